What follows belongs to an exercise in optimizing a design on an open flow for small area; a production flow would make more cautious choices.
The RTL was checked by simulation tests, not by an equivalence proof against the original design.
Runs are listed by start time; runs that overlapped did not see each other's results, and the first one shown may already differ from the original design.
Some runs may be left out. An edit can pass the tests and still lose a function that they never use. No driver is modelled on the clock port, so clocking that relies on it looks cheaper here than on a real chip.

===== flow/run.sh =====
#!/bin/bash
# synth_recipe.tcl (not shown) runs the flow's synth.tcl, then flattens the netlist and writes it again
# the make line also repeats each setting of config.mk as NAME=value (left out here)
make -C /OpenROAD-flow-scripts/flow DESIGN_CONFIG=/design/flow/config.mk WORK_HOME=/design/flow/orfs CLKGATE_MAP_FILE= SYNTH_SCRIPT=/design/flow/synth_recipe.tcl finish

===== flow/config.mk =====
export PLATFORM = sky130hd
export DESIGN_NAME = fc_act_writeback
export DESIGN_NICKNAME = fc_act_writeback
export VERILOG_FILES = /design/flow/design.v
export SDC_FILE = /design/flow/constraint.sdc
export NUM_CORES = 4
export LEC_CHECK = 0
export CAP_MARGIN = 20
export CORE_MARGIN = 2
export CORE_UTILIZATION = 40
export SLEW_MARGIN = 20

===== flow/constraint.sdc =====
create_clock -name core_clock -period 6.5 [get_ports {clk}]
set_input_delay 1.3000 -clock core_clock [delete_from_list [all_inputs] [get_ports {clk}]]
set_output_delay 1.3000 -clock core_clock [all_outputs]
set_load 0.01 [all_outputs]

===== flow/design.v =====
package fc_pkg;
    typedef logic signed [7:0]  act_t;
    typedef logic signed [15:0] acc_t;
    typedef enum logic [1:0] {
        R_IDLE,
        R_FETCH,
        R_SEND
    } rd_state_t;
    localparam int ACT_MAX = 127;
    localparam int ACT_MIN = -128;
endpackage
module act_requant (
    input  fc_pkg::acc_t x_i,
    input  logic       relu_en_i,
    input  logic [3:0] shift_amt_i,
    output fc_pkg::act_t y_o,
    output logic       sat_o
);
    localparam logic signed [16:0] HI = 17'(fc_pkg::ACT_MAX);
    localparam logic signed [16:0] LO = 17'(fc_pkg::ACT_MIN);
    logic signed [16:0] v;
    logic signed [16:0] sum;
    logic signed [16:0] r;
    always_comb begin
        v     = (relu_en_i && x_i < 0) ? 17'sd0 : $signed({x_i[15], x_i});
        sum   = v;
        r     = v;
        if (shift_amt_i != 4'd0) begin
            sum = v + (17'sd1 <<< (shift_amt_i - 4'd1));
            r   = sum >>> shift_amt_i;
        end
        sat_o = 1'b0;
        y_o   = r[7:0];
        if (r > HI) begin
            y_o   = 8'(fc_pkg::ACT_MAX);
            sat_o = 1'b1;
        end else if (r < LO) begin
            y_o   = 8'(fc_pkg::ACT_MIN);
            sat_o = 1'b1;
        end
    end
endmodule
module fc_act_writeback #(
    parameter int NODES = 200,
    parameter int DW    = 16,
    parameter int OW    = 8,
    parameter int IW    = $clog2(NODES)
) (
    input  logic          clk,
    input  logic          rst,
    input  logic          in_valid,
    input  logic [DW-1:0] in_x,
    output logic          in_ready,
    input  logic          relu_en,
    input  logic [3:0]    shift_amt,
    output logic          out_valid,
    input  logic          out_ready,
    output logic [OW-1:0] out_data,
    output logic [IW-1:0] out_idx,
    output logic          out_last,
    output logic          sat_pulse
);
    localparam logic [IW-1:0] LAST_IDX = IW'(NODES - 1);
    logic signed [7:0] mem0_q [0:NODES-1];
    logic signed [7:0] mem1_q [0:NODES-1];
    logic [1:0]    full_q, full_d;
    logic          wr_bank_q, rd_bank_q;
    logic [IW-1:0] wr_cnt_q, out_idx_q, nxt_idx;
    logic          s1_valid_q, sat_pulse_q, out_valid_q;
    fc_pkg::act_t          s1_data_q;
    fc_pkg::act_t          rd_word_q;
    fc_pkg::act_t          out_data_q;
    fc_pkg::rd_state_t     rd_state_q;
    fc_pkg::rd_state_t     rd_state_d;
    fc_pkg::act_t          rq_y;
    logic          rq_sat, accept, last_wr;
    logic          rd_issue, rd_load, rd_adv, rd_free;
    act_requant u_requant (
        .x_i         (fc_pkg::acc_t'(in_x)),
        .relu_en_i   (relu_en),
        .shift_amt_i (shift_amt),
        .y_o         (rq_y),
        .sat_o       (rq_sat)
    );
    assign last_wr  = s1_valid_q && (wr_cnt_q == LAST_IDX);
    assign in_ready = !rst && !full_q[wr_bank_q] && !(last_wr && full_q[~wr_bank_q]);
    assign accept   = in_valid && in_ready;
    assign nxt_idx  = out_idx_q + IW'(1);
    always_comb begin
        rd_state_d = rd_state_q;
        rd_issue   = 1'b0;
        rd_load    = 1'b0;
        rd_adv     = 1'b0;
        rd_free    = 1'b0;
        case (rd_state_q)
            fc_pkg::R_IDLE: begin
                if (full_q[rd_bank_q]) begin
                    rd_issue   = 1'b1;
                    rd_state_d = fc_pkg::R_FETCH;
                end
            end
            fc_pkg::R_FETCH: begin
                rd_load    = 1'b1;
                rd_state_d = fc_pkg::R_SEND;
            end
            fc_pkg::R_SEND: begin
                if (out_ready) begin
                    if (out_idx_q == LAST_IDX) begin
                        rd_free    = 1'b1;
                        rd_state_d = fc_pkg::R_IDLE;
                    end else begin
                        rd_adv = 1'b1;
                    end
                end
            end
            default: rd_state_d = fc_pkg::R_IDLE;
        endcase
    end
    always_comb begin
        full_d = full_q;
        if (last_wr) full_d[wr_bank_q] = 1'b1;
        if (rd_free) full_d[rd_bank_q] = 1'b0;
    end
    always_ff @(posedge clk) begin
        if (s1_valid_q && !wr_bank_q) mem0_q[wr_cnt_q] <= s1_data_q;
        if (s1_valid_q &&  wr_bank_q) mem1_q[wr_cnt_q] <= s1_data_q;
    end
    always_ff @(posedge clk or posedge rst) begin
        if (rst) begin
            s1_valid_q  <= 1'b0;
            s1_data_q   <= '0;
            sat_pulse_q <= 1'b0;
            wr_cnt_q    <= '0;
            wr_bank_q   <= 1'b0;
            full_q      <= 2'b00;
        end else begin
            s1_valid_q  <= accept;
            sat_pulse_q <= accept && rq_sat;
            full_q      <= full_d;
            if (accept) s1_data_q <= rq_y;
            if (s1_valid_q) begin
                if (last_wr) begin
                    wr_cnt_q  <= '0;
                    wr_bank_q <= ~wr_bank_q;
                end else begin
                    wr_cnt_q <= wr_cnt_q + IW'(1);
                end
            end
        end
    end
    always_ff @(posedge clk or posedge rst) begin
        if (rst) begin
            rd_state_q  <= fc_pkg::R_IDLE;
            rd_bank_q   <= 1'b0;
            rd_word_q   <= '0;
            out_data_q  <= '0;
            out_idx_q   <= '0;
            out_valid_q <= 1'b0;
        end else begin
            rd_state_q <= rd_state_d;
            if (rd_issue) rd_word_q <= (rd_bank_q ? mem1_q[0] : mem0_q[0]);
            if (rd_load) begin
                out_data_q  <= rd_word_q;
                out_idx_q   <= '0;
                out_valid_q <= 1'b1;
            end
            if (rd_adv) begin
                out_data_q <= (rd_bank_q ? mem1_q[nxt_idx] : mem0_q[nxt_idx]);
                out_idx_q  <= nxt_idx;
            end
            if (rd_free) begin
                out_valid_q <= 1'b0;
                out_idx_q   <= '0;
                rd_bank_q   <= ~rd_bank_q;
            end
        end
    end
    assign out_valid = out_valid_q;
    assign out_data  = OW'(out_data_q);
    assign out_idx   = out_idx_q;
    assign out_last  = out_valid_q && (out_idx_q == LAST_IDX);
    assign sat_pulse = sat_pulse_q;
endmodule

==> flow_summary.ini, run 1 <==
[clocking]
tritoncts = built
cts_buffers = 339
cts_setup_buffers = 0
clock-sinks = 3249
ctsResizeCount = 0
cts-root-buf = clkbuf_16
cts_htree_levels = 5
clk_pin_slew_ns = 0.06
worst_skew_pair.late_latency_ns = 0.88
ctsHoldBuffers = 0
clockBufferDepth = 4

[route]
vias = 60310
drt_iter0_markers = 7560
drt_wl_total_mm = 310.6
via_per_inst = 5.761
drtPass1Iterations = 6
drc = 0
wire_per_inst_um = 29.67
antenna_left = 0

[floorplanning]
dieHeight_um = 569.9
core-area_mm2 = 0.3183
num_rows = 207
dieWidth_um = 569.9
die_area_mm2 = 0.3248
initial_utilization = 0.4024
ioPinCount = 45

[synth]
synth_top_area_frac = 0.7502
syn_inst = 5898
synthesis.nets = 5945
async_flop_share = 0.01508
synth_comb_area_leader = multiplexers
synth_area_leader_cell = edfxtp_1
synth.avg_cell_area_um2 = 21.72
synth-seq-area-share = 0.7597
synth_edf_count = 3200
synth_compound_gate_area_share = 0.01658
synth_area_mm2 = 0.1281
synthTopCellsByArea = edfxtp_1, mux4_2, nor2_1
synth_cell_types = 86
yosysWarnings = 2
synth_mux_area_frac = 0.1776
synth-xor-area-share = 0.001768
synth-adder-area-share = 0.002208
ys.flop_type = edfxtp_1
synthSimpleGateAreaFrac = 0.02995
ys_seq_elements = 3249

[min_path]
hold_path.class = reg -> reg

[timing]
min_period_over_period = 0.8619
clock-skew-final_ns = 0.04127
maxSlewViolCount = 0
fin_crit_ns = 5.602
fmax_mhz = 178.5
fin_tns_setup_ns = 0
worst_slew_pin_slew_ns = 1.231
setup_viol = 0
rsz0062_at_grt = false
hold_viol_final = 0
maxSlewHeadroom = 0.1790

[setup_path]
cp.required_ns = 5.20
critPathKind = reg -> out
crit_path_end_kind = output pin
cp.arrival_ns = 4.30
cp_max_fo = 11
crit_path_start_kind = flip-flop

[layout]
insertedDiodeCount = 0
final_cell_mix = edfxtp_1, mux4_2, nor2_1
layout.nets = 6069
final_common_cell = edfxtp_1
syn_to_final_growth_pct = 12.73
drive_gt1_frac = 0.2581

[global_route]
antenna_found_initial = 15
grt_pass1_wl_mm = 450.4
grt_start_max_net_pins = 228
overflow = 0
gr-usage-all-layers = 0.1903
grt_pass1_vias = 61440

[job]
max_cap_violations = 0

[place]
dp_hpwl_mm = 174.9
gp_congestion = 0.8416
io_buffer_count = 44

[outcome]
status = finished clean
-- routing by layer --
layer | up-vias | part of all wire | global-route usage
met3 | 445 | 0.069 | 0.02927
met5 | - | 0.00021 | 0
met1 | 32710 | 0.42 | 0.2747
met4 | 8 | 0.024 | 0.04832
met2 | 2188 | 0.48 | 0.3040
li1 | 24960 | - | -
-- registers in the layout, summed over array words and instances, names as in the netlist --
signal,cells
mem0_q,1600
mem1_q,1600
out_data_q,8
out_idx_q,8
rd_word_q,8
s1_data_q,8
wr_cnt_q,8
full_q,2
rd_state_q,2
out_valid_q,1
rd_bank_q,1
s1_valid_q,1
sat_pulse_q,1
wr_bank_q,1
-- kinds of logic after synthesis --
logic type | after synthesis
mux | 1021
fa+ha+maj | 22
simple gates | 914
buf+inv | 374
xor+xnor | 25
compound gates | 293
flops | 3249
-- cell usage after synthesis (3+ instances only) --
| library cell | instances |
|---|---|
| xor2_1 | 10 |
| a22oi_1 | 11 |
| edfxtp_1 | 3200 |
| or3_1 | 3 |
| ha_1 | 21 |
| dfrtp_1 | 49 |
| nor3_1 | 23 |
| a21oi_1 | 39 |
| o2111ai_1 | 3 |
| nand3_1 | 47 |
| nor2_1 | 466 |
| nor4_1 | 3 |
| mux4_2 | 1001 |
| and3_2 | 3 |
| a21o_1 | 7 |
| mux2i_1 | 19 |
| clkbuf_1 | 198 |
| a31oi_1 | 37 |
| nand2_1 | 263 |
| buf_2 | 107 |
| buf_1 | 49 |
| and2_1 | 55 |
| inv_1 | 13 |
| nand4_1 | 3 |
| xnor2_1 | 14 |
| o22ai_1 | 8 |
| nor2b_1 | 19 |
| o21ai_0 | 47 |
| a211oi_1 | 68 |
| o21a_1 | 5 |
| o211ai_1 | 10 |
| nand2b_1 | 6 |
| o31ai_1 | 3 |
| buf_6 | 3 |
| and3_1 | 9 |
| a2111oi_0 | 3 |
| a311oi_1 | 7 |
-- final timing paths --
| path | endpoint | slack, ns | startpoint | depth (start not counted) |
|---|---|---|---|---|
| hold reg to reg | rd_word_q[0]$_DFFE_PP0P_ | 0.50 | rd_word_q[0]$_DFFE_PP0P_ | 2 |
| setup / recovery | in_ready | 0.90 | wr_cnt_q[2]$_DFFE_PP0P_ | 7 |
| min in group asynchronous | s1_data_q[0]$_DFFE_PP0P_ | 0.96 | rst | 3 |
| setup reg to reg | out_data_q[2]$_DFFE_PP0P_ | 1.42 | out_idx_q[0]$_DFFE_PP0P_ | 10 |
| hold / removal | rd_word_q[0]$_DFFE_PP0P_ | 0.50 | rd_word_q[0]$_DFFE_PP0P_ | 2 |
| max in group asynchronous | out_idx_q[0]$_DFFE_PP0P_ | 4.96 | rst | 3 |
-- worst max-delay path, stage by stage (launching register included) --
cell	delay, ns
dfrtp_1	0.69
nor2b_1	0.68
nand2_4	0.08
nor4_1	0.59
o21ai_0	0.16
a21oi_1	0.49
nor2_1	0.21
clkdlybuf4s50_1	0.53
-- stage by stage --
step                utilization  cells  setup slack (ns)  hold slack [ns]  cell area [um^2]
global route             0.4536  10470            0.6271           0.5393            144400
finish                   0.4536  10470            0.8978           0.5007            144400
detailed placement       0.4200   9856            0.2430           0.4842            133700
global placement         0.4199   9855            0.1222           0.4821            133700
floorplan                     -   5898            0.5377           0.4497            128100
CTS                      0.4533  10460            0.7706           0.5004            144300
-- layout make-up --
class	instances	area (um^2)
Fill cell	26140	173900
Sequential cell	3249	97350
Multi-Input combinational cell	2275	29450
Clock buffer	419	8889
Tap cell	4180	5230
Clock inverter	189	1719
Timing Repair Buffer	142	1699
Inverter	15	56.30
Power of run 1 is not shown: the default activity estimate is doubtful for this run.
==> run 2, diff against run 1 <==
==> flow/design.v (replaced) <==
package fc_pkg;
    typedef logic signed [7:0]  act_t;
    typedef logic signed [15:0] acc_t;
    typedef enum logic [1:0] {
        R_IDLE,
        R_FETCH,
        R_SEND
    } rd_state_t;
    localparam int ACT_MAX = 127;
    localparam int ACT_MIN = -128;
endpackage
module act_requant (
    input  fc_pkg::acc_t x_i,
    input  logic       relu_en_i,
    input  logic [3:0] shift_amt_i,
    output fc_pkg::act_t y_o,
    output logic       sat_o
);
    localparam logic signed [16:0] HI = 17'(fc_pkg::ACT_MAX);
    localparam logic signed [16:0] LO = 17'(fc_pkg::ACT_MIN);
    logic signed [16:0] v;
    logic signed [16:0] sum;
    logic signed [16:0] r;
    always_comb begin
        v     = (relu_en_i && x_i < 0) ? 17'sd0 : $signed({x_i[15], x_i});
        sum   = v;
        r     = v;
        if (shift_amt_i != 4'd0) begin
            sum = v + (17'sd1 <<< (shift_amt_i - 4'd1));
            r   = sum >>> shift_amt_i;
        end
        sat_o = 1'b0;
        y_o   = r[7:0];
        if (r > HI) begin
            y_o   = 8'(fc_pkg::ACT_MAX);
            sat_o = 1'b1;
        end else if (r < LO) begin
            y_o   = 8'(fc_pkg::ACT_MIN);
            sat_o = 1'b1;
        end
    end
endmodule
module fc_act_writeback #(
    parameter int NODES = 200,
    parameter int DW    = 16,
    parameter int OW    = 8,
    parameter int IW    = $clog2(NODES)
) (
    input  logic          clk,
    input  logic          rst,
    input  logic          in_valid,
    input  logic [DW-1:0] in_x,
    output logic          in_ready,
    input  logic          relu_en,
    input  logic [3:0]    shift_amt,
    output logic          out_valid,
    input  logic          out_ready,
    output logic [OW-1:0] out_data,
    output logic [IW-1:0] out_idx,
    output logic          out_last,
    output logic          sat_pulse
);
    localparam logic [IW-1:0] LAST_IDX = IW'(NODES - 1);
    localparam int MB = 8 * NODES;
    logic [MB-1:0] bank0_q;
    logic [MB-1:0] bank1_q;
    logic [1:0]    full_q, full_d;
    logic          wr_bank_q, rd_bank_q;
    logic [IW-1:0] wr_cnt_q, out_idx_q;
    logic          s1_valid_q, sat_pulse_q, out_valid_q, fetch_q;
    fc_pkg::act_t  rq_y;
    logic          rq_sat, accept, last_wr, wr_tgt, out_at_last;
    logic          rd_issue, rd_adv, rd_free, shift0, shift1;
    act_requant u_requant (
        .x_i         (fc_pkg::acc_t'(in_x)),
        .relu_en_i   (relu_en),
        .shift_amt_i (shift_amt),
        .y_o         (rq_y),
        .sat_o       (rq_sat)
    );
    assign last_wr  = s1_valid_q && (wr_cnt_q == LAST_IDX);
    assign in_ready = !rst && !full_q[wr_bank_q] && !(last_wr && full_q[~wr_bank_q]);
    assign accept   = in_valid && in_ready;
    assign wr_tgt   = wr_bank_q ^ last_wr;
    assign out_at_last = (out_idx_q == LAST_IDX);
    assign rd_issue = !fetch_q && !out_valid_q && full_q[rd_bank_q];
    assign rd_adv   = out_valid_q && out_ready && !out_at_last;
    assign rd_free  = out_valid_q && out_ready && out_at_last;
    assign shift0 = (accept && !wr_tgt) || (rd_adv && !rd_bank_q);
    assign shift1 = (accept &&  wr_tgt) || (rd_adv &&  rd_bank_q);
    always_comb begin
        full_d = full_q;
        if (last_wr) full_d[wr_bank_q] = 1'b1;
        if (rd_free) full_d[rd_bank_q] = 1'b0;
    end
    always_ff @(posedge clk) begin
        if (shift0) bank0_q <= {bank0_q[MB-9:0], rq_y};
        if (shift1) bank1_q <= {bank1_q[MB-9:0], rq_y};
    end
    always_ff @(posedge clk or posedge rst) begin
        if (rst) begin
            s1_valid_q  <= 1'b0;
            sat_pulse_q <= 1'b0;
            wr_cnt_q    <= '0;
            wr_bank_q   <= 1'b0;
            full_q      <= 2'b00;
        end else begin
            s1_valid_q  <= accept;
            sat_pulse_q <= accept && rq_sat;
            full_q      <= full_d;
            if (s1_valid_q) begin
                if (last_wr) begin
                    wr_cnt_q  <= '0;
                    wr_bank_q <= ~wr_bank_q;
                end else begin
                    wr_cnt_q <= wr_cnt_q + IW'(1);
                end
            end
        end
    end
    always_ff @(posedge clk or posedge rst) begin
        if (rst) begin
            fetch_q     <= 1'b0;
            out_valid_q <= 1'b0;
            rd_bank_q   <= 1'b0;
            out_idx_q   <= '0;
        end else begin
            fetch_q <= rd_issue;
            if (fetch_q) out_valid_q <= 1'b1;
            if (rd_adv) out_idx_q <= out_idx_q + IW'(1);
            if (rd_free) begin
                out_valid_q <= 1'b0;
                out_idx_q   <= '0;
                rd_bank_q   <= ~rd_bank_q;
            end
        end
    end
    assign out_valid = out_valid_q;
    assign out_data  = rd_bank_q ? bank1_q[MB-1 -: 8] : bank0_q[MB-1 -: 8];
    assign out_idx   = out_idx_q;
    assign out_last  = out_valid_q && out_at_last;
    assign sat_pulse = sat_pulse_q;
endmodule
==> flow_summary.ini, run 2 <==
[outcome]
status = finished clean

[global_route]
grt_pass1_vias = 34140
gr-usage-all-layers = 0.08872
overflow = 0
antenna_found_initial = 4
grt_pass1_wl_mm = 185.2
grt_start_max_net_pins = 190

[setup_path]
critPathKind = in -> reg
cp.arrival_ns = 6.32
cpMostUsedCell = o211ai_1
cpMaxStageDelayCell = clkdlybuf4s50_1
cp_max_fo = 15
worst-path-buf-inv = 2
slowest_delay_ns = 0.60
reg2reg_to = bank1_q[18]$_DFFE_PP_
crit_path_start_kind = input pin
cpLargestDelayFamily = compound AO/OA/AOI/OAI gates
rr_worst_depth = 13
path_cells = clkdlybuf4s50_1 > inv_1 > nand2_1 > nor2_1 > ha_1 > o211ai_1 > o211ai_1 > a21o_1 > a211oi_2 > or2_0 > a21oi_1 > a211o_1 > or3_4 > nor3b_1 > o22ai_1
cp-startpoint = shift_amt[1]
crit_path_end_kind = flip-flop
cp.required_ns = 7.09
r2r_slack_ns = 2.35
rr_startpoint = wr_cnt_q[0]$_DFFE_PP0P_

[layout]
final_util = 0.4629
final_common_cell = edfxtp_1
layout.nets = 4131
fillCellCount = 20010
drive_gt1_frac = 0.1223
final_cell_mix = edfxtp_1, clkbuf_16, clkinv_1
reg_top3 = bank0_q: 1600 flops, bank1_q: 1600 flops
syn_to_final_growth_pct = 15.25
multi_input_area_mm2 = 0.002880
seq_area_mm2 = 0.09669

[synth]
synth_mux_area_frac = 0.002585
syn_inst = 3689
synth_top_area_frac = 0.9639
synth_edf_count = 3200
synthTopCellsByArea = edfxtp_1, dfrtp_1, ha_1
synthesis.nets = 3733
ys_seq_elements = 3224
synthSimpleGateAreaFrac = 0.01012
ys.flop_type = edfxtp_1
synth_area_mm2 = 0.09969
synth_cell_types = 74
synth_common_cells = edfxtp_1, nand2_1, nor2_1
async_flop_share = 0.007444
synth-seq-area-share = 0.9699
synth_compound_gate_area_share = 0.01102
synth-xor-area-share = 0.002209
synth_area_leader_cell = edfxtp_1
synth_comb_area_leader = compound AO/OA/AOI/OAI gates
synth.avg_cell_area_um2 = 27.02
synth-adder-area-share = 0.002460
yosysMostFrequentCell = edfxtp_1
yosysWarnings = 2

[floorplanning]
die_area_mm2 = 0.2532
initial_utilization = 0.4017
ioPinCount = 45
dieHeight_um = 503.2
dieWidth_um = 503.2
core-area_mm2 = 0.2482
num_rows = 183

[clocking]
clk_pin_slew_ns = 0.06
ctsHoldBuffers = 0
worst_skew_pair.late_latency_ns = 0.92
ctsResizeCount = 0
tritoncts = built
cts_setup_buffers = 0
cts_buffers = 318
cts_htree_levels = 5
clockBufferDepth = 4
clock-sinks = 3224
cts-root-buf = clkbuf_16

[timing]
fin_crit_ns = 5.733
worst_slew_pin_slew_ns = 1.089
maxSlewViolCount = 0
fin_tns_setup_ns = 0
maxSlewHeadroom = 0.2738
fmax_mhz = 174.4
hold_viol_final = 0
min_period_over_period = 0.8819
clock-skew-final_ns = 0.06658
rsz0062_at_grt = false
setup_viol = 0

[route]
wire_per_inst_um = 14.88
drtPass1Iterations = 7
via_per_inst = 4.511
drt_iter0_markers = 3889
antenna_left = 0
vias = 34500
drc = 0
drt_wl_total_mm = 113.8

[place]
gp_congestion = 0.7805
io_buffer_count = 44
dp_hpwl_mm = 49.83

[min_path]
min_path_cells = 0
hold_path.class = reg -> reg
whs_endpoint = bank1_q[888]$_DFFE_PP_
min-delay-start = bank1_q[880]$_DFFE_PP_

[job]
max_cap_violations = 0
-- run 2: changes by cell type in the layout (fill, tap and decap cells not counted), moves of 14 or more --
cell / before / now
nand3_1: 43 / 13
nor2b_1: 19 / 0
clkbuf_16: 343 / 323
buf_4: 58 / 33
a211oi_1: 68 / 11
nand2_1: 251 / 57
and2_1: 55 / 17
clkinv_1: 78 / 64
nor2_1: 466 / 53
mux4_2: 1001 / 0
o21ai_0: 47 / 19
dfrtp_1: 39 / 24
a31oi_1: 37 / 6
-- run 2: cells by family after synthesis --
logic type | count (synthesis)
compound gates | 148
xor+xnor | 23
fa+ha+maj | 19
buf+inv | 43
flops | 3224
mux | 24
simple gates | 208
-- run 2: layout make-up --
| type | instances | area share |
|---|---|---|
| Sequential cell | 3224 | 0.8415 |
| Clock buffer | 384 | 0.07234 |
| Tap cell | 3330 | 0.03626 |
| Multi-Input combinational cell | 422 | 0.02507 |
| Clock inverter | 165 | 0.01355 |
| Timing Repair Buffer | 103 | 0.01058 |
| Inverter | 18 | 0.0005880 |
| Antenna cell | 3 | 0.00006534 |
-- run 2: how the worst max path moves through the flow --
stage                                end  slack (ns)  cells after the start
global route        bank1_q[3]$_DFFE_PP_        0.56                     15
floorplan           bank0_q[0]$_DFFE_PP_      -21.84                      3
global placement    bank0_q[2]$_DFFE_PP_        0.31                     15
CTS                 bank1_q[3]$_DFFE_PP_        1.03                     15
detailed placement  bank0_q[3]$_DFFE_PP_        0.11                     15
finish              bank1_q[3]$_DFFE_PP_        0.77                     15
-- run 2: metal layers --
layer	vias up	wire, um	GRT usage
met4	0	4342	0.04060
met2	681	46150	0.1152
li1	15780	-	-
met1	17620	58040	0.1381
met5	-	0	0
met3	421	5305	0.02364
-- run 2: stage by stage --
stage,worst slack (ns),hold WS [ns],area [um^2],instances
2_1_floorplan,-21.84,0.4003,99740,3689
3_3_place_gp,0.3114,0.4006,105000,7096
3_5_place_dp,0.1091,0.4045,105000,7096
4_1_cts,1.033,0.3709,114900,7645
5_1_grt,0.5600,0.3857,114900,7649
6_report,0.7673,0.3763,114900,7649
Power of run 2 is not shown: the default activity estimate is doubtful for this run.
==> run 3, diff against run 2 <==
--- a/flow/design.v
+++ b/flow/design.v
@@ -68,9 +68,12 @@
     logic          wr_bank_q, rd_bank_q;
     logic [IW-1:0] wr_cnt_q, out_idx_q;
     logic          s1_valid_q, sat_pulse_q, out_valid_q, fetch_q;
+    fc_pkg::act_t  s1_data_q;
+    logic          sh0_q, sh1_q, hold0_q, hold1_q;
     fc_pkg::act_t  rq_y;
     logic          rq_sat, accept, last_wr, wr_tgt, out_at_last;
     logic          rd_issue, rd_adv, rd_free, shift0, shift1;
+    fc_pkg::act_t  tail0, tail1;
     act_requant u_requant (
         .x_i         (fc_pkg::acc_t'(in_x)),
         .relu_en_i   (relu_en),
@@ -94,8 +97,13 @@
         if (rd_free) full_d[rd_bank_q] = 1'b0;
     end
     always_ff @(posedge clk) begin
-        if (shift0) bank0_q <= {bank0_q[MB-9:0], rq_y};
-        if (shift1) bank1_q <= {bank1_q[MB-9:0], rq_y};
+        s1_data_q <= rq_y;
+        sh0_q     <= shift0;
+        hold0_q   <= !shift0;
+        sh1_q     <= shift1;
+        hold1_q   <= !shift1;
+        bank0_q   <= ({bank0_q[MB-9:0], s1_data_q} & {MB{sh0_q}}) | (bank0_q & {MB{hold0_q}});
+        bank1_q   <= ({bank1_q[MB-9:0], s1_data_q} & {MB{sh1_q}}) | (bank1_q & {MB{hold1_q}});
     end
     always_ff @(posedge clk or posedge rst) begin
         if (rst) begin
@@ -135,8 +143,10 @@
             end
         end
     end
+    assign tail0 = sh0_q ? bank0_q[MB-9 -: 8] : bank0_q[MB-1 -: 8];
+    assign tail1 = sh1_q ? bank1_q[MB-9 -: 8] : bank1_q[MB-1 -: 8];
     assign out_valid = out_valid_q;
-    assign out_data  = rd_bank_q ? bank1_q[MB-1 -: 8] : bank0_q[MB-1 -: 8];
+    assign out_data  = rd_bank_q ? tail1 : tail0;
     assign out_idx   = out_idx_q;
     assign out_last  = out_valid_q && out_at_last;
     assign sat_pulse = sat_pulse_q;
==> flow_summary.ini, run 3 <==
[outcome]
status = finished clean

[route]
vias = 58620
drc = 0
drt_wl_total_mm = 159.9
antenna_left = 0
drt_iter0_markers = 3739
drtPass1Iterations = 5
via_per_inst = 5.409
wire_per_inst_um = 14.76

[layout]
seq_area_mm2 = 0.06492
final_common_cell = dfxtp_1
layout.nets = 7418
fillCellCount = 21840
reg_top3 = bank0_q: 1600 flops, bank1_q: 1600 flops
layout.cells.non_filler = 10840
drive_gt1_frac = 0.08233
final_cell_mix = dfxtp_1, a22o_1, clkbuf_16
multi_input_area_mm2 = 0.03101
postLayoutCellArea_mm2 = 0.1123
syn_to_final_growth_pct = 13.70

[synth]
synth.avg_cell_area_um2 = 12.92
yosysWarnings = 2
yosysMostFrequentCell = dfxtp_1
synthesis.nets = 7689
synth_common_cells = dfxtp_1, a22o_1, clkbuf_1
synth_top_area_frac = 0.6508
synth_area_leader_cell = dfxtp_1
ys_seq_elements = 3236
ys.flop_type = dfxtp_1
synth_edf_count = 0
synth_cell_types = 79
synthTopCellsByArea = dfxtp_1, a22o_1, clkbuf_1
syn_inst = 7645
synth_area_mm2 = 0.09880
synth-seq-area-share = 0.6569
async_flop_share = 0.007417

[clocking]
cts_htree_levels = 5
ctsHoldBuffers = 0
cts_buffers = 340
clk_pin_slew_ns = 0.06
tritoncts = built
cts_setup_buffers = 0
worst_skew_pair.late_latency_ns = 0.94
clockBufferDepth = 4
cts-root-buf = clkbuf_16
clock-sinks = 3236
ctsResizeCount = 0

[floorplanning]
ioPinCount = 45
dieWidth_um = 501.0
initial_utilization = 0.4021
core-area_mm2 = 0.2457
num_rows = 182
dieHeight_um = 501.0
die_area_mm2 = 0.2510

[min_path]
min_path_cells = 1
whs_endpoint = bank0_q[1110]$_DFF_P_
min-delay-start = bank0_q[1102]$_DFF_P_
hold_path.class = reg -> reg

[setup_path]
r2r_slack_ns = 2.90
rr_startpoint = sh0_q$_DFF_P_
reg2reg_to = bank0_q[496]$_DFF_P_
cp.depth = 15
cpMaxStageDelayCell = clkdlybuf4s50_1
cp.arrival_ns = 6.08
cp_max_fo = 9
path_cells = clkdlybuf4s50_1 > inv_1 > nand2_1 > nor2_1 > ha_1 > a21o_1 > o21bai_4 > a31oi_1 > xnor2_1 > a221oi_1 > o211ai_1 > a2111o_1 > or4b_4 > o21ai_2 > nand3_1
rr_worst_depth = 4
cp.required_ns = 7.23
slowest_delay_ns = 0.65
critPathKind = in -> reg
crit_path_end_kind = flip-flop
worst-path-buf-inv = 2
crit_path_start_kind = input pin
cpLargestDelayFamily = compound AO/OA/AOI/OAI gates

[timing]
clock-skew-final_ns = 0.08773
maxSlewHeadroom = 0.1307
fmax_mhz = 186.8
min_period_over_period = 0.8236
worst_slew_pin_slew_ns = 1.304
fin_tns_setup_ns = 0
hold_viol_final = 0
setup_viol = 0
fin_crit_ns = 5.354
rsz0062_at_grt = false
maxSlewViolCount = 0

[global_route]
gr-usage-all-layers = 0.1241
overflow = 0
grt_start_max_net_pins = 273
grt_pass1_wl_mm = 276.7
antenna_found_initial = 4
grt_pass1_vias = 57610

[place]
io_buffer_count = 44
gp_congestion = 0.7468
dpl-instance-area_mm2 = 0.1014
dp_hpwl_mm = 81.54
dp_cells = 10250

[job]
max_cap_violations = 0
[run 3: cells by family (layout without fill, tap and decap cells)]
family,Yosys count,in the layout,share of synthesized area
muxes,23,23,0.003039
other,0,1,0
xor gates and xnor gates,18,18,0.001596
adders and majority gates,19,19,0.002482
AOI/OAI and AO/OA,3372,3372,0.2961
buffers and inverters,763,734,0.02923
and+or+nand+nor,214,214,0.01060
DFF,3236,3236,0.6569
[run 3: cell type report]
cell class,instances,area share
Sequential cell,3236,0.5779
Timing Repair Buffer,128,0.01197
Clock buffer,496,0.08892
Multi-Input combinational cell,3646,0.2760
Antenna cell,1,0.00002228
Clock inverter,88,0.008543
Tap cell,3220,0.03587
Inverter,22,0.0007351
[run 3: metal layers]
layer / global-route usage / share of wire
met1: 0.1695 / 0.51
met2: 0.1955 / 0.43
met3: 0.02357 / 0.034
met4: 0.04421 / 0.028
met5: 0 / 0
[run 3: how the worst max path moves through the flow]
stage / startpoint / endpoint
detailed placement: shift_amt[1] / s1_data_q[2]$_SDFF_PN1_
CTS: shift_amt[1] / s1_data_q[6]$_SDFF_PN1_
global placement: shift_amt[1] / s1_data_q[6]$_SDFF_PN1_
finish: shift_amt[1] / s1_data_q[2]$_SDFF_PN1_
global route: shift_amt[1] / s1_data_q[6]$_SDFF_PN1_
floorplan: shift_amt[1] / s1_data_q[0]$_SDFF_PN1_
[run 3: through the flow]
step           hold slack (ns)    util  worst slack, ns
2_1_floorplan           0.4093       -            1.480
3_3_place_gp            0.4217  0.4125           0.2778
3_5_place_dp            0.4288  0.4125           0.2650
4_1_cts                 0.4015  0.4570            1.223
5_1_grt                 0.4217  0.4572           0.8913
6_report                0.4010  0.4572            1.146
Power of run 3 is not shown: the default activity estimate is doubtful for this run.
==> run 4, diff against run 3 <==
==> flow/flow/run.sh (new file) <==
#!/bin/bash
set -e
export CTS_ARGS="-sink_clustering_enable -repair_clock_nets -dont_use_dummy_load -sink_clustering_size 30 -sink_clustering_max_diameter 100"
bash standard.sh > standard.log 2>&1
==> flow/standard.sh (new file) <==
#!/bin/bash
# synth_recipe.tcl (not shown) runs the flow's synth.tcl, then flattens the netlist and writes it again
# the make line also repeats each setting of config.mk as NAME=value (left out here)
make -C /OpenROAD-flow-scripts/flow DESIGN_CONFIG=/design/flow/config.mk WORK_HOME=/design/flow/orfs CLKGATE_MAP_FILE= SYNTH_SCRIPT=/design/flow/synth_recipe.tcl "${@:-finish}"
--- a/flow/config.mk
+++ b/flow/config.mk
@@ -7,5 +7,5 @@
 export LEC_CHECK = 0
 export CAP_MARGIN = 20
 export CORE_MARGIN = 2
-export CORE_UTILIZATION = 40
+export CORE_UTILIZATION = 65
 export SLEW_MARGIN = 20
removed: flow/run.sh
==> flow_summary.ini, run 4 <==
[outcome]
status = finished clean

[route]
drtPass1Iterations = 7
drt_iter0_markers = 3850
antenna_left = 0
via_per_inst = 6.131
drt_wl_total_mm = 149.5
vias = 56320
drc = 0
wire_per_inst_um = 16.27

[timing]
fmax_mhz = 186.1
rsz0062_at_grt = false
clock-skew-final_ns = 0.05008
hold_viol_final = 0
setup_viol = 0
fin_crit_ns = 5.375
fin_tns_setup_ns = 0
worst_slew_pin_slew_ns = 1.157
maxSlewViolCount = 0
min_period_over_period = 0.8269
maxSlewHeadroom = 0.2285

[floorplanning]
dieHeight_um = 393.9
dieWidth_um = 393.9
num_rows = 143
core-area_mm2 = 0.1514
initial_utilization = 0.6527
die_area_mm2 = 0.1551
ioPinCount = 45

[clocking]
worst_skew_pair.late_latency_ns = 0.76
cts_setup_buffers = 0
clk_pin_slew_ns = 0.11
clock-sinks = 3236
cts_buffers = 117
cts_htree_levels = 3
ctsResizeCount = 0
tritoncts = built
ctsHoldBuffers = 0
clockBufferDepth = 3
cts-root-buf = clkbuf_16

[synth]
yosysWarnings = 2
synth_top_area_frac = 0.6508
syn_inst = 7645
synth.avg_cell_area_um2 = 12.92
synth-seq-area-share = 0.6569
ys.flop_type = dfxtp_1
async_flop_share = 0.007417
synth_common_cells = dfxtp_1, a22o_1, clkbuf_1
yosysMostFrequentCell = dfxtp_1
synthTopCellsByArea = dfxtp_1, a22o_1, clkbuf_1
synthesis.nets = 7689
synth_area_mm2 = 0.09880
ys_seq_elements = 3236
synth_edf_count = 0
synth_cell_types = 79
synth_area_leader_cell = dfxtp_1

[global_route]
grt_util_met2 = 0.2818
antenna_found_initial = 1
grt_busiest_layer = met1
grt_start_max_net_pins = 247
met3_usage = 0.02220
grt_use_met1 = 0.2903
gr-usage-all-layers = 0.1869
overflow = 0
grt_pass1_vias = 52950
grt_pass1_wl_mm = 259.6

[setup_path]
crit_path_start_kind = input pin
rr_worst_depth = 4
critPathKind = in -> reg
rr_startpoint = sh0_q$_DFF_P_
cp.required_ns = 7.10
cp.arrival_ns = 5.98
cp_max_fo = 9
r2r_slack_ns = 3.03
reg2reg_to = bank0_q[497]$_DFF_P_
crit_path_end_kind = flip-flop

[layout]
layout.nets = 7201
syn_to_final_growth_pct = 4.122
reg_top3 = bank0_q: 1600 flops, bank1_q: 1600 flops
drive_gt1_frac = 0.03298
insertedDiodeCount = 0
final_common_cell = dfxtp_1
final_cell_mix = dfxtp_1, a22o_1, clkbuf_16

[min_path]
whs_endpoint = bank0_q[1200]$_DFF_P_
min-delay-start = bank0_q[1192]$_DFF_P_
min_path_cells = 1
hold_path.class = reg -> reg

[job]
max_cap_violations = 0

[place]
gp_congestion = 0.7668
io_buffer_count = 44
dp_hpwl_mm = 83.30
==> run 4: cell type report <==
cell class                 instances  area, um^2
sequential                      3236       64920
fill                           11120       48500
multi-input combinational       3646       31010
clock buffer                     117        2928
tap                             2030        2540
timing repair buffer             134        1395
inverter                          22       82.58
==> run 4: worst max path at each step <==
stage / startpoint / endpoint / slack, ns / depth (start not counted)
6_report: shift_amt[3] / s1_data_q[2]$_SDFF_PN1_ / 1.13 / 14
5_1_grt: shift_amt[3] / s1_data_q[2]$_SDFF_PN1_ / 0.94 / 14
4_1_cts: in_x[15] / s1_data_q[6]$_SDFF_PN1_ / 1.21 / 15
3_5_place_dp: in_x[15] / s1_data_q[6]$_SDFF_PN1_ / 0.41 / 15
3_3_place_gp: in_x[15] / s1_data_q[6]$_SDFF_PN1_ / 0.41 / 16
2_1_floorplan: shift_amt[1] / s1_data_q[0]$_SDFF_PN1_ / 1.48 / 17
==> run 4: metrics by stage <==
stage / hold slack, ns / util / setup WS [ns] / std cells / instance area (um^2)
6_report: 0.4332 / 0.6796 / 1.125 / 9185 / 102900
3_5_place_dp: 0.4327 / 0.6602 / 0.4140 / 9068 / 99940
5_1_grt: 0.4591 / 0.6796 / 0.9386 / 9185 / 102900
3_3_place_gp: 0.4215 / 0.6602 / 0.4132 / 9068 / 99940
4_1_cts: 0.4320 / 0.6796 / 1.210 / 9185 / 102900
2_1_floorplan: 0.4093 / - / 1.480 / 7645 / 98800
==> run 4: kinds of logic after synthesis <==
logic type,after synthesis,synth area share
flops,3236,0.6569
mux,23,0.003039
compound gates,3372,0.2961
simple gates,214,0.01060
xor+xnor,18,0.001596
buf+inv,763,0.02923
fa+ha+maj,19,0.002482
==> run 4: critical path, cell delays in order <==
cell and delay, ns:
clkdlybuf4s50_1 0.64, or2_2 0.48, nor2_1 0.31, ha_1 0.33
a211oi_2 0.31, o21bai_4 0.14, a31oi_1 0.31, xnor2_1 0.19
a221oi_1 0.38, o211ai_1 0.24, a2111o_1 0.43, or4b_4 0.56
o21ai_2 0.25, nand3_1 0.11
==> run 4: routing by layer <==
layer	part of all wire	vias to the layer above
li1	-	28230
met1	0.54	27570
met2	0.42	382
met3	0.024	129
met4	0.013	0
met5	0	-
Power of run 4 is not shown: the default activity estimate is doubtful for this run.
==> run 5, diff against run 4 <==
--- a/flow/config.mk
+++ b/flow/config.mk
@@ -7,5 +7,5 @@
 export LEC_CHECK = 0
 export CAP_MARGIN = 20
 export CORE_MARGIN = 2
-export CORE_UTILIZATION = 65
+export CORE_UTILIZATION = 40
 export SLEW_MARGIN = 20
==> flow_summary.ini, run 5 <==
[place]
dp_hpwl_mm = 81.54
gp_congestion = 0.7468
dpl_worst_slack_ns = 0.2650
io_buffer_count = 44

[setup_path]
cp.required_ns = 7.11
cp.arrival_ns = 6.03
critPathKind = in -> reg
crit_path_start_kind = input pin
crit_path_end_kind = flip-flop
cp_max_fo = 10

[clocking]
worst_skew_pair.late_latency_ns = 0.82
cts_setup_buffers = 0
cts-root-buf = clkbuf_16
clockBufferDepth = 3
ctsHoldBuffers = 0
clock-sinks = 3236
cts_htree_levels = 3
clk_pin_slew_ns = 0.11
ctsResizeCount = 0
cts_buffers = 120
tritoncts = built

[timing]
fmax_mhz = 184.4
rsz0062_at_grt = false
hold_viol_final = 0
clock-skew-final_ns = 0.1131
maxSlewHeadroom = 0.1248
setup_viol = 0
worst_slew_pin_slew_ns = 1.313
setup_slack_ns = 1.076
fin_crit_ns = 5.424
timing.hold.ws_ns = 0.3707
fin_tns_setup_ns = 0
min_period_over_period = 0.8345
maxSlewViolCount = 0

[synth]
yosysWarnings = 2
synthTopCellsByArea = dfxtp_1, a22o_1, clkbuf_1
synth.avg_cell_area_um2 = 12.92
yosysMostFrequentCell = dfxtp_1
synthSimpleGateAreaFrac = 0.01060
synth_area_leader_cell = dfxtp_1
synthesis.nets = 7689
ys_seq_elements = 3236
synth_edf_count = 0
async_flop_share = 0.007417
synth_area_mm2 = 0.09880
synth-adder-area-share = 0.002482
synth-xor-area-share = 0.001596
syn_inst = 7645
synth_compound_gate_area_share = 0.2961
synth-seq-area-share = 0.6569
synth_mux_area_frac = 0.003039
ys.flop_type = dfxtp_1
synth_cell_types = 79
synth_comb_area_leader = compound AO/OA/AOI/OAI gates
synth_common_cells = dfxtp_1, a22o_1, clkbuf_1
synth_top_area_frac = 0.6508

[layout]
final_cell_mix = dfxtp_1, a22o_1, clkbuf_16
drive_gt1_frac = 0.03271
final_common_cell = dfxtp_1
final_util = 0.4249
fillCellCount = 22450
syn_to_final_growth_pct = 5.681
multi_input_area_mm2 = 0.03101
seq_area_mm2 = 0.06492
reg_top3 = bank0_q: 1600 flops, bank1_q: 1600 flops
layout.nets = 7199

[floorplanning]
dieHeight_um = 501.0
num_rows = 182
die_area_mm2 = 0.2510
dieWidth_um = 501.0
initial_utilization = 0.4021
ioPinCount = 45
core-area_mm2 = 0.2457

[job]
max_cap_violations = 0

[global_route]
grt_pass1_vias = 56030
antenna_found_initial = 4
grt_pass1_wl_mm = 267.2
overflow = 0
gr-usage-all-layers = 0.1191
grt_start_max_net_pins = 273

[route]
drtPass1Iterations = 5
drt_iter0_markers = 3565
via_per_inst = 5.483
drc = 0
drt_wl_total_mm = 153.7
antenna_left = 0
wire_per_inst_um = 14.82
vias = 56880

[outcome]
status = finished clean

[min_path]
hold_path.class = reg -> reg
-- run 5: changes by cell type in the layout (fill, tap and decap cells not counted), sizes merged --
cell	change
inv	-1
buf	-5
clkbuf	+3
clkinv	+1
diode	+1
-- run 5: cell type report --
| cell class | count | share of cell area |
|---|---|---|
| flip-flops and latches | 3236 | 0.6217 |
| inverters | 22 | 0.0007909 |
| repair buffers | 129 | 0.01311 |
| diodes | 1 | 0.00002397 |
| well taps | 3220 | 0.03859 |
| multi-input cells | 3646 | 0.2970 |
| clock buffers | 120 | 0.02876 |
-- run 5: final timing paths --
kind / start / to / slack [ns] / cells after the start
min in group asynchronous: rst / out_idx_q[1]$_DFFE_PP0P_ / 0.92 / 2
worst max register to register: sh1_q$_DFF_P_ / bank1_q[354]$_DFF_P_ / 2.85 / 4
worst min-delay path: bank0_q[148]$_DFF_P_ / bank0_q[156]$_DFF_P_ / 0.37 / 1
max in group asynchronous: rst / sat_pulse_q$_DFF_PP0_ / 5.14 / 2
worst min register to register: bank0_q[148]$_DFF_P_ / bank0_q[156]$_DFF_P_ / 0.37 / 1
worst max-delay path: shift_amt[1] / s1_data_q[2]$_SDFF_PN1_ / 1.08 / 15
-- run 5: metrics by stage --
| step | cell area [um^2] | std cells |
|---|---|---|
| global placement | 101400 | 10250 |
| global route | 104400 | 10370 |
| CTS | 104400 | 10370 |
| detailed placement | 101400 | 10250 |
| floorplan | 98800 | 7645 |
| finish | 104400 | 10370 |
-- run 5: cell families (layout without fill, tap and decap cells) --
group	count (synthesis)	count (layout)
simple gates	214	214
fa+ha+maj	19	19
xor+xnor	18	18
buf+inv	763	271
other cells	0	1
flops	3236	3236
compound gates	3372	3372
mux	23	23
-- run 5: metal layers --
layer / GRT usage / vias to the layer above / wire (um) / part of all wire
li1: - / 28270 / - / -
met1: 0.1622 / 28110 / 79360 / 0.52
met2: 0.2001 / 342 / 67770 / 0.44
met3: 0.01625 / 161 / 3560 / 0.023
met4: 0.02706 / 0 / 3048 / 0.020
met5: 0 / - / 0 / 0
-- run 5: worst max-delay path, cell delays in order --
cell and delay (ns):
clkdlybuf4s50_1 0.75, nand2_1 0.26, buf_4 0.23, nor2_1 0.25, ha_1 0.42, a21oi_1 0.13
o21ai_0 0.49, nor2_1 0.14, xnor2_1 0.17, a221oi_1 0.35, o211ai_1 0.23, a2111o_1 0.42
or4b_4 0.56, o21ai_2 0.23, nand3_1 0.10
Power of run 5 is not shown: the default activity estimate is doubtful for this run.
==> run 6, diff against run 5 <==
--- a/flow/design.v
+++ b/flow/design.v
@@ -16,28 +16,22 @@
     output fc_pkg::act_t y_o,
     output logic       sat_o
 );
-    localparam logic signed [16:0] HI = 17'(fc_pkg::ACT_MAX);
-    localparam logic signed [16:0] LO = 17'(fc_pkg::ACT_MIN);
-    logic signed [16:0] v;
-    logic signed [16:0] sum;
-    logic signed [16:0] r;
+    logic signed [16:0] a;
+    logic [6:0]  diff;
+    logic        hi_ok, pos, in_range, kill;
+    logic [7:0]  rnd;
     always_comb begin
-        v     = (relu_en_i && x_i < 0) ? 17'sd0 : $signed({x_i[15], x_i});
-        sum   = v;
-        r     = v;
-        if (shift_amt_i != 4'd0) begin
-            sum = v + (17'sd1 <<< (shift_amt_i - 4'd1));
-            r   = sum >>> shift_amt_i;
-        end
-        sat_o = 1'b0;
-        y_o   = r[7:0];
-        if (r > HI) begin
-            y_o   = 8'(fc_pkg::ACT_MAX);
-            sat_o = 1'b1;
-        end else if (r < LO) begin
-            y_o   = 8'(fc_pkg::ACT_MIN);
-            sat_o = 1'b1;
-        end
+        a     = $signed({x_i, 1'b0}) >>> shift_amt_i;
+        diff  = x_i[14:8] ^ {7{x_i[15]}};
+        hi_ok = ~|(diff & (7'h7f << shift_amt_i));
+        pos   = ~x_i[15];
+        in_range = hi_ok & (pos ? (~a[8] & ~&a[7:0]) : (a[8] | &a[7:0]));
+        rnd   = a[8:1] + {7'd0, a[0]};
+        kill  = relu_en_i & x_i[15];
+        sat_o = ~kill & ~in_range;
+        if (kill)          y_o = 8'sd0;
+        else if (in_range) y_o = rnd;
+        else               y_o = pos ? 8'sd127 : -8'sd128;
     end
 endmodule
 module fc_act_writeback #(
==> flow/flow/run.sh (replaced) <==
#!/bin/bash
set -e
export CTS_ARGS="-sink_clustering_enable -repair_clock_nets -dont_use_dummy_load -sink_clustering_size 30 -sink_clustering_max_diameter 100"
export BUFFER_PORTS_ARGS="-buffer_cell sky130_fd_sc_hd__buf_1"
bash standard.sh > standard.log 2>&1
==> flow_summary.ini, run 6 <==
[outcome]
status = finished clean

[route]
top_layer_used = met4
drt_wl_total_mm = 142.4
drt_iter0_markers = 3694
wire_per_inst_um = 14.14
wl_met3_mm = 3.605
antenna_left = 0
drc = 0
vias = 54640
wl_met1_mm = 74.76
via_per_inst = 5.425
wl_met2_mm = 61.31
drtPass1Iterations = 5

[setup_path]
critPathKind = in -> reg
cp.required_ns = 7.11
crit_path_start_kind = input pin
rr_worst_depth = 4
rr_startpoint = sh1_q$_DFF_P_
path_cells = buf_1 > buf_4 > mux4_1 > mux4_1 > ha_1 > nor3b_1 > o211ai_2 > nand3b_1 > ha_1 > inv_1 > o31ai_1 > o21ai_0
cpMaxStageDelayCell = mux4_1
crit_path_end_kind = flip-flop
r2r_slack_ns = 3.10
cp_max_fo = 19
cp.arrival_ns = 5.05
slowest_delay_ns = 0.62
reg2reg_to = bank1_q[777]$_DFF_P_

[synth]
synth_edf_count = 0
synth_area_mm2 = 0.09748
syn_inst = 7384
synth_mux_area_frac = 0.006623
synth_top_area_frac = 0.6597
synthTopCellsByArea = dfxtp_1, a22o_1, clkbuf_1
synthSimpleGateAreaFrac = 0.003953
synth-xor-area-share = 0.001707
ys.flop_type = dfxtp_1
synth_common_cells = dfxtp_1, a22o_1, clkbuf_1
ys_seq_elements = 3236
yosysWarnings = 2
synth_compound_gate_area_share = 0.2923
async_flop_share = 0.007417
synth_cell_types = 55
synth-seq-area-share = 0.6658
synth.avg_cell_area_um2 = 13.20
synth_area_leader_cell = dfxtp_1
synthesis.nets = 7414
synth_comb_area_leader = compound AO/OA/AOI/OAI gates
synth-adder-area-share = 0.0006418
yosysMostFrequentCell = dfxtp_1

[clocking]
ctsHoldBuffers = 0
cts-root-buf = clkbuf_16
ctsResizeCount = 0
tritoncts = built
cts_buffers = 120
cts_htree_levels = 3
clockBufferDepth = 3
worst_skew_pair.late_latency_ns = 0.80
cts_setup_buffers = 0
clk_pin_slew_ns = 0.10
clock-sinks = 3236

[global_route]
grt_pass1_vias = 52900
grt_start_max_net_pins = 262
gr-usage-all-layers = 0.1097
grt_pass1_wl_mm = 247.4
overflow = 0
antenna_found_initial = 3

[place]
io_buffer_count = 44
dp_hpwl_mm = 72.48
dpl_worst_slack_ns = 1.260
gp_congestion = 0.7153

[min_path]
min_path_cells = 1
min-delay-start = bank1_q[173]$_DFF_P_
hold_path.class = reg -> reg
whs_endpoint = bank1_q[181]$_DFF_P_

[floorplanning]
dieWidth_um = 497.7
dieHeight_um = 497.7
core-area_mm2 = 0.2428
die_area_mm2 = 0.2477
ioPinCount = 45
initial_utilization = 0.4015
num_rows = 181

[timing]
fmax_mhz = 225.3
worst_slew_pin_slew_ns = 1.212
maxSlewViolCount = 0
fin_tns_setup_ns = 0
fin_crit_ns = 4.438
hold_viol_final = 0
clock-skew-final_ns = 0.1104
rsz0062_at_grt = false
min_period_over_period = 0.6828
maxSlewHeadroom = 0.1919
setup_viol = 0
setup_slack_ns = 2.062

[layout]
final_util = 0.4224
reg_top3 = bank0_q: 1600 flops, bank1_q: 1600 flops
syn_to_final_growth_pct = 5.196
drive_gt1_frac = 0.02882
final_common_cell = dfxtp_1
final_cell_mix = dfxtp_1, a22o_1, clkbuf_16
layout.nets = 6902

[job]
max_cap_violations = 0
run 6: worst max-delay path, delay by kind of cell:
| kind | cells | cell delay, ns |
|---|---|---|
| AO/OA/AOI/OAI | 3 | 1.03 |
| buffers and inverters | 3 | 0.84 |
| adder cells (fa/ha/maj) | 2 | 0.42 |
| AND/OR/NAND/NOR | 2 | 0.31 |
| multiplexers | 2 | 1.16 |
run 6: cell families after synthesis:
kind of cell,after synthesis
fa+ha+maj,5
buf+inv,743
compound gates,3270
flops,3236
simple gates,72
mux,39
xor+xnor,19
run 6: cell type report:
class                      count  area, um^2
clock buffer                 120        3003
timing repair buffer          99       819.5
antenna                        1       2.502
fill                       21980      140200
sequential                  3236       64920
inverter                      10       37.54
tap                         3202        4006
multi-input combinational   3405       29760
run 6: stage by stage:
stage / area [um^2] / hold WS, ns / cells
floorplan: 97480 / 0.4093 / 7384
global placement: 99530 / 0.4197 / 9952
detailed placement: 99530 / 0.4223 / 9952
CTS: 102500 / 0.3982 / 10070
global route: 102500 / 0.4158 / 10070
finish: 102500 / 0.3977 / 10070
run 6: worst max path at each step:
stage / cells past startpoint / start / end / slack (ns)
after floorplan: 12 / shift_amt[0] / s1_data_q[0]$_SDFF_PP0_ / 2.23
after global placement: 12 / shift_amt[0] / s1_data_q[1]$_SDFF_PP0_ / 1.38
after detailed placement: 12 / shift_amt[0] / s1_data_q[0]$_SDFF_PP0_ / 1.26
after CTS: 12 / shift_amt[0] / s1_data_q[0]$_SDFF_PP0_ / 2.16
after global routing: 12 / shift_amt[0] / s1_data_q[0]$_SDFF_PP0_ / 1.85
final: 12 / shift_amt[0] / s1_data_q[0]$_SDFF_PP0_ / 2.06
run 6: routing by layer:
layer,vias up,global-route usage
met5,-,0
met4,0,0.02959
met3,163,0.01580
met2,288,0.1795
met1,26900,0.1511
li1,27290,-
Power of run 6 is not shown: the default activity estimate is doubtful for this run.
==> run 7, diff against run 6 <==
--- a/flow/design.v
+++ b/flow/design.v
@@ -63,7 +63,7 @@
     logic [IW-1:0] wr_cnt_q, out_idx_q;
     logic          s1_valid_q, sat_pulse_q, out_valid_q, fetch_q;
     fc_pkg::act_t  s1_data_q;
-    logic          sh0_q, sh1_q, hold0_q, hold1_q;
+    logic          sh0_q, sh1_q, hold0_q, hold1_q, phase_q;
     fc_pkg::act_t  rq_y;
     logic          rq_sat, accept, last_wr, wr_tgt, out_at_last;
     logic          rd_issue, rd_adv, rd_free, shift0, shift1;
@@ -91,22 +91,24 @@
         if (rd_free) full_d[rd_bank_q] = 1'b0;
     end
     always_ff @(posedge clk) begin
-        s1_data_q <= rq_y;
+        s1_data_q <= rq_y ^ {8{~phase_q}};
         sh0_q     <= shift0;
         hold0_q   <= !shift0;
         sh1_q     <= shift1;
         hold1_q   <= !shift1;
-        bank0_q   <= ({bank0_q[MB-9:0], s1_data_q} & {MB{sh0_q}}) | (bank0_q & {MB{hold0_q}});
-        bank1_q   <= ({bank1_q[MB-9:0], s1_data_q} & {MB{sh1_q}}) | (bank1_q & {MB{hold1_q}});
+        bank0_q   <= ~((bank0_q | {MB{sh0_q}}) & ({bank0_q[MB-9:0], s1_data_q} | {MB{hold0_q}}));
+        bank1_q   <= ~((bank1_q | {MB{sh1_q}}) & ({bank1_q[MB-9:0], s1_data_q} | {MB{hold1_q}}));
     end
     always_ff @(posedge clk or posedge rst) begin
         if (rst) begin
+            phase_q     <= 1'b0;
             s1_valid_q  <= 1'b0;
             sat_pulse_q <= 1'b0;
             wr_cnt_q    <= '0;
             wr_bank_q   <= 1'b0;
             full_q      <= 2'b00;
         end else begin
+            phase_q     <= ~phase_q;
             s1_valid_q  <= accept;
             sat_pulse_q <= accept && rq_sat;
             full_q      <= full_d;
@@ -140,7 +142,7 @@
     assign tail0 = sh0_q ? bank0_q[MB-9 -: 8] : bank0_q[MB-1 -: 8];
     assign tail1 = sh1_q ? bank1_q[MB-9 -: 8] : bank1_q[MB-1 -: 8];
     assign out_valid = out_valid_q;
-    assign out_data  = rd_bank_q ? tail1 : tail0;
+    assign out_data  = (rd_bank_q ? tail1 : tail0) ^ {8{phase_q}};
     assign out_idx   = out_idx_q;
     assign out_last  = out_valid_q && out_at_last;
     assign sat_pulse = sat_pulse_q;
==> flow_summary.ini, run 7 <==
[synth]
yosysMostFrequentCell = dfxtp_1
synth_cell_types = 65
yosysWarnings = 2
synthesis.nets = 7453
synth-seq-area-share = 0.7231
synth_area_leader_cell = dfxtp_1
synth_mux_area_frac = 0.005658
synth-adder-area-share = 0.0006967
synthTopCellsByArea = dfxtp_1, o22ai_1, clkbuf_1
synth_top_area_frac = 0.7161
synth.avg_cell_area_um2 = 12.10
synth_compound_gate_area_share = 0.2293
ys_seq_elements = 3237
synth_edf_count = 0
ys.flop_type = dfxtp_1
async_flop_share = 0.007723
synthSimpleGateAreaFrac = 0.005727
synth_common_cells = dfxtp_1, o22ai_1, clkbuf_1
synth_area_mm2 = 0.08979
synth_comb_area_leader = compound AO/OA/AOI/OAI gates
syn_inst = 7423
synth-xor-area-share = 0.003121

[route]
top_layer_used = met4
drc = 0
wl_met3_mm = 3.039
wire_per_inst_um = 13.62
antenna_left = 0
vias = 53750
drt_iter0_markers = 2993
drt_wl_total_mm = 134.7
via_per_inst = 5.435
drtPass1Iterations = 5
wl_met2_mm = 59.66
wl_met1_mm = 69.52

[clocking]
cts_setup_buffers = 0
ctsResizeCount = 0
cts_buffers = 119
cts-root-buf = clkbuf_16
worst_skew_pair.late_latency_ns = 0.81
cts_htree_levels = 3
ctsHoldBuffers = 0
clk_pin_slew_ns = 0.11
clockBufferDepth = 3
clock-sinks = 3237
tritoncts = built

[setup_path]
crit_path_start_kind = input pin
critPathKind = in -> reg
rr_startpoint = sh1_q$_DFF_P_
crit_path_end_kind = flip-flop
reg2reg_to = bank1_q[1]$_DFF_P_
rr_worst_depth = 4
r2r_slack_ns = 2.62
cp_max_fo = 15
cp.arrival_ns = 5.37
cp.required_ns = 7.16

[timing]
rsz0062_at_grt = false
clock-skew-final_ns = 0.08506
setup_slack_ns = 1.791
worst_slew_pin_slew_ns = 1.068
fmax_mhz = 212.4
maxSlewViolCount = 0
fin_crit_ns = 4.709
timing.hold.ws_ns = 0.3774
maxSlewHeadroom = 0.2877
setup_viol = 0
fin_tns_setup_ns = 0
min_period_over_period = 0.7244
hold_viol_final = 0

[global_route]
grt_pass1_vias = 51330
grt_start_max_net_pins = 266
antenna_found_initial = 1
gr-usage-all-layers = 0.1139
overflow = 0
grt_pass1_wl_mm = 236.4

[layout]
drive_gt1_frac = 0.03038
layout.nets = 6945
syn_to_final_growth_pct = 5.293
layout.cells.non_filler = 9890
final_cell_mix = dfxtp_1, o22ai_1, clkbuf_16
reg_top3 = bank0_q: 1600 flops, bank1_q: 1600 flops
final_common_cell = dfxtp_1

[job]
max_cap_violations = 0

[place]
dp_hpwl_mm = 71.31
io_buffer_count = 44
dpl_worst_slack_ns = 0.9995
gp_congestion = 0.7105
dp_cells = 9768

[floorplanning]
dieWidth_um = 477.8
dieHeight_um = 477.8
initial_utilization = 0.4031
die_area_mm2 = 0.2283
num_rows = 173
ioPinCount = 45
core-area_mm2 = 0.2227

[min_path]
whs_endpoint = bank1_q[33]$_DFF_P_
min-delay-start = bank1_q[25]$_DFF_P_
hold_path.class = reg -> reg
min_path_cells = 1

[outcome]
status = finished clean
[run 7: metal layers]
layer / vias to the layer above / global-route usage
met3: 146 / 0.01489
met4: 0 / 0.02964
met2: 259 / 0.1928
met1: 25680 / 0.1531
met5: - / 0
li1: 27660 / -
[run 7: final cells by class]
class | count | area [um^2]
Multi-Input combinational cell | 3441 | 21950
Fill cell | 20580 | 128200
Timing Repair Buffer | 103 | 880.8
Antenna cell | 2 | 5.005
Tap cell | 2975 | 3722
Sequential cell | 3237 | 64940
Clock buffer | 119 | 2978
Inverter | 13 | 62.56
[run 7: cells by family after synthesis]
kind of cell / Yosys count
buf+inv: 745
fa+ha+maj: 5
mux: 31
compound gates: 3279
simple gates: 94
xor+xnor: 32
flops: 3237
[run 7: worst max-delay path: stages]
cell and delay (ns):
buf_1 0.64, buf_4 0.34, mux4_2 0.55, nand2_1 0.09, nand2_1 0.08, nand2_1 0.06
o21ai_0 0.11, ha_1 0.30, and3b_1 0.21, a32o_1 0.23, a41oi_2 0.20, nor3b_1 0.11
nand3_1 0.09, ha_1 0.18, xor2_1 0.24, nand3b_4 0.19, mux2i_1 0.17, a21oi_1 0.16
xnor2_1 0.13
[run 7: worst max-delay path by stage]
stage,start,to,slack (ns)
3_3_place_gp,shift_amt[0],s1_data_q[7]$_DFF_P_,1.00
2_1_floorplan,shift_amt[0],s1_data_q[6]$_DFF_P_,2.05
6_report,shift_amt[0],s1_data_q[7]$_DFF_P_,1.79
5_1_grt,shift_amt[0],s1_data_q[7]$_DFF_P_,1.46
3_5_place_dp,shift_amt[0],s1_data_q[3]$_DFF_P_,1.0
4_1_cts,sh1_q$_DFF_P_,out_data[3],1.84
[run 7: per-stage QoR]
stage	instance area, um^2	utilization
after detailed placement	91520	0.4109
after global placement	91500	0.4108
after CTS	94500	0.4243
final	94540	0.4245
after global routing	94540	0.4244
after floorplan	89790	-
Power of run 7 is not shown: the default activity estimate is doubtful for this run.
==> run 8, diff against run 7 <==
--- a/flow/config.mk
+++ b/flow/config.mk
@@ -7,5 +7,6 @@
 export LEC_CHECK = 0
 export CAP_MARGIN = 20
 export CORE_MARGIN = 2
-export CORE_UTILIZATION = 40
+export CORE_UTILIZATION = 70
+export PLACE_DENSITY = 0.8
 export SLEW_MARGIN = 20
==> flow_summary.ini, run 8 <==
[synth]
syn_inst = 7423
synth.avg_cell_area_um2 = 12.10
yosysMostFrequentCell = dfxtp_1
synth_common_cells = dfxtp_1, o22ai_1, clkbuf_1
synth-seq-area-share = 0.7231
async_flop_share = 0.007723
ys_seq_elements = 3237
synth_edf_count = 0
synth_area_leader_cell = dfxtp_1
yosysWarnings = 2
synth_cell_types = 65
synth_area_mm2 = 0.08979
synthesis.nets = 7453
ys.flop_type = dfxtp_1
synth_top_area_frac = 0.7161
synthTopCellsByArea = dfxtp_1, o22ai_1, clkbuf_1

[global_route]
gr-usage-all-layers = 0.1943
antenna_found_initial = 1
grt_start_max_net_pins = 268
overflow = 0
grt_pass1_wl_mm = 227.7
grt_pass1_vias = 51110

[clocking]
ctsResizeCount = 0
cts_buffers = 117
clock-sinks = 3237
cts-root-buf = clkbuf_16
tritoncts = built
cts_setup_buffers = 0
ctsHoldBuffers = 0
worst_skew_pair.late_latency_ns = 0.75
clockBufferDepth = 3
clk_pin_slew_ns = 0.10
cts_htree_levels = 3

[floorplanning]
num_rows = 131
ioPinCount = 45
die_area_mm2 = 0.1311
initial_utilization = 0.7050
core-area_mm2 = 0.1274
dieHeight_um = 362.1
dieWidth_um = 362.1

[timing]
fin_crit_ns = 4.629
fin_tns_setup_ns = 0
rsz0062_at_grt = false
hold_viol_final = 0
maxSlewHeadroom = 0.2067
fmax_mhz = 216.0
worst_slew_pin_slew_ns = 1.190
setup_viol = 0
min_period_over_period = 0.7121
clock-skew-final_ns = 0.03113
maxSlewViolCount = 0

[job]
max_cap_violations = 0

[setup_path]
cpMaxStageDelayCell = dfxtp_4
path_cells = buf_4 > mux2i_1 > a21oi_1 > xnor2_1 > buf_1
slowest_delay_ns = 0.96
cp.arrival_ns = 3.33
cp.required_ns = 5.20
cpLargestDelayFamily = flip-flops
cp_max_fo = 95
crit_path_start_kind = flip-flop
r2r_slack_ns = 2.93
worst-path-buf-inv = 2
crit_path_end_kind = output pin
critPathKind = reg -> out

[layout]
reg_top3 = bank0_q: 1600 flops, bank1_q: 1600 flops
syn_to_final_growth_pct = 3.304
insertedDiodeCount = 0
layout.nets = 6935
final_cell_mix = dfxtp_1, o22ai_1, clkbuf_16
final_common_cell = dfxtp_1
fillCellCount = 8622
drive_gt1_frac = 0.02912
postLayoutCellArea_mm2 = 0.09276
layout.cells.non_filler = 8565

[route]
drt_iter0_markers = 3183
vias = 53670
via_per_inst = 6.266
wire_per_inst_um = 15.19
drc = 0
drt_wl_total_mm = 130.1
drtPass1Iterations = 5
antenna_left = 0

[min_path]
hold_path.class = reg -> reg

[place]
dp_hpwl_mm = 72.79
dp_cells = 8448
gp_congestion = 0.7544
dpl-instance-area_mm2 = 0.08982
io_buffer_count = 44

[outcome]
status = finished clean
==> run 8: cell counts after synthesis <==
Identical to the previous run, type by type.
==> run 8: area by class of cell <==
cell class,instances,area [um^2],share of cell area
Inverter,13,62.56,0.0006745
Multi-Input combinational cell,3441,21950,0.2366
Tap cell,1662,2079,0.02242
Sequential cell,3237,64940,0.7001
Timing Repair Buffer,95,793.3,0.008552
Clock buffer,117,2928,0.03156
==> run 8: cells by family after synthesis <==
family,count (synthesis),synth area share
DFF,3237,0.7231
AOI/OAI and AO/OA,3279,0.2293
and+or+nand+nor,94,0.005727
buffers and inverters,745,0.03243
muxes,31,0.005658
xor gates and xnor gates,32,0.003121
adders and majority gates,5,0.0006967
==> run 8: layer usage <==
metal / GRT usage / part of all wire / up-vias
li1: - / - / 27710
met5: 0 / 0 / -
met1: 0.2566 / 0.49 / 25470
met4: 0.04722 / 0.016 / 0
met2: 0.3416 / 0.47 / 344
met3: 0.02316 / 0.023 / 143
==> run 8: through the flow <==
step	hold slack (ns)	util	setup WS (ns)
final	0.4272	0.7283	1.871
after detailed placement	0.4280	0.7053	1.109
after CTS	0.4260	0.7283	1.792
after global routing	0.4303	0.7283	1.576
after floorplan	0.4093	-	2.049
after global placement	0.4163	0.7053	1.167
==> run 8: worst paths after layout <==
kind	end	from	depth (start not counted)
worst max-delay path	out_data[2]	sh1_q$_DFF_P_	5
worst min-delay path	bank0_q[1185]$_DFF_P_	bank0_q[1177]$_DFF_P_	1
worst max register to register	bank1_q[1209]$_DFF_P_	sh1_q$_DFF_P_	4
worst min register to register	bank0_q[1185]$_DFF_P_	bank0_q[1177]$_DFF_P_	1
max in group asynchronous	sat_pulse_q$_DFF_PP0_	rst	2
min in group asynchronous	out_idx_q[5]$_DFFE_PP0P_	rst	2
Power of run 8 is not shown: the default activity estimate is doubtful for this run.
==> run 9, diff against run 8 <==
==> flow/flow/run.sh (replaced) <==
#!/bin/bash
set -e
export CTS_ARGS="-sink_clustering_enable -repair_clock_nets -dont_use_dummy_load -sink_clustering_size 20 -sink_clustering_max_diameter 60 -buf_list sky130_fd_sc_hd__clkbuf_8"
export BUFFER_PORTS_ARGS="-buffer_cell sky130_fd_sc_hd__buf_1"
bash standard.sh > standard.log 2>&1
--- a/flow/config.mk
+++ b/flow/config.mk
@@ -5,8 +5,9 @@
 export SDC_FILE = /design/flow/constraint.sdc
 export NUM_CORES = 4
 export LEC_CHECK = 0
-export CAP_MARGIN = 20
+export ABC_AREA = 1
+export CAP_MARGIN = 0
 export CORE_MARGIN = 2
 export CORE_UTILIZATION = 70
 export PLACE_DENSITY = 0.8
-export SLEW_MARGIN = 20
+export SLEW_MARGIN = 0
==> flow_summary.ini, run 9 <==
[timing]
min_period_over_period = 0.6682
fin_crit_ns = 4.343
worst_slew_pin_slew_ns = 1.141
setup_viol = 0
rsz0062_at_grt = false
hold_viol_final = 0
maxSlewHeadroom = 0.2395
fmax_mhz = 230.3
fin_tns_setup_ns = 0
clock-skew-final_ns = 0.1305
timing.hold.ws_ns = 0.3253
maxSlewViolCount = 0

[synth]
synth_edf_count = 0
async_flop_share = 0.007723
synth_top_area_frac = 0.7176
synthesis.nets = 7573
syn_inst = 7543
ys.flop_type = dfxtp_1
yosysWarnings = 2
ys_seq_elements = 3237
synth_area_mm2 = 0.08960
synth_common_cells = dfxtp_1, o22ai_1, clkbuf_1
synth_area_leader_cell = dfxtp_1
synth.avg_cell_area_um2 = 11.88
synth-seq-area-share = 0.7246
synth_cell_types = 37
synthTopCellsByArea = dfxtp_1, o22ai_1, clkbuf_1
yosysMostFrequentCell = dfxtp_1

[route]
wl_met2_mm = 63.87
wl_met1_mm = 69.78
drt_wl_total_mm = 141.0
vias = 54610
via_per_inst = 6.230
drtPass1Iterations = 5
antenna_left = 0
top_layer_used = met5
drc = 0
wl_met3_mm = 4.741
wire_per_inst_um = 16.08
drt_iter0_markers = 3067

[layout]
final_cell_mix = dfxtp_1, o22ai_1, clkbuf_8
reg_top3 = bank0_q: 1600 flops, bank1_q: 1600 flops
layout.nets = 7126
layout.cells.non_filler = 8765
drive_gt1_frac = 0.03552
final_common_cell = dfxtp_1
fillCellCount = 8712
syn_to_final_growth_pct = 3.029

[global_route]
overflow = 0
grt_pass1_wl_mm = 239.0
antenna_found_initial = 20
grt_pass1_vias = 52070
gr-usage-all-layers = 0.2087
grt_start_max_net_pins = 250

[place]
dp_cells = 8573
dp_hpwl_mm = 82.09
io_buffer_count = 44
gp_congestion = 0.7549

[clocking]
tritoncts = built
clock-sinks = 3237
cts-root-buf = clkbuf_8
cts_htree_levels = 4
ctsHoldBuffers = 0
clockBufferDepth = 3
clk_pin_slew_ns = 0.11
ctsResizeCount = 0
cts_buffers = 183
worst_skew_pair.late_latency_ns = 0.95
cts_setup_buffers = 0

[setup_path]
cp.arrival_ns = 3.04
critPathKind = reg -> out
cp.required_ns = 5.20
cp_max_fo = 91
crit_path_start_kind = flip-flop
crit_path_end_kind = output pin

[floorplanning]
die_area_mm2 = 0.1309
ioPinCount = 45
num_rows = 131
dieWidth_um = 361.8
dieHeight_um = 361.8
core-area_mm2 = 0.1274
initial_utilization = 0.7036

[min_path]
hold_path.class = reg -> reg

[outcome]
status = finished clean

[job]
max_cap_violations = 0
[run 9: changes by cell type after synthesis, moves of 12 or more]
cell,previous run,this run
a21oi_1,22,10
buf_1,77,31
clkbuf_1,644,684
inv_1,10,45
mux2i_1,14,0
nand2_1,23,105
nand3_1,6,75
nor2_1,14,30
nor2b_1,14,0
o21ai_0,9,35
xnor2_1,26,4
xor2_1,6,21
[run 9: final timing paths]
path / startpoint / slack (ns) / end / depth (start not counted)
max in group asynchronous: rst / 5.71 / out_idx_q[5]$_DFFE_PP0P_ / 3
worst max-delay path: sh0_q$_DFF_P_ / 2.16 / out_data[0] / 5
worst min register to register: bank0_q[19]$_DFF_P_ / 0.33 / bank0_q[27]$_DFF_P_ / 1
worst max register to register: sh0_q$_DFF_P_ / 2.96 / bank0_q[176]$_DFF_P_ / 4
worst min-delay path: bank0_q[19]$_DFF_P_ / 0.33 / bank0_q[27]$_DFF_P_ / 1
min in group asynchronous: rst / 0.46 / out_idx_q[1]$_DFFE_PP0P_ / 3
[run 9: worst max-delay path, cell delays in order (launching register included)]
cell	delay, ns
dfxtp_4	0.73
buf_4	0.74
nor2_1	0.11
o22ai_1	0.21
xor2_1	0.16
buf_1	0.18
[run 9: per-layer routing]
| layer | vias up | global-route usage |
|---|---|---|
| met5 | - | 0 |
| met1 | 25690 | 0.2843 |
| met3 | 209 | 0.03656 |
| li1 | 28250 | - |
| met4 | 10 | 0.05596 |
| met2 | 453 | 0.3464 |
[run 9: stage by stage]
stage / utilization / cell area (um^2) / worst slack (ns)
2_1_floorplan: - / 89600 / 2.794
3_3_place_gp: 0.7049 / 89780 / 1.642
3_5_place_dp: 0.7049 / 89780 / 1.671
4_1_cts: 0.7247 / 92290 / 2.030
5_1_grt: 0.7248 / 92310 / 1.859
6_report: 0.7249 / 92320 / 2.157
[run 9: final cells by class]
cell class	instances	area, um^2	area share
inverters	50	187.7	0.002033
clock buffers	183	2519	0.02728
well taps	1662	2079	0.02253
flip-flops and latches	3237	64940	0.7035
diodes	9	22.52	0.0002440
multi-input cells	3526	21700	0.2350
repair buffers	98	870.8	0.009433
[run 9: cell families after synthesis]
group | count (synthesis) | share of synthesized area
simple gates | 226 | 0.01107
fa+ha+maj | 5 | 0.0006982
flops | 3237 | 0.7246
buf+inv | 780 | 0.03326
xor+xnor | 25 | 0.002444
compound gates | 3270 | 0.2279
Power of run 9 is not shown: the default activity estimate is doubtful for this run.
==> run 10, diff against run 9 <==
--- a/flow/config.mk
+++ b/flow/config.mk
@@ -6,8 +6,8 @@
 export NUM_CORES = 4
 export LEC_CHECK = 0
 export ABC_AREA = 1
-export CAP_MARGIN = 0
+export CAP_MARGIN = 20
 export CORE_MARGIN = 2
 export CORE_UTILIZATION = 70
 export PLACE_DENSITY = 0.8
-export SLEW_MARGIN = 0
+export SLEW_MARGIN = 20
==> flow_summary.ini, run 10 <==
[outcome]
status = finished clean

[floorplanning]
dieHeight_um = 361.8
initial_utilization = 0.7036
core-area_mm2 = 0.1274
dieWidth_um = 361.8
die_area_mm2 = 0.1309
ioPinCount = 45
num_rows = 131

[setup_path]
cpMaxStageDelayCell = buf_4
cpLargestDelayFamily = buffers and inverters
rr_startpoint = sh0_q$_DFF_P_
critPathKind = reg -> out
path_cells = buf_4 > nor2_1 > o22ai_1 > xor2_1 > buf_1
slowest_delay_ns = 0.74
crit_path_start_kind = flip-flop
cp.arrival_ns = 3.04
rr_worst_depth = 4
crit_path_end_kind = output pin
cp.required_ns = 5.20
r2r_slack_ns = 2.96
cp_max_fo = 91
worst-path-buf-inv = 2
reg2reg_to = bank0_q[176]$_DFF_P_

[job]
max_cap_violations = 0

[timing]
maxSlewHeadroom = 0.2395
fmax_mhz = 230.3
timing.hold.ws_ns = 0.3253
min_period_over_period = 0.6682
fin_tns_setup_ns = 0
maxSlewViolCount = 0
setup_slack_ns = 2.157
hold_viol_final = 0
setup_viol = 0
fin_crit_ns = 4.343
worst_slew_pin_slew_ns = 1.141
clock-skew-final_ns = 0.1305
rsz0062_at_grt = false

[route]
drtPass1Iterations = 5
drc = 0
vias = 54610
via_per_inst = 6.230
drt_iter0_markers = 3067
wire_per_inst_um = 16.08
antenna_left = 0
drt_wl_total_mm = 141.0

[synth]
synth_area_leader_cell = dfxtp_1
synthesis.nets = 7573
synth_common_cells = dfxtp_1, o22ai_1, clkbuf_1
syn_inst = 7543
synth_top_area_frac = 0.7176
synthTopCellsByArea = dfxtp_1, o22ai_1, clkbuf_1
synth_area_mm2 = 0.08960
synth.avg_cell_area_um2 = 11.88
ys.flop_type = dfxtp_1
ys_seq_elements = 3237
synth_edf_count = 0
yosysWarnings = 2
synth_cell_types = 37
synth-seq-area-share = 0.7246
async_flop_share = 0.007723
yosysMostFrequentCell = dfxtp_1

[layout]
drive_gt1_frac = 0.03552
reg_top3 = bank0_q: 1600 flops, bank1_q: 1600 flops
syn_to_final_growth_pct = 3.029
final_common_cell = dfxtp_1
layout.nets = 7126
final_cell_mix = dfxtp_1, o22ai_1, clkbuf_8
final_util = 0.7249

[global_route]
gr-usage-all-layers = 0.2087
antenna_found_initial = 20
grt_pass1_wl_mm = 239.0
grt_start_max_net_pins = 250
overflow = 0
grt_pass1_vias = 52070

[place]
dpl_worst_slack_ns = 1.671
io_buffer_count = 44
gp_congestion = 0.7549
dp_hpwl_mm = 82.09

[clocking]
clock-sinks = 3237
cts_setup_buffers = 0
ctsHoldBuffers = 0
tritoncts = built
ctsResizeCount = 0
cts_htree_levels = 4
cts-root-buf = clkbuf_8
cts_buffers = 183
clk_pin_slew_ns = 0.11
clockBufferDepth = 3
worst_skew_pair.late_latency_ns = 0.95

[min_path]
hold_path.class = reg -> reg
whs_endpoint = bank0_q[27]$_DFF_P_
min-delay-start = bank0_q[19]$_DFF_P_
min_path_cells = 1
==> run 10: cell counts in the layout (fill, tap and decap cells not counted) <==
Identical to the previous run, type by type.
==> run 10: stage by stage <==
| step | instances | cell area, um^2 |
|---|---|---|
| 2_1_floorplan | 7543 | 89600 |
| 6_report | 8765 | 92320 |
| 4_1_cts | 8756 | 92290 |
| 5_1_grt | 8761 | 92310 |
| 3_3_place_gp | 8573 | 89780 |
| 3_5_place_dp | 8573 | 89780 |
==> run 10: cell type report <==
type	count	area, um^2
repair buffers	98	870.8
multi-input cells	3526	21700
flip-flops and latches	3237	64940
diodes	9	22.52
fillers	8712	35040
clock buffers	183	2519
well taps	1662	2079
inverters	50	187.7
==> run 10: logic make-up (layout without fill, tap and decap cells) <==
kind of cell,after synthesis,after routing,synth area share
fa+ha+maj,5,5,0.0006982
other cells,0,9,0
buf+inv,780,331,0.03326
xor+xnor,25,25,0.002444
compound gates,3270,3270,0.2279
flops,3237,3237,0.7246
simple gates,226,226,0.01107
==> run 10: worst max path at each step <==
| stage | from | endpoint | slack [ns] | depth (start not counted) |
|---|---|---|---|---|
| 4_1_cts | sh0_q$_DFF_P_ | out_data[0] | 2.03 | 5 |
| 3_5_place_dp | shift_amt[0] | s1_data_q[0]$_DFF_P_ | 1.67 | 18 |
| 5_1_grt | sh0_q$_DFF_P_ | out_data[0] | 1.86 | 5 |
| 3_3_place_gp | shift_amt[0] | s1_data_q[1]$_DFF_P_ | 1.64 | 18 |
| 6_report | sh0_q$_DFF_P_ | out_data[0] | 2.16 | 5 |
| 2_1_floorplan | shift_amt[2] | s1_data_q[0]$_DFF_P_ | 2.79 | 17 |
==> run 10: per-layer routing <==
metal	up-vias	track usage	part of all wire	routed length [um]
met2	453	0.3464	0.45	63870
met1	25690	0.2843	0.49	69780
met4	10	0.05596	0.018	2531
li1	28250	-	-	-
met3	209	0.03656	0.034	4741
met5	-	0	0.00041	58
==> run 10: worst reg2reg max path: stages, from the launching register on <==
cell	delay, ns
dfxtp_4	0.73
buf_12	0.63
buf_12	0.73
buf_4	1.05
o22ai_1	0.20
Power of run 10 is not shown: the default activity estimate is doubtful for this run.
==> run 11, diff against run 10 <==
--- a/flow/config.mk
+++ b/flow/config.mk
@@ -8,6 +8,6 @@
 export ABC_AREA = 1
 export CAP_MARGIN = 20
 export CORE_MARGIN = 2
-export CORE_UTILIZATION = 70
-export PLACE_DENSITY = 0.8
+export CORE_UTILIZATION = 85
+export PLACE_DENSITY = 0.92
 export SLEW_MARGIN = 20
==> flow_summary.ini, run 11 <==
[outcome]
status = finished clean

[layout]
layout.cells.non_filler = 8483
syn_to_final_growth_pct = 2.574
reg_top3 = bank0_q: 1600 flops, bank1_q: 1600 flops
drive_gt1_frac = 0.03498
multi_input_area_mm2 = 0.02170
seq_area_mm2 = 0.06494
layout.nets = 7121
final_common_cell = dfxtp_1
fillCellCount = 4535
postLayoutCellArea_mm2 = 0.09191
final_cell_mix = dfxtp_1, o22ai_1, clkbuf_8

[route]
antenna_left = 0
drc = 0
wire_per_inst_um = 19.96
drtPass1Iterations = 6
via_per_inst = 6.817
drt_iter0_markers = 4947
drt_wl_total_mm = 169.3
vias = 57830

[place]
io_buffer_count = 44
dp_cells = 8298
dpl-instance-area_mm2 = 0.08936
dp_hpwl_mm = 95.22
gp_congestion = 0.7532

[clocking]
clockBufferDepth = 3
cts_buffers = 180
ctsResizeCount = 0
cts_htree_levels = 4
cts_setup_buffers = 0
tritoncts = built
clk_pin_slew_ns = 0.11
clock-sinks = 3237
ctsHoldBuffers = 0
cts-root-buf = clkbuf_8
worst_skew_pair.late_latency_ns = 0.91

[global_route]
overflow = 0
gr-usage-all-layers = 0.3028
grt_pass1_wl_mm = 276.8
grt_pass1_vias = 56570
grt_start_max_net_pins = 280
antenna_found_initial = 7

[timing]
maxSlewViolCount = 0
fin_crit_ns = 4.473
maxSlewHeadroom = 0.1749
rsz0062_at_grt = false
hold_viol_final = 0
setup_viol = 0
worst_slew_pin_slew_ns = 1.238
min_period_over_period = 0.6881
fin_tns_setup_ns = 0
fmax_mhz = 223.6
timing.hold.ws_ns = 0.3955
clock-skew-final_ns = 0.05930

[synth]
synth-seq-area-share = 0.7246
ys_seq_elements = 3237
yosysWarnings = 2
syn_inst = 7543
synth.avg_cell_area_um2 = 11.88
async_flop_share = 0.007723
synth_area_leader_cell = dfxtp_1
synthesis.nets = 7573
synth_common_cells = dfxtp_1, o22ai_1, clkbuf_1
yosysMostFrequentCell = dfxtp_1
synth_cell_types = 37
synth_top_area_frac = 0.7176
synth_area_mm2 = 0.08960
synth_edf_count = 0
ys.flop_type = dfxtp_1
synthTopCellsByArea = dfxtp_1, o22ai_1, clkbuf_1

[setup_path]
critPathKind = reg -> out
cp.arrival_ns = 3.17
rr_startpoint = sh1_q$_DFF_P_
rr_worst_depth = 4
cp_max_fo = 78
crit_path_end_kind = output pin
crit_path_start_kind = flip-flop
reg2reg_to = bank1_q[1328]$_DFF_P_
cp-startpoint = sh1_q$_DFF_P_
r2r_slack_ns = 2.92
cp.required_ns = 5.20

[job]
max_cap_violations = 0

[min_path]
min-delay-start = bank0_q[184]$_DFF_P_
min_path_cells = 1
hold_path.class = reg -> reg
whs_endpoint = bank0_q[192]$_DFF_P_

[floorplanning]
die_area_mm2 = 0.1080
num_rows = 119
ioPinCount = 45
dieWidth_um = 328.7
core-area_mm2 = 0.1050
initial_utilization = 0.8536
dieHeight_um = 328.7
[run 11: cell counts after synthesis]
Identical to the previous run, type by type.
[run 11: metrics by stage]
step	utilization	setup slack, ns
after CTS	0.8749	1.966
after detailed placement	0.8513	1.601
after global routing	0.8755	1.810
after global placement	0.8513	1.636
after floorplan	-	2.794
final	0.8756	2.027
[run 11: critical path: stages (launching register included)]
cell and delay (ns):
dfxtp_4 0.82, buf_4 0.71, o21ai_0 0.16, o22ai_1 0.23
xor2_1 0.19, buf_1 0.17
[run 11: logic make-up (layout without fill, tap and decap cells)]
| group | count (synthesis) | in the layout | share of synthesized area |
|---|---|---|---|
| AOI/OAI and AO/OA | 3270 | 3270 | 0.2279 |
| DFF | 3237 | 3237 | 0.7246 |
| buffers and inverters | 780 | 326 | 0.03326 |
| and+or+nand+nor | 226 | 226 | 0.01107 |
| xor gates and xnor gates | 25 | 25 | 0.002444 |
| adders and majority gates | 5 | 5 | 0.0006982 |
| other | 0 | 3 | 0 |
[run 11: worst max path at each step]
stage / cells past startpoint / slack [ns] / endpoint
floorplan: 17 / 2.79 / s1_data_q[0]$_DFF_P_
global placement: 17 / 1.64 / s1_data_q[1]$_DFF_P_
global route: 5 / 1.81 / out_data[6]
detailed placement: 17 / 1.60 / s1_data_q[1]$_DFF_P_
CTS: 5 / 1.97 / out_data[6]
finish: 5 / 2.03 / out_data[6]
[run 11: layout make-up]
class | instances | area share
sequential | 3237 | 0.7066
timing repair buffer | 96 | 0.009325
tap | 1391 | 0.01894
clock buffer | 180 | 0.02695
inverter | 50 | 0.002042
antenna | 3 | 0.00008168
multi-input combinational | 3526 | 0.2361
[run 11: per-layer routing]
metal / global-route usage / vias up / routed length (um)
met3: 0.04957 / 400 / 7517
li1: - / 28210 / -
met4: 0.1005 / 6 / 4407
met1: 0.4015 / 27870 / 72570
met2: 0.5111 / 1352 / 84750
met5: 0 / - / 34
Power of run 11 is not shown: the default activity estimate is doubtful for this run.
==> run 12, diff against run 11 <==
--- a/flow/config.mk
+++ b/flow/config.mk
@@ -8,6 +8,7 @@
 export ABC_AREA = 1
 export CAP_MARGIN = 20
 export CORE_MARGIN = 2
-export CORE_UTILIZATION = 85
-export PLACE_DENSITY = 0.92
+export CORE_UTILIZATION = 70
+export GPL_TIMING_DRIVEN = 0
+export PLACE_DENSITY = 0.8
 export SLEW_MARGIN = 20
==> flow_summary.ini, run 12 <==
[place]
dp_hpwl_mm = 114.2
dpl-instance-area_mm2 = 0.09184
io_buffer_count = 42
gp_congestion = 0.8517

[setup_path]
cp.required_ns = 5.20
path_cells = clkbuf_1 > clkbuf_1 > o21ai_0 > o22ai_1 > xor2_1 > buf_1
crit_path_end_kind = output pin
worst-path-buf-inv = 3
crit_path_start_kind = flip-flop
slowest_delay_ns = 0.58
cp.arrival_ns = 3.07
reg2reg_to = bank1_q[972]$_DFF_P_
cpMaxStageDelayCell = clkbuf_1
cpLargestDelayFamily = buffers and inverters
critPathKind = reg -> out
rr_startpoint = hold1_q$_DFF_P_
r2r_slack_ns = 3.47
rr_worst_depth = 5
cp_max_fo = 10
cpMostUsedCell = clkbuf_1

[clocking]
tritoncts = built
ctsHoldBuffers = 0
cts_setup_buffers = 0
clockBufferDepth = 3
cts-root-buf = clkbuf_8
clock-sinks = 3237
worst_skew_pair.late_latency_ns = 0.95
cts_htree_levels = 4
cts_buffers = 182
clk_pin_slew_ns = 0.11
ctsResizeCount = 0

[min_path]
hold_path.class = reg -> reg
min-delay-start = bank1_q[166]$_DFF_P_
whs_endpoint = bank1_q[174]$_DFF_P_
min_path_cells = 1

[floorplanning]
dieHeight_um = 361.8
dieWidth_um = 361.8
die_area_mm2 = 0.1309
ioPinCount = 45
num_rows = 131
initial_utilization = 0.7036
core-area_mm2 = 0.1274

[synth]
synth_edf_count = 0
yosysMostFrequentCell = dfxtp_1
synthTopCellsByArea = dfxtp_1, o22ai_1, clkbuf_1
synth_common_cells = dfxtp_1, o22ai_1, clkbuf_1
ys_seq_elements = 3237
async_flop_share = 0.007723
synthesis.nets = 7573
synth_top_area_frac = 0.7176
yosysWarnings = 2
synth.avg_cell_area_um2 = 11.88
ys.flop_type = dfxtp_1
synth_area_mm2 = 0.08960
synth_area_leader_cell = dfxtp_1
syn_inst = 7543
synth_cell_types = 37
synth-seq-area-share = 0.7246

[route]
wire_per_inst_um = 17.54
drt_wl_total_mm = 165.6
drt_iter0_markers = 3499
antenna_left = 0
vias = 59150
drtPass1Iterations = 5
via_per_inst = 6.264
drc = 0

[layout]
layout.nets = 7799
reg_top3 = bank0_q: 1600 flops, bank1_q: 1600 flops
final_cell_mix = dfxtp_1, o22ai_1, clkbuf_1
postLayoutCellArea_mm2 = 0.09438
final_common_cell = dfxtp_1
syn_to_final_growth_pct = 5.330
drive_gt1_frac = 0.02704

[global_route]
grt_pass1_vias = 57740
grt_start_max_net_pins = 27
overflow = 0
gr-usage-all-layers = 0.2477
antenna_found_initial = 15
grt_pass1_wl_mm = 278.6

[timing]
rsz0062_at_grt = false
fmax_mhz = 228.8
fin_crit_ns = 4.371
hold_viol_final = 0
maxSlewHeadroom = 0.2490
min_period_over_period = 0.6725
fin_tns_setup_ns = 0
clock-skew-final_ns = 0.08067
setup_viol = 0
worst_slew_pin_slew_ns = 1.127
maxSlewViolCount = 0

[outcome]
status = finished clean

[job]
max_cap_violations = 0
-- run 12: cell counts after synthesis --
Identical to the previous run, type by type.
-- run 12: layer usage --
layer,vias to the layer above,GRT usage,routed length (um)
met3,236,0.04090,6844
met1,28530,0.3465,77860
met5,-,0,46
met4,8,0.06103,3081
met2,817,0.4050,77750
li1,29560,-,-
-- run 12: final cells by class --
cell class / instances / area (um^2)
antenna: 13 / 32.53
buffer: 730 / 2794
clock buffer: 182 / 2505
fill: 8549 / 32980
inverter: 50 / 187.7
multi-input combinational: 3526 / 21700
sequential: 3237 / 64930
tap: 1662 / 2079
timing repair buffer: 42 / 157.7
-- run 12: kinds of logic after synthesis --
| logic type | after synthesis | synth area share |
|---|---|---|
| adders and majority gates | 5 | 0.0006982 |
| buffers and inverters | 780 | 0.03326 |
| AOI/OAI and AO/OA | 3270 | 0.2279 |
| xor gates and xnor gates | 25 | 0.002444 |
| and+or+nand+nor | 226 | 0.01107 |
| DFF | 3237 | 0.7246 |
-- run 12: worst register-to-register path: cells and delay by family (launching register included) --
kind | cells | cell delay (ns)
flops | 1 | 0.33
compound gates | 1 | 0.17
buf+inv | 4 | 2.42
-- run 12: worst max path at each step --
stage | start | end | slack (ns) | cells after the start
after global routing | sh1_q$_DFF_P_ | out_data[0] | 2.03 | 6
after floorplan | shift_amt[2] | s1_data_q[0]$_DFF_P_ | 2.79 | 17
after CTS | sh1_q$_DFF_P_ | out_data[2] | 2.11 | 6
after detailed placement | in_x[2] | s1_data_q[1]$_DFF_P_ | 2.12 | 17
after global placement | rst | in_ready | 2.11 | 7
final | sh1_q$_DFF_P_ | out_data[2] | 2.13 | 6
-- run 12: metrics by stage --
step           std cells  hold WS, ns  utilization  setup WS (ns)
2_1_floorplan       7543       0.4112            -          2.794
3_3_place_gp        9247       0.4159       0.7211          2.113
3_5_place_dp        9247       0.4230       0.7211          2.116
4_1_cts             9429       0.3813       0.7408          2.113
5_1_grt             9434       0.4096       0.7409          2.034
6_report            9442       0.3960       0.7411          2.129
Power of run 12 is not shown: the default activity estimate is doubtful for this run.
==> run 13, diff against run 12 <==
--- a/flow/config.mk
+++ b/flow/config.mk
@@ -6,9 +6,9 @@
 export NUM_CORES = 4
 export LEC_CHECK = 0
 export ABC_AREA = 1
-export CAP_MARGIN = 20
+export CAP_MARGIN = 0
 export CORE_MARGIN = 2
 export CORE_UTILIZATION = 70
 export GPL_TIMING_DRIVEN = 0
 export PLACE_DENSITY = 0.8
-export SLEW_MARGIN = 20
+export SLEW_MARGIN = 0
==> flow_summary.ini, run 13 <==
[synth]
synth_edf_count = 0
synth_top_area_frac = 0.7176
syn_inst = 7543
synth_area_mm2 = 0.08960
synthTopCellsByArea = dfxtp_1, o22ai_1, clkbuf_1
yosysWarnings = 2
async_flop_share = 0.007723
synthesis.nets = 7573
synth-seq-area-share = 0.7246
ys_seq_elements = 3237
yosysMostFrequentCell = dfxtp_1
synth_area_leader_cell = dfxtp_1
synth_cell_types = 37
ys.flop_type = dfxtp_1
synth.avg_cell_area_um2 = 11.88
synth_common_cells = dfxtp_1, o22ai_1, clkbuf_1

[route]
drt_wl_total_mm = 165.6
vias = 59140
antenna_left = 0
drtPass1Iterations = 5
drc = 0
wire_per_inst_um = 17.54
via_per_inst = 6.264
drt_iter0_markers = 3499

[global_route]
gr-usage-all-layers = 0.2477
grt_pass1_wl_mm = 278.6
overflow = 0
grt_pass1_vias = 57740
antenna_found_initial = 15
grt_start_max_net_pins = 27

[timing]
clock-skew-final_ns = 0.08162
fmax_mhz = 226.5
fin_tns_setup_ns = 0
maxSlewHeadroom = 0.1940
maxSlewViolCount = 0
timing.hold.ws_ns = 0.3962
setup_viol = 0
worst_slew_pin_slew_ns = 1.208
rsz0062_at_grt = false
hold_viol_final = 0
min_period_over_period = 0.6791
fin_crit_ns = 4.414

[floorplanning]
initial_utilization = 0.7036
dieWidth_um = 361.8
core-area_mm2 = 0.1274
ioPinCount = 45
num_rows = 131
die_area_mm2 = 0.1309
dieHeight_um = 361.8

[layout]
drive_gt1_frac = 0.02691
syn_to_final_growth_pct = 5.327
fillCellCount = 8550
layout.nets = 7799
reg_top3 = bank0_q: 1600 flops, bank1_q: 1600 flops
final_cell_mix = dfxtp_1, o22ai_1, clkbuf_1
final_common_cell = dfxtp_1

[job]
max_cap_violations = 0

[setup_path]
cp.required_ns = 5.20
crit_path_end_kind = output pin
worst-path-buf-inv = 4
crit_path_start_kind = input pin
slowest_delay_ns = 0.87
cp_max_fo = 26
critPathKind = in -> out
cpLargestDelayFamily = buffers and inverters
path_cells = buf_1 > inv_1 > o21ai_0 > a21oi_1 > o21ai_0 > inv_1 > buf_1
cpMaxStageDelayCell = inv_1
cp.arrival_ns = 3.11

[clocking]
cts_setup_buffers = 0
ctsResizeCount = 0
worst_skew_pair.late_latency_ns = 0.95
cts_htree_levels = 4
tritoncts = built
clock-sinks = 3237
cts-root-buf = clkbuf_8
clockBufferDepth = 3
clk_pin_slew_ns = 0.11
ctsHoldBuffers = 0
cts_buffers = 182

[min_path]
hold_path.class = reg -> reg

[place]
gp_congestion = 0.8517
io_buffer_count = 42
dp_hpwl_mm = 114.2

[outcome]
status = finished clean
## run 13: cell counts after synthesis
No cell type changed its count.
## run 13: final cells by class
| type | instances | area [um^2] | share of cell area |
|---|---|---|---|
| multi-input combinational | 3526 | 21700 | 0.2299 |
| clock buffer | 182 | 2505 | 0.02654 |
| sequential | 3237 | 64930 | 0.6880 |
| buffer | 730 | 2794 | 0.02960 |
| antenna | 12 | 30.03 | 0.0003182 |
| timing repair buffer | 42 | 157.7 | 0.001670 |
| tap | 1662 | 2079 | 0.02203 |
| inverter | 50 | 187.7 | 0.001989 |
## run 13: cell families after synthesis
logic type                 share of synthesized area
DFF                                           0.7246
adders and majority gates                  0.0006982
and+or+nand+nor                              0.01107
AOI/OAI and AO/OA                             0.2279
buffers and inverters                        0.03326
xor gates and xnor gates                    0.002444
## run 13: metal layers
layer / share of wire / vias up / routed length (um) / GRT usage
met2: 0.47 / 826 / 77780 / 0.4050
met3: 0.042 / 240 / 6875 / 0.04090
met1: 0.47 / 28510 / 77810 / 0.3465
met5: 0.00039 / - / 65 / 0
li1: - / 29550 / - / -
met4: 0.019 / 10 / 3094 / 0.06103
## run 13: path summary, 6_finish.rpt
path / startpoint / end / slack, ns / cells after the start
min in group asynchronous: rst / out_idx_q[6]$_DFFE_PP0P_ / 0.71 / 2
worst min register to register: bank1_q[166]$_DFF_P_ / bank1_q[174]$_DFF_P_ / 0.40 / 1
max in group asynchronous: rst / wr_cnt_q[4]$_DFFE_PP0P_ / 5.02 / 2
worst max-delay path: rst / in_ready / 2.09 / 7
worst min-delay path: bank1_q[166]$_DFF_P_ / bank1_q[174]$_DFF_P_ / 0.40 / 1
worst max register to register: hold1_q$_DFF_P_ / bank1_q[972]$_DFF_P_ / 3.47 / 5
## run 13: stage by stage
stage / cells / util / instance area, um^2 / worst slack, ns
after floorplan: 7543 / - / 89600 / 2.794
after global placement: 9247 / 0.7211 / 91840 / 2.113
after detailed placement: 9247 / 0.7211 / 91840 / 2.035
after CTS: 9429 / 0.7408 / 94350 / 2.004
after global routing: 9434 / 0.7409 / 94360 / 1.853
final: 9441 / 0.7410 / 94380 / 2.086
Power of run 13 is not shown: the default activity estimate is doubtful for this run.
==> run 14, diff against run 13 <==
==> flow/config.mk (replaced) <==
export PLATFORM = sky130hd
export DESIGN_NAME = fc_act_writeback
export DESIGN_NICKNAME = fc_act_writeback
export VERILOG_FILES = /design/flow/design.v
export SDC_FILE = /design/flow/constraint.sdc
export NUM_CORES = 4
export LEC_CHECK = 0
export ABC_AREA = 1
export CAP_MARGIN = 20
export CORE_MARGIN = 2
export CORE_UTILIZATION = 75
export PLACE_DENSITY = 0.85
export SLEW_MARGIN = 20
==> flow_summary.ini, run 14 <==
[layout]
multi_input_area_mm2 = 0.02170
syn_to_final_growth_pct = 2.814
reg_top3 = bank0_q: 1600 flops, bank1_q: 1600 flops
fillCellCount = 7279
layout.nets = 7125
seq_area_mm2 = 0.06494
drive_gt1_frac = 0.03539
final_common_cell = dfxtp_1
final_cell_mix = dfxtp_1, o22ai_1, clkbuf_8

[clocking]
ctsResizeCount = 0
clockBufferDepth = 3
worst_skew_pair.late_latency_ns = 0.87
clock-sinks = 3237
cts-root-buf = clkbuf_8
tritoncts = built
cts_setup_buffers = 0
clk_pin_slew_ns = 0.11
cts_buffers = 182
ctsHoldBuffers = 0
cts_htree_levels = 4

[timing]
rsz0062_at_grt = false
fin_crit_ns = 4.095
maxSlewViolCount = 0
maxSlewHeadroom = 0.07746
fmax_mhz = 244.2
clock-skew-final_ns = 0.06032
setup_viol = 0
min_period_over_period = 0.6300
hold_viol_final = 0
worst_slew_pin_slew_ns = 1.384
fin_tns_setup_ns = 0

[setup_path]
crit_path_end_kind = output pin
cp.required_ns = 5.20
cp_max_fo = 70
worst-path-buf-inv = 2
cp-startpoint = sh0_q$_DFF_P_
path_cells = inv_1 > o21ai_0 > o22ai_1 > xor2_1 > buf_1
crit_path_start_kind = flip-flop
rr_startpoint = sh1_q$_DFF_P_
critPathKind = reg -> out
cpLargestDelayFamily = flip-flops
slowest_delay_ns = 0.89
cpMaxStageDelayCell = dfxtp_4
cp.arrival_ns = 2.80

[synth]
synth-adder-area-share = 0.0006982
synth_edf_count = 0
synth_cell_types = 37
synth_common_cells = dfxtp_1, o22ai_1, clkbuf_1
yosysWarnings = 2
async_flop_share = 0.007723
synth-seq-area-share = 0.7246
synth_area_mm2 = 0.08960
synth_top_area_frac = 0.7176
synth_comb_area_leader = compound AO/OA/AOI/OAI gates
synthTopCellsByArea = dfxtp_1, o22ai_1, clkbuf_1
ys_seq_elements = 3237
synth_mux_area_frac = 0
synth_compound_gate_area_share = 0.2279
synth.avg_cell_area_um2 = 11.88
synth_area_leader_cell = dfxtp_1
syn_inst = 7543
ys.flop_type = dfxtp_1
synthesis.nets = 7573
yosysMostFrequentCell = dfxtp_1
synth-xor-area-share = 0.002444
synthSimpleGateAreaFrac = 0.01107

[route]
antenna_left = 0
vias = 55170
drt_iter0_markers = 3420
wire_per_inst_um = 16.34
drtPass1Iterations = 6
via_per_inst = 6.392
drt_wl_total_mm = 141.0
drc = 0

[global_route]
grt_start_max_net_pins = 308
gr-usage-all-layers = 0.2247
antenna_found_initial = 9
grt_pass1_vias = 53060
overflow = 0
grt_pass1_wl_mm = 240.0

[floorplanning]
ioPinCount = 45
dieWidth_um = 349.6
core-area_mm2 = 0.1182
dieHeight_um = 349.6
initial_utilization = 0.7578
num_rows = 126
die_area_mm2 = 0.1223

[place]
io_buffer_count = 44
gp_congestion = 0.7586
dp_hpwl_mm = 81.19

[min_path]
min-delay-start = bank1_q[30]$_DFF_P_
hold_path.class = reg -> reg

[job]
max_cap_violations = 0

[outcome]
status = finished clean
run 14: cell counts after synthesis:
No cell type changed its count.
run 14: area by class of cell:
class                      instances  share of cell area
tap                             1536             0.02086
timing repair buffer              98            0.009385
sequential                      3237              0.7049
antenna                            3          0.00008149
multi-input combinational       3526              0.2355
inverter                          50            0.002037
clock buffer                     182             0.02719
run 14: worst register-to-register path, delay by kind of cell (launching register included):
family / cells / cell delay (ns)
buf+inv: 4 / 2.42
compound gates: 1 / 0.39
flops: 1 / 0.82
run 14: cells by family (layout without fill, tap and decap cells):
logic type	Yosys count	in the layout
compound gates	3270	3270
simple gates	226	226
xor+xnor	25	25
other cells	0	3
fa+ha+maj	5	5
flops	3237	3237
buf+inv	780	330
run 14: path summary, 6_finish.rpt:
path	endpoint	slack (ns)	depth (start not counted)
setup / recovery	out_data[6]	2.40	5
hold / removal	bank1_q[38]$_DFF_P_	0.37	1
setup reg to reg	bank1_q[312]$_DFF_P_	2.73	5
hold reg to reg	bank1_q[38]$_DFF_P_	0.37	1
max in group asynchronous	rd_bank_q$_DFFE_PP0P_	5.13	3
min in group asynchronous	sat_pulse_q$_DFF_PP0_	1.00	3
run 14: per-layer routing:
layer | share of wire | wire length [um] | track usage | vias up
met4 | 0.018 | 2543 | 0.05727 | 0
li1 | - | - | - | 28170
met2 | 0.48 | 67610 | 0.3933 | 487
met3 | 0.025 | 3586 | 0.03051 | 191
met5 | 0 | 0 | 0 | -
met1 | 0.48 | 67280 | 0.2956 | 26330
run 14: stage by stage:
step	worst slack (ns)	util	hold WS, ns	instances	area [um^2]
after CTS	2.339	0.7788	0.3786	8628	92080
after floorplan	2.794	-	0.4112	7543	89600
final	2.405	0.7791	0.3741	8632	92120
after global routing	2.172	0.7791	0.3894	8631	92120
after detailed placement	1.700	0.7576	0.4227	8446	89570
after global placement	1.724	0.7576	0.4156	8446	89570
Power of run 14 is not shown: the default activity estimate is doubtful for this run.
==> run 15, diff against run 14 <==
--- a/flow/config.mk
+++ b/flow/config.mk
@@ -8,6 +8,6 @@
 export ABC_AREA = 1
 export CAP_MARGIN = 20
 export CORE_MARGIN = 2
-export CORE_UTILIZATION = 75
-export PLACE_DENSITY = 0.85
+export CORE_UTILIZATION = 60
+export PLACE_DENSITY = 0.7
 export SLEW_MARGIN = 20
==> flow_summary.ini, run 15 <==
[route]
via_per_inst = 6.008
drtPass1Iterations = 5
vias = 54250
antenna_left = 0
drc = 0
wire_per_inst_um = 14.73
drt_wl_total_mm = 133.0
drt_iter0_markers = 2412

[job]
max_cap_violations = 0

[clocking]
clk_pin_slew_ns = 0.10
cts_buffers = 186
ctsHoldBuffers = 0
cts-root-buf = clkbuf_8
worst_skew_pair.late_latency_ns = 0.90
tritoncts = built
clockBufferDepth = 3
cts_setup_buffers = 0
clock-sinks = 3237
ctsResizeCount = 0
cts_htree_levels = 4

[setup_path]
slowest_delay_ns = 1.05
worst-path-buf-inv = 2
critPathKind = reg -> out
cp_max_fo = 97
path_cells = inv_1 > nor2_1 > o22ai_1 > xor2_1 > buf_1
cp.required_ns = 5.20
crit_path_end_kind = output pin
crit_path_start_kind = flip-flop
cpLargestDelayFamily = flip-flops
cp.arrival_ns = 3.09
cpMaxStageDelayCell = dfxtp_4

[synth]
synth_area_leader_cell = dfxtp_1
synth_compound_gate_area_share = 0.2279
synth-seq-area-share = 0.7246
synth_area_mm2 = 0.08960
synthSimpleGateAreaFrac = 0.01107
syn_inst = 7543
yosysWarnings = 2
synth_common_cells = dfxtp_1, o22ai_1, clkbuf_1
synth_cell_types = 37
synth_edf_count = 0
synthesis.nets = 7573
synthTopCellsByArea = dfxtp_1, o22ai_1, clkbuf_1
synth.avg_cell_area_um2 = 11.88
synth-xor-area-share = 0.002444
ys_seq_elements = 3237
yosysMostFrequentCell = dfxtp_1
async_flop_share = 0.007723
ys.flop_type = dfxtp_1
synth_mux_area_frac = 0
synth-adder-area-share = 0.0006982
synth_comb_area_leader = compound AO/OA/AOI/OAI gates
synth_top_area_frac = 0.7176

[timing]
fin_tns_setup_ns = 0
min_period_over_period = 0.6747
setup_viol = 0
worst_slew_pin_slew_ns = 1.153
maxSlewHeadroom = 0.2311
clock-skew-final_ns = 0.08286
maxSlewViolCount = 0
fmax_mhz = 228.0
rsz0062_at_grt = false
setup_slack_ns = 2.115
hold_viol_final = 0
fin_crit_ns = 4.385

[global_route]
antenna_found_initial = 3
grt_pass1_vias = 51240
overflow = 0
grt_pass1_wl_mm = 231.4
grt_start_max_net_pins = 253
gr-usage-all-layers = 0.1710

[floorplanning]
dieWidth_um = 390.4
dieHeight_um = 390.4
die_area_mm2 = 0.1524
num_rows = 141
core-area_mm2 = 0.1480
ioPinCount = 45
initial_utilization = 0.6054

[place]
dpl_worst_slack_ns = 1.477
io_buffer_count = 44
dp_hpwl_mm = 72.89
gp_congestion = 0.7352

[layout]
layout.nets = 7130
drive_gt1_frac = 0.03607
reg_top3 = bank0_q: 1600 flops, bank1_q: 1600 flops
final_util = 0.6257
final_cell_mix = dfxtp_1, o22ai_1, clkbuf_8
syn_to_final_growth_pct = 3.354
final_common_cell = dfxtp_1

[outcome]
status = finished clean

[min_path]
hold_path.class = reg -> reg
-- run 15: cell counts after synthesis --
Identical to the previous run, type by type.
-- run 15: final cells by class --
class,count,area [um^2]
fillers,11820,55410
diodes,1,2.502
well taps,1930,2415
multi-input cells,3526,21700
clock buffers,186,2560
inverters,50,187.7
flip-flops and latches,3237,64940
repair buffers,99,805.8
-- run 15: layer usage --
metal | up-vias | share of wire | track usage
met4 | 0 | 0.018 | 0.04430
met3 | 188 | 0.034 | 0.03459
li1 | 28210 | - | -
met1 | 25540 | 0.51 | 0.2332
met5 | - | 0 | 0
met2 | 317 | 0.44 | 0.2789
-- run 15: cells by family (layout without fill, tap and decap cells) --
kind of cell             Yosys count  count (layout)
AO/OA/AOI/OAI                   3270            3270
adder cells (fa/ha/maj)            5               5
AND/OR/NAND/NOR                  226             226
other                              0               1
flip-flops                      3237            3237
buffers and inverters            780             335
XOR/XNOR                          25              25
-- run 15: through the flow --
step,hold WS [ns],cells,instance area (um^2)
2_1_floorplan,0.4112,7543,89600
3_3_place_gp,0.4163,8841,90010
3_5_place_dp,0.4223,8841,90010
4_1_cts,0.3459,9027,92570
6_report,0.3521,9029,92610
5_1_grt,0.3546,9029,92610
-- run 15: final timing paths --
| path | startpoint | endpoint | slack (ns) | depth (start not counted) |
|---|---|---|---|---|
| max | sh1_q$_DFF_P_ | out_data[6] | 2.11 | 5 |
| min reg2reg | bank0_q[743]$_DFF_P_ | bank0_q[751]$_DFF_P_ | 0.35 | 1 |
| max in group asynchronous | rst | wr_cnt_q[5]$_DFFE_PP0P_ | 5.17 | 3 |
| max reg2reg | sh1_q$_DFF_P_ | bank1_q[551]$_DFF_P_ | 3.01 | 4 |
| min in group asynchronous | rst | out_idx_q[6]$_DFFE_PP0P_ | 0.97 | 3 |
| min | bank0_q[743]$_DFF_P_ | bank0_q[751]$_DFF_P_ | 0.35 | 1 |
Power of run 15 is not shown: the default activity estimate is doubtful for this run.
==> run 16, diff against run 15 <==
==> flow/flow/run.sh (replaced) <==
#!/bin/bash
set -e
export CTS_ARGS="-sink_clustering_enable -repair_clock_nets -dont_use_dummy_load -sink_clustering_size 35 -sink_clustering_max_diameter 100"
export BUFFER_PORTS_ARGS="-buffer_cell sky130_fd_sc_hd__buf_1"
bash standard.sh > standard.log 2>&1
--- a/flow/config.mk
+++ b/flow/config.mk
@@ -8,6 +8,6 @@
 export ABC_AREA = 1
 export CAP_MARGIN = 20
 export CORE_MARGIN = 2
-export CORE_UTILIZATION = 60
-export PLACE_DENSITY = 0.7
+export CORE_UTILIZATION = 70
+export PLACE_DENSITY = 0.8
 export SLEW_MARGIN = 20
==> flow_summary.ini, run 16 <==
[outcome]
status = finished clean

[synth]
yosysMostFrequentCell = dfxtp_1
synth-seq-area-share = 0.7246
ys_seq_elements = 3237
async_flop_share = 0.007723
synthTopCellsByArea = dfxtp_1, o22ai_1, clkbuf_1
synthesis.nets = 7573
syn_inst = 7543
synth_cell_types = 37
synth_area_mm2 = 0.08960
synth_top_area_frac = 0.7176
synth_common_cells = dfxtp_1, o22ai_1, clkbuf_1
yosysWarnings = 2
synth.avg_cell_area_um2 = 11.88
synth_edf_count = 0
ys.flop_type = dfxtp_1
synth_area_leader_cell = dfxtp_1

[floorplanning]
num_rows = 131
die_area_mm2 = 0.1309
core-area_mm2 = 0.1274
dieHeight_um = 361.8
dieWidth_um = 361.8
ioPinCount = 45
initial_utilization = 0.7036

[timing]
fin_crit_ns = 4.187
min_period_over_period = 0.6441
rsz0062_at_grt = false
maxSlewViolCount = 0
worst_slew_pin_slew_ns = 1.138
clock-skew-final_ns = 0.06035
setup_viol = 0
fin_tns_setup_ns = 0
maxSlewHeadroom = 0.2412
hold_viol_final = 0
fmax_mhz = 238.8

[layout]
syn_to_final_growth_pct = 3.064
final_common_cell = dfxtp_1
layout.nets = 7045
reg_top3 = bank0_q: 1600 flops, bank1_q: 1600 flops
final_cell_mix = dfxtp_1, o22ai_1, nand2_1
drive_gt1_frac = 0.02438

[route]
vias = 54270
via_per_inst = 6.250
antenna_left = 0
wire_per_inst_um = 16.23
drt_wl_total_mm = 141.0
drc = 0
drtPass1Iterations = 5
drt_iter0_markers = 3270

[setup_path]
rr_startpoint = sh0_q$_DFF_P_
cp_max_fo = 21
crit_path_start_kind = input pin
critPathKind = in -> reg
reg2reg_to = bank0_q[485]$_DFF_P_
cp.arrival_ns = 4.71
cp.required_ns = 7.02
r2r_slack_ns = 2.99
rr_worst_depth = 4
cp-startpoint = shift_amt[0]
crit_path_end_kind = flip-flop

[global_route]
gr-usage-all-layers = 0.2073
antenna_found_initial = 18
grt_pass1_vias = 51900
grt_pass1_wl_mm = 238.6
overflow = 0
grt_start_max_net_pins = 250

[clocking]
clk_pin_slew_ns = 0.12
cts_setup_buffers = 0
tritoncts = built
worst_skew_pair.late_latency_ns = 0.73
cts_htree_levels = 3
clock-sinks = 3237
cts_buffers = 102
ctsResizeCount = 0
clockBufferDepth = 3
ctsHoldBuffers = 0
cts-root-buf = clkbuf_16

[place]
gp_congestion = 0.7549
io_buffer_count = 44
dp_hpwl_mm = 82.09

[job]
max_cap_violations = 0

[min_path]
min-delay-start = bank1_q[3]$_DFF_P_
whs_endpoint = bank1_q[11]$_DFF_P_
min_path_cells = 1
hold_path.class = reg -> reg
-- run 16: area by class of cell --
type	count	area, um^2
antenna	8	20.02
inverter	50	187.7
clock buffer	102	2552
tap	1662	2079
timing repair buffer	98	870.8
fill	8661	35010
multi-input combinational	3526	21700
sequential	3237	64940
-- run 16: metal layers --
metal	routed length, um	vias up	track usage
met5	64	-	0
met4	2181	10	0.04722
met3	4222	143	0.02710
met2	64860	385	0.3536
met1	69640	25630	0.2835
li1	-	28100	-
-- run 16: per-stage QoR --
step / util / setup WS [ns] / hold slack [ns] / instances / cell area, um^2
2_1_floorplan: - / 2.794 / 0.4112 / 7543 / 89600
3_3_place_gp: 0.7049 / 1.642 / 0.4159 / 8573 / 89780
3_5_place_dp: 0.7049 / 1.671 / 0.4225 / 8573 / 89780
4_1_cts: 0.7250 / 2.268 / 0.3916 / 8675 / 92330
5_1_grt: 0.7250 / 2.021 / 0.4036 / 8679 / 92340
6_report: 0.7251 / 2.313 / 0.3794 / 8683 / 92350
-- run 16: worst max-delay path, cell delays in order --
cell     delay (ns)
buf_1          0.71
inv_2          0.32
nand2_1        0.16
nand3_1        0.10
nand3_1        0.11
nand2_1        0.06
a31oi_1        0.22
a31oi_1        0.09
ha_1           0.25
nand3_1        0.11
nor2_2         0.07
nand4_1        0.11
ha_1           0.17
xor2_1         0.23
nand3_4        0.15
o21ai_4        0.27
o21ai_1        0.13
xor2_1         0.15
-- run 16: cells by family (layout without fill, tap and decap cells) --
kind of cell    count (synthesis)  in the layout  share of synthesized area
compound gates               3270           3270                     0.2279
flops                        3237           3237                     0.7246
buf+inv                       780            250                    0.03326
simple gates                  226            226                    0.01107
xor+xnor                       25             25                   0.002444
fa+ha+maj                       5              5                  0.0006982
other cells                     0              8                          0
-- run 16: worst max-delay path by stage --
| stage | endpoint | slack, ns | cells past startpoint |
|---|---|---|---|
| final | s1_data_q[0]$_DFF_P_ | 2.31 | 18 |
| after global routing | s1_data_q[0]$_DFF_P_ | 2.02 | 18 |
| after CTS | out_data[0] | 2.27 | 5 |
| after detailed placement | s1_data_q[0]$_DFF_P_ | 1.67 | 18 |
| after global placement | s1_data_q[1]$_DFF_P_ | 1.64 | 18 |
| after floorplan | s1_data_q[0]$_DFF_P_ | 2.79 | 17 |
Power of run 16 is not shown: the default activity estimate is doubtful for this run.

afterwards: timing with drivers on the ports:
Ports are ideal in the flow. The routed layouts listed here were re-timed in OpenROAD. Step 1 sets driving cells, clkbuf_16 on the clock port and buf_2 on the other inputs (assumed; they add their load-dependent delay and slew). Step 2, shift: input delay + t, output delay - t, t = (earliest + latest rising clock arrival at the registers) / 2. This alone moves slack from input paths to output paths. a / b / c = ideal ports / drivers / drivers and shift; a / b = the first two.
run	shift t [ns]	setup WS [ns]	latest minus earliest clock arrival (ns)	pins driven straight from the clock port
run 1	0.959	0.898 / 0.799 / 0.234	0.045 / 0.046	1
run 2	0.972	0.767 / 0.830 / -0.142	0.067 / 0.067	1
run 3	0.982	1.146 / 1.199 / 0.216	0.093 / 0.093	1
run 4	0.811	1.125 / 1.157 / 0.346	0.062 / 0.062	1
run 5	0.868	1.076 / 1.146 / 0.278	0.123 / 0.123	1
run 6	0.834	2.062 / 2.115 / 1.282	0.121 / 0.121	1
run 7	0.841	1.791 / 1.848 / 1.007	0.111 / 0.110	1
run 8	0.803	1.871 / 1.801 / 1.096	0.035 / 0.035	1
run 9	0.956	2.157 / 2.084 / 1.421	0.133 / 0.133	1
run 10	0.956	2.157 / 2.084 / 1.421	0.133 / 0.133	1
run 11	0.957	2.027 / 1.955 / 1.563	0.074 / 0.075	1
run 12	0.981	2.129 / 2.058 / 2.025	0.087 / 0.088	1
run 13	0.981	2.086 / 2.058 / 2.029	0.088 / 0.087	1
run 14	0.917	2.405 / 2.338 / 1.670	0.086 / 0.086	1
run 15	0.946	2.115 / 2.043 / 1.410	0.124 / 0.125	1
run 16	0.779	2.313 / 2.234 / 1.455	0.072 / 0.072	1
With both steps, setup timing fails in run 2, where it was met with ideal ports. The setup slack of run 3, which loses most, moves by +0.053 ns with the drivers and by -0.930 ns with both steps.
